What follows belongs to an exercise in optimizing a design on an open flow for small area; a production flow would make more cautious choices. Function was checked by simulation only, so behaviour that the tests miss may differ from the original. Order is by start time. A run may have started before the one above it ended, and the first run may already hold edits. Not every run is shown, and edits may drop behaviour that the tests do not exercise. Power and IR drop assume default switching activity.

`design/flow/config.mk`:
```
export PLATFORM = sky130hd
export DESIGN_NAME = pio_pin_arbiter
export DESIGN_NICKNAME = pio_pin_arbiter
export VERILOG_FILES = /design/flow/design.v
export SDC_FILE = /design/flow/constraint.sdc
export NUM_CORES = 4
export LEC_CHECK = 0
export CAP_MARGIN = 20
export CORE_MARGIN = 2
export CORE_UTILIZATION = 25
export SLEW_MARGIN = 20
```
`design/flow/design.v`:
```
module pio_pin_arbiter #(
  parameter int unsigned NUM_SM   = 4,
  parameter int unsigned NUM_PINS = 32,
  parameter int unsigned SYNC_STG = 2
) (
  input  logic                   clock,
  input  logic                   reset_n,
  input  logic [NUM_SM-1:0]      out_valid,
  input  logic [32*NUM_SM-1:0]   out_data,
  input  logic [5*NUM_SM-1:0]    out_base,
  input  logic [6*NUM_SM-1:0]    out_count,
  input  logic [NUM_SM-1:0]      dir_valid,
  input  logic [32*NUM_SM-1:0]   dir_data,
  input  logic [5*NUM_SM-1:0]    dir_base,
  input  logic [6*NUM_SM-1:0]    dir_count,
  input  logic [NUM_SM-1:0]      side_valid,
  input  logic [NUM_SM-1:0]      side_pindir,
  input  logic [5*NUM_SM-1:0]    side_data,
  input  logic [5*NUM_SM-1:0]    side_base,
  input  logic [3*NUM_SM-1:0]    side_count,
  input  logic [5*NUM_SM-1:0]    in_base,
  input  logic [NUM_PINS-1:0]    pad_in,
  output logic [NUM_PINS-1:0]    pad_out,
  output logic [NUM_PINS-1:0]    pad_oe,
  output logic [32*NUM_SM-1:0]   in_data,
  output logic                   conflict
);
  logic [NUM_PINS-1:0]              pad_out_q, pad_out_d;
  logic [NUM_PINS-1:0]              pad_oe_q, pad_oe_d;
  logic                             conflict_q, conflict_d;
  logic [SYNC_STG-1:0][NUM_PINS-1:0] sync_q;
  logic [31:0] out_m, out_v, dir_m, dir_v, side_m, side_v;
  logic [31:0] side_to_val, side_to_dir, sm_val_m, sm_dir_m;
  logic [31:0] seen_val, seen_dir;
  function automatic logic [31:0] rotl(input logic [31:0] x, input logic [4:0] s);
    logic [63:0] t;
    t = {x, x} << s;
    rotl = t[63:32];
  endfunction
  function automatic logic [31:0] rotr(input logic [31:0] x, input logic [4:0] s);
    logic [63:0] t;
    t = {x, x} >> s;
    rotr = t[31:0];
  endfunction
  function automatic logic [31:0] win_mask(input logic [5:0] c);
    if (c >= 6'd32) win_mask = 32'hFFFF_FFFF;
    else            win_mask = (32'd1 << c[4:0]) - 32'd1;
  endfunction
  function automatic logic [4:0] side_mask(input logic [2:0] c);
    if (c >= 3'd5) side_mask = 5'h1F;
    else           side_mask = (5'd1 << c) - 5'd1;
  endfunction
  always_comb begin
    pad_out_d   = pad_out_q;
    pad_oe_d    = pad_oe_q;
    conflict_d  = 1'b0;
    seen_val    = '0;
    seen_dir    = '0;
    out_m       = '0;
    out_v       = '0;
    dir_m       = '0;
    dir_v       = '0;
    side_m      = '0;
    side_v      = '0;
    side_to_val = '0;
    side_to_dir = '0;
    sm_val_m    = '0;
    sm_dir_m    = '0;
    for (int i = 0; i < NUM_SM; i++) begin
      out_m = out_valid[i] ?
              rotl(win_mask(out_count[6*i +: 6]), out_base[5*i +: 5]) : '0;
      out_v = rotl(out_data[32*i +: 32], out_base[5*i +: 5]) & out_m;
      dir_m = dir_valid[i] ?
              rotl(win_mask(dir_count[6*i +: 6]), dir_base[5*i +: 5]) : '0;
      dir_v = rotl(dir_data[32*i +: 32], dir_base[5*i +: 5]) & dir_m;
      side_m = side_valid[i] ?
               rotl({27'd0, side_mask(side_count[3*i +: 3])}, side_base[5*i +: 5]) : '0;
      side_v = rotl({27'd0, side_data[5*i +: 5]}, side_base[5*i +: 5]) & side_m;
      side_to_val = side_pindir[i] ? '0 : side_m;
      side_to_dir = side_pindir[i] ? side_m : '0;
      pad_out_d = (pad_out_d & ~out_m) | out_v;
      pad_out_d = (pad_out_d & ~side_to_val) | (side_v & side_to_val);
      pad_oe_d  = (pad_oe_d & ~dir_m) | dir_v;
      pad_oe_d  = (pad_oe_d & ~side_to_dir) | (side_v & side_to_dir);
      sm_val_m = out_m | side_to_val;
      sm_dir_m = dir_m | side_to_dir;
      if ((|(seen_val & sm_val_m)) || (|(seen_dir & sm_dir_m))) conflict_d = 1'b1;
      seen_val = seen_val | sm_val_m;
      seen_dir = seen_dir | sm_dir_m;
    end
  end
  always_ff @(posedge clock or negedge reset_n) begin
    if (!reset_n) begin
      pad_out_q  <= '0;
      pad_oe_q   <= '0;
      conflict_q <= 1'b0;
    end else begin
      pad_out_q  <= pad_out_d;
      pad_oe_q   <= pad_oe_d;
      conflict_q <= conflict_d;
    end
  end
  always_ff @(posedge clock or negedge reset_n) begin
    if (!reset_n) begin
      sync_q <= '0;
    end else begin
      sync_q[0] <= pad_in;
      for (int s = 1; s < SYNC_STG; s++) sync_q[s] <= sync_q[s-1];
    end
  end
  always_comb begin
    in_data = '0;
    for (int i = 0; i < NUM_SM; i++) begin
      in_data[32*i +: 32] = rotr(sync_q[SYNC_STG-1], in_base[5*i +: 5]);
    end
  end
  assign pad_out  = pad_out_q;
  assign pad_oe   = pad_oe_q;
  assign conflict = conflict_q;
endmodule
```
`design/flow/constraint.sdc`:
```
create_clock -name core_clock -period 8.0 [get_ports {clock}]
set_input_delay 1.6000 -clock core_clock [delete_from_list [all_inputs] [get_ports {clock}]]
set_output_delay 1.6000 -clock core_clock [all_outputs]
set_load 0.01 [all_outputs]
```
`design/flow/run.sh`:
```
#!/bin/bash
# synth_recipe.tcl (not shown) runs the flow's synth.tcl, then flattens the netlist and writes it again
# the make line also repeats each setting of config.mk as NAME=value (left out here)
make -C /OpenROAD-flow-scripts/flow DESIGN_CONFIG=/design/flow/config.mk WORK_HOME=/design/flow/orfs CLKGATE_MAP_FILE= SYNTH_SCRIPT=/design/flow/synth_recipe.tcl finish
```
==> results of run 1 <==
-- kinds of logic after synthesis --
group	after synthesis	share of synthesized area, %
simple gates	4133	29.5
compound gates	3324	34.6
mux	1073	24.3
buf+inv	1049	6.38
flops	129	4.90
fa+ha+maj	15	0.270
xor+xnor	7	0.0931
-- worst max-delay path, delay by kind of cell --
| kind | cells | cell delay, ns |
|---|---|---|
| adders and majority gates | 1 | 0.43 |
| and+or+nand+nor | 9 | 2.50 |
| AOI/OAI and AO/OA | 6 | 2.48 |
| buffers and inverters | 3 | 0.81 |
-- metrics by stage --
| step | cell area (sq um) | cells | power (mW) | worst slack [ns] | hold slack, ns |
|---|---|---|---|---|---|
| 6_report | 76600 | 13500 | 8.51 | 0.583 | 0.338 |
| 5_1_grt | 76500 | 13400 | 8.72 | 0.507 | 0.352 |
| 4_1_cts | 76500 | 13400 | 8.21 | 0.951 | 0.345 |
| 3_5_place_dp | 75900 | 13400 | 7.36 | 0.419 | 0.335 |
| 3_3_place_gp | 75900 | 13400 | 7.41 | 0.453 | 0.332 |
| 2_1_floorplan | 65900 | 9730 | 4.36 | 1.99 | 0.331 |
-- power by group --
part           leakage, nW  switching (mW)  internal, mW
sequential            1.49           0.279         0.756
clock                0.258           0.419         0.404
combinational         26.1            4.29          2.36
total                 27.8            4.99          3.52
-- layout by cell type, fill, tap and decap left out, drive strengths merged, types with 80 or more instances in the layout --
cell type / count
a211oi: 144
nand2: 1517
mux4: 405
mux2i: 538
o22ai: 154
o21a: 82
dfrtp: 129
or2: 94
a221oi: 86
o31ai: 116
nor4: 91
o211ai: 161
a31oi: 153
nor2b: 92
a21oi: 525
clkdlybuf4s50: 607
buf: 443
and3: 92
o221ai: 85
o21ai: 829
nor3: 305
mux2: 130
nand3: 314
and2: 112
nor2: 993
inv: 125
a22oi: 80
or3: 92
nand2b: 120
-- routing by layer --
| metal | GRT usage [%] | part of all wire, % | vias to the layer above |
|---|---|---|---|
| li1 | - | - | 38100 |
| met1 | 40.0 | 40 | 42200 |
| met2 | 44.7 | 42 | 6456 |
| met3 | 6.15 | 11 | 1159 |
| met4 | 19.1 | 7.6 | 54 |
| met5 | 0 | 0.078 | - |
-- area by class of cell --
type	instances	area (sq um)
Fill cell	29100	186000
Multi-Input combinational cell	8552	58500
Timing Repair Buffer	1050	9320
Tap cell	3515	4400
Sequential cell	129	3230
Inverter	139	522
Clock buffer	18	429
Clock inverter	14	120
Antenna cell	43	108
-- worst max path at each step --
stage	startpoint	to	slack, ns	cells after the start
2_1_floorplan	out_count[7]	conflict_q	1.99	19
3_5_place_dp	out_count[9]	conflict_q	0.42	23
4_1_cts	out_count[9]	conflict_q	0.95	23
3_3_place_gp	out_count[9]	conflict_q	0.45	23
6_report	dir_count[8]	conflict_q	0.58	19
5_1_grt	out_count[9]	conflict_q	0.51	23
==> run notes, run 1 <==
=================================================================================
Cells along the critical path ...................................... clkdlybuf4s50_1 > nor3_2 > nand2_1 > ha_1 > nor3b_1 > o21ai_0 > a32oi_1 > and2_1 > o32ai_1 > nor2_1 > o311ai_0 > a21oi_1 > nor3_1 > buf_4 > o21ai_0 > or3_1 > nor4b_1 > buf_4 > nand4_1
Most numerous cell in the Yosys netlist ............................      nand2_1
Required time of the critical path .................................      8.42 ns
Post-synthesis async set-or-reset flop share .......................         100%
Area Overhead vs Synth .............................................        16.3%
Wire length per cell after detailed routing ........................      31.8 um
Total global routing overflow ......................................            0
Maximum number of pins on one net before global-route repair .......           84
Number of global-route vias before repair ..........................        77.7k
Aggregate global-route resource usage ..............................        30.3%
Clk Latency, worst-skew pair .......................................      0.52 ns
Largest stage delay on the critical path ...........................      0.93 ns
R2R depth ..........................................................            6
Number of resized instances in the post-cts repair step ............            0
Clock slew seen by the registers of the worst setup and hold paths .      0.09 ns
Via count ..........................................................        87.9k
Class of the most critical setup path ..............................       in2reg
Clock skew .........................................................    0.0103 ns
Fraction of synthesized cell area taken by the top area cell type ..        13.8%
Site Rows ..........................................................          188
Startpoint types ................................................... primary input
Clock tree root buffer cell ........................................    clkbuf_16
Number of nets with antenna violations after detailed routing ......            0
Setup slack, reg-to-reg ............................................      5.66 ns
Count of input and output buffers ..................................          658
Cts-stage hold buffer count ........................................            0
Number of design rule violations left after detail routing .........            0
Leading cell types by total area after synthesis ................... mux4_2 (14%), nand2_1 (8.6%), mux2i_1 (8.2%)
Final setup viols ..................................................            0
Warnings from Yosys ................................................            1
Static leakage .....................................................      27.8 nW
Post-Synthesis Mean Instance Area ..................................   6.77 sq um
Share of post-route cells with drive strength above 1 ..............        12.4%
Number of synthesized register bits ................................          129
Initial antenna violation count ....................................           77
Arrival time at the worst endpoint .................................      7.83 ns
Ports placed on the boundary .......................................          659
Final weighted congestion in routability-driven placement ..........         1.11
Setup repair after global routing missed its margin ................           no
Fin. max-slew vios .................................................            0
Worst hold path class ..............................................      reg2reg
Number of cells produced by synthesis ..............................        9,730
Hold path cells ....................................................            0
Net count of the finished layout ...................................        10.4k
Headroom to the max-slew limit .....................................        9.92%
Post-CTS Repair Setup Buffers ......................................            0
Dpl hpwl ...........................................................   351,000 um
Minimum clock period ...............................................      7.42 ns
Most instantiated flip-flop cell in the synthesis netlist ..........      dfrtp_1
Number of synthesized flops with an enable pin .....................            0
Vias per std cell ..................................................         6.53
Final design utilization ...........................................        29.2%
Starting Density ...................................................        25.1%
Area enclosed by the die boundary ..................................  0.268 sq mm
Number of DRC markers after the initial detailed-route iteration ...        14.4k
Drt first pass iters ...............................................            7
Mapped Nets ........................................................        10.2k
Total Routed Length ................................................   429,000 um
Worst min-delay path startpoint ....................................   sync_q[21]
Fraction of the cycle the final worst path needs ...................        92.7%
Critical Path Slowest Stage Cell ...................................     o311ai_0
Portion of the post-synthesis area used by sequential elements .....        4.90%
Post-route setup TNS ...............................................         0 ns
Outcome ............................................................ finished clean
Category of the worst setup path capture point .....................    flip-flop
Hold EP ............................................................   sync_q[53]
# H-tree levels ....................................................            4
Maximum fanout count along the critical path .......................           18
Clock Sinks ........................................................          129
Pwr dens ...........................................................  111 mW/mm^2
Synth area leader ..................................................       mux4_2
Fmax ...............................................................      135 MHz
Core Footprint .....................................................  0.262 sq mm
TritonCTS clock tree ...............................................        built
Maximum vdd drop ...................................................       167 uV
Endpoints failing hold .............................................            0
Number of max-cap violations .......................................            0
TritonCTS Buffers ..................................................           17
Cell area after technology mapping ................................. 0.0659 sq mm
Max clock buf depth ................................................            2
First-pass GRT wire length .........................................   593,000 um
Die Span Y .........................................................       517 um
Horizontal die dimension ...........................................       517 um
Worst-Margin Slew ..................................................      1.35 ns
Leading cell types by count after synthesis ........................ nand2_1 (1,516), nor2_1 (992), o21ai_0 (801)
Count of different cell masters after synthesis ....................          112
=================================================================================
==> run 2: changes to the inputs <==
==> design/flow/design.v (replaced) <==
module pio_pin_arbiter #(
  parameter int unsigned NUM_SM   = 4,
  parameter int unsigned NUM_PINS = 32,
  parameter int unsigned SYNC_STG = 2
) (
  input  logic                   clock,
  input  logic                   reset_n,
  input  logic [NUM_SM-1:0]      out_valid,
  input  logic [32*NUM_SM-1:0]   out_data,
  input  logic [5*NUM_SM-1:0]    out_base,
  input  logic [6*NUM_SM-1:0]    out_count,
  input  logic [NUM_SM-1:0]      dir_valid,
  input  logic [32*NUM_SM-1:0]   dir_data,
  input  logic [5*NUM_SM-1:0]    dir_base,
  input  logic [6*NUM_SM-1:0]    dir_count,
  input  logic [NUM_SM-1:0]      side_valid,
  input  logic [NUM_SM-1:0]      side_pindir,
  input  logic [5*NUM_SM-1:0]    side_data,
  input  logic [5*NUM_SM-1:0]    side_base,
  input  logic [3*NUM_SM-1:0]    side_count,
  input  logic [5*NUM_SM-1:0]    in_base,
  input  logic [NUM_PINS-1:0]    pad_in,
  output logic [NUM_PINS-1:0]    pad_out,
  output logic [NUM_PINS-1:0]    pad_oe,
  output logic [32*NUM_SM-1:0]   in_data,
  output logic                   conflict
);
  logic [31:0] pad_out_q, pad_out_d;
  logic [31:0] pad_oe_q, pad_oe_d;
  logic        conflict_q, conflict_d;
  logic [1:0][31:0] sync_q;
  function automatic logic [31:0] rotl(input logic [31:0] x, input logic [4:0] s);
    logic [31:0] t;
    t = x;
    if (s[0]) t = {t[30:0], t[31]};
    if (s[1]) t = {t[29:0], t[31:30]};
    if (s[2]) t = {t[27:0], t[31:28]};
    if (s[3]) t = {t[23:0], t[31:24]};
    if (s[4]) t = {t[15:0], t[31:16]};
    rotl = t;
  endfunction
  function automatic logic [31:0] rotr(input logic [31:0] x, input logic [4:0] s);
    logic [31:0] t;
    t = x;
    if (s[0]) t = {t[0], t[31:1]};
    if (s[1]) t = {t[1:0], t[31:2]};
    if (s[2]) t = {t[3:0], t[31:4]};
    if (s[3]) t = {t[7:0], t[31:8]};
    if (s[4]) t = {t[15:0], t[31:16]};
    rotr = t;
  endfunction
  function automatic logic [31:0] therm(input logic [4:0] b);
    logic [31:0] t, u;
    t = '0;
    t[0] = ~b[0];
    t[1] = 1'b1;
    for (int k = 1; k < 5; k++) begin
      u = t;
      for (int j = 0; j < 16; j++) begin
        if (j < (1 << k)) begin
          u[j]            = ~b[k] & t[j];
          u[(1 << k) + j] = ~b[k] | t[j];
        end
      end
      t = u;
    end
    therm = t;
  endfunction
  function automatic logic [31:0] window(input logic [4:0] b, input logic [5:0] n);
    logic [5:0] e;
    logic [31:0] tb, te;
    e  = {1'b0, b} + n;
    tb = therm(b);
    te = therm(e[4:0]);
    window = e[5] ? (tb | ~te) : (tb & ~te);
  endfunction
  function automatic logic [7:0] rotl8(input logic [7:0] x, input logic [2:0] s);
    logic [7:0] t;
    t = x;
    if (s[0]) t = {t[6:0], t[7]};
    if (s[1]) t = {t[5:0], t[7:6]};
    if (s[2]) t = {t[3:0], t[7:4]};
    rotl8 = t;
  endfunction
  function automatic logic [7:0] therm8(input logic [2:0] b);
    for (int q = 0; q < 8; q++) therm8[q] = (3'(q) >= b);
  endfunction
  logic [3:0][31:0] om, od, dm, dd, sm, sd, svm, sdm, wv, wd;
  logic [3:0][5:0]  oc, dc, sc;
  logic [3:0][7:0]  s8, m8, r8, n8, t8;
  logic [3:0][3:0]  h4;
  always_comb begin
    for (int i = 0; i < 4; i++) begin
      oc[i] = out_valid[i] ? (out_count[6*i+5] ? 6'd32 : out_count[6*i +: 6]) : 6'd0;
      dc[i] = dir_valid[i] ? (dir_count[6*i+5] ? 6'd32 : dir_count[6*i +: 6]) : 6'd0;
      sc[i] = side_valid[i] ? ((side_count[3*i +: 3] >= 3'd5) ? 6'd5 : {3'd0, side_count[3*i +: 3]}) : 6'd0;
      om[i] = window(out_base[5*i +: 5], oc[i]);
      dm[i] = window(dir_base[5*i +: 5], dc[i]);
      od[i] = rotl(out_data[32*i +: 32], out_base[5*i +: 5]);
      dd[i] = rotl(dir_data[32*i +: 32], dir_base[5*i +: 5]);
      for (int q = 0; q < 8; q++) m8[i][q] = (6'(q) < sc[i]);
      s8[i] = {3'b000, side_data[5*i +: 5]};
      r8[i] = rotl8(s8[i], side_base[5*i +: 3]);
      n8[i] = rotl8(m8[i], side_base[5*i +: 3]);
      h4[i] = 4'b1 << side_base[5*i+3 +: 2];
      t8[i] = therm8(side_base[5*i +: 3]);
      for (int p = 0; p < 32; p++)
        sm[i][p] = n8[i][p % 8] & (t8[i][p % 8] ? h4[i][p / 8] : h4[i][(p / 8 + 3) % 4]);
      sd[i]  = {4{r8[i]}};
      svm[i] = side_pindir[i] ? 32'd0 : sm[i];
      sdm[i] = side_pindir[i] ? sm[i] : 32'd0;
    end
  end
  always_comb begin
    pad_out_d = pad_out_q;
    pad_oe_d  = pad_oe_q;
    for (int i = 0; i < 4; i++) begin
      pad_out_d = (pad_out_d & ~om[i])  | (od[i] & om[i]);
      pad_out_d = (pad_out_d & ~svm[i]) | (sd[i] & svm[i]);
      pad_oe_d  = (pad_oe_d & ~dm[i])   | (dd[i] & dm[i]);
      pad_oe_d  = (pad_oe_d & ~sdm[i])  | (sd[i] & sdm[i]);
      wv[i] = om[i] | svm[i];
      wd[i] = dm[i] | sdm[i];
    end
    conflict_d = |((wv[0] & wv[1]) | (wv[2] & wv[3]) | ((wv[0] | wv[1]) & (wv[2] | wv[3])))
               | |((wd[0] & wd[1]) | (wd[2] & wd[3]) | ((wd[0] | wd[1]) & (wd[2] | wd[3])));
  end
  always_ff @(posedge clock or negedge reset_n) begin
    if (!reset_n) begin
      pad_out_q  <= '0;
      pad_oe_q   <= '0;
      conflict_q <= 1'b0;
    end else begin
      pad_out_q  <= pad_out_d;
      pad_oe_q   <= pad_oe_d;
      conflict_q <= conflict_d;
    end
  end
  always_ff @(posedge clock or negedge reset_n) begin
    if (!reset_n) begin
      sync_q <= '0;
    end else begin
      sync_q[0] <= pad_in;
      sync_q[1] <= sync_q[0];
    end
  end
  always_comb begin
    for (int i = 0; i < 4; i++) in_data[32*i +: 32] = rotr(sync_q[1], in_base[5*i +: 5]);
  end
  assign pad_out  = pad_out_q;
  assign pad_oe   = pad_oe_q;
  assign conflict = conflict_q;
endmodule
==> design/flow/flow/run.sh (new file) <==
#!/bin/bash
# Standard ORFS layout with two changes:
#  * synthesis maps with an area-oriented ABC script (amap) and a few
#    non-inverting cells left out, so that muxes map to inverting AOI/OAI gates;
#    everything else in synthesis (registers, flattening, renaming) is the standard flow's.
#  * port buffers are the smallest buffer (buf_1) instead of the tool's pick.
#  * the clock tree uses clkbuf_8, small sink clusters and no dummy loads.
set -euo pipefail
W=$(pwd)
F=$W/flow
cat > $W/abc_args.tcl <<T
set abc_args [list -script $F/area.abc {*}\$lib_args {*}\$lib_dont_use_args \\
  -dont_use sky130_fd_sc_hd__mux4_1 -dont_use sky130_fd_sc_hd__mux4_2 -dont_use sky130_fd_sc_hd__mux4_4 \\
  -dont_use sky130_fd_sc_hd__mux2_1 -dont_use sky130_fd_sc_hd__mux2_2 -dont_use sky130_fd_sc_hd__mux2_4 \\
  -dont_use sky130_fd_sc_hd__mux2_8 -dont_use sky130_fd_sc_hd__mux2i_1 -dont_use sky130_fd_sc_hd__mux2i_2 \\
  -dont_use sky130_fd_sc_hd__mux2i_4 -dont_use sky130_fd_sc_hd__o22a_1 -dont_use sky130_fd_sc_hd__o22a_2 \\
  -dont_use sky130_fd_sc_hd__o22a_4 -dont_use sky130_fd_sc_hd__a22o_1 -dont_use sky130_fd_sc_hd__a22o_2 \\
  -dont_use sky130_fd_sc_hd__a22o_4]
puts "abc_args: \$abc_args"
T
sed "s#^source \$::env(SCRIPTS_DIR)/synth_preamble.tcl\$#&\nsource $W/abc_args.tcl#" \
  $FLOW_HOME/scripts/synth.tcl > $W/area_synth_core.tcl
grep -q "source $W/abc_args.tcl" $W/area_synth_core.tcl
sed "s#source \$::env(SCRIPTS_DIR)/synth.tcl#source $W/area_synth_core.tcl#" \
  $W/synth_recipe.tcl > $W/area_synth.tcl
grep -q "area_synth_core.tcl" $W/area_synth.tcl
bash $W/standard.sh SYNTH_SCRIPT=$W/area_synth.tcl \
  "BUFFER_PORTS_ARGS=-buffer_cell sky130_fd_sc_hd__buf_1" \
  "CTS_ARGS=-sink_clustering_enable -repair_clock_nets -dont_use_dummy_load -buf_list sky130_fd_sc_hd__clkbuf_8 -root_buf sky130_fd_sc_hd__clkbuf_8 -sink_clustering_size 10 -sink_clustering_max_diameter 60" \
  finish > $W/flow_make.log 2>&1
==> design/flow/flow/area.abc (new file) <==
strash
dch -f
amap
==> design/flow/standard.sh (new file) <==
#!/bin/bash
# synth_recipe.tcl (not shown) runs the flow's synth.tcl, then flattens the netlist and writes it again
# the make line also repeats each setting of config.mk as NAME=value (left out here)
make -C /OpenROAD-flow-scripts/flow DESIGN_CONFIG=/design/flow/config.mk WORK_HOME=/design/flow/orfs CLKGATE_MAP_FILE= SYNTH_SCRIPT=/design/flow/synth_recipe.tcl "${@:-finish}"
--- a/design/flow/config.mk
+++ b/design/flow/config.mk
@@ -6,6 +6,7 @@
 export NUM_CORES = 4
 export LEC_CHECK = 0
-export CAP_MARGIN = 20
+export CAP_MARGIN = 10
 export CORE_MARGIN = 2
-export CORE_UTILIZATION = 25
-export SLEW_MARGIN = 20
+export CORE_UTILIZATION = 50
+export GPL_TIMING_DRIVEN = 0
+export SLEW_MARGIN = 10
removed: design/flow/run.sh
==> run 2 against run 1 <==
Against the previous run: the layout now fails its checks (setup timing); area after synthesis shrank 46%; final area shrank 48%; worst hold slack better by 0.014 ns; maximum frequency decreased by 7.7%; largest power group unchanged; utilization is 28 points higher; global-route usage up 20 points; critical path depth is 1 higher; wire length is 54% lower; sequential cell count unchanged; non-clock buffer count down 372; combinational power is 34% lower; total power shrank 31%.
==> run notes, run 2 <==
=====================================================================================
Leading cell types by total area after synthesis ....................... o22ai_1 (35%), nor2_1 (12%), dfrtp_1 (9.1%)
Power after layout .....................................................      5.89 mW
Final setup margin .....................................................   -0.0389 ns
Net count of the finished layout .......................................        7,366
Aggregate global-route resource usage ..................................        50.2%
Headroom to the max-slew limit .........................................        7.08%
Leading cell types by count after synthesis ............................ o22ai_1 (2,015), nor2_1 (1,107), clkinv_1 (760)
Fraction of synthesized cell area taken by the top area cell type ......        35.4%
Worst hold path class ..................................................      reg2reg
Post-Place Cell Area ................................................... 0.0396 sq mm
Post-synthesis async set-or-reset flop share ...........................         100%
Number of design rule violations left after detail routing .............            0
Area enclosed by the die boundary ...................................... 0.0735 sq mm
Endpoints failing hold .................................................            0
Clock Sinks ............................................................          129
Initial antenna violation count ........................................           19
Mapped Nets ............................................................        6,669
Class of the most critical setup path ..................................       in2reg
# H-tree levels ........................................................            4
Maximum vdd drop .......................................................       114 uV
Synth area leader ......................................................      o22ai_1
Worst-Margin Slew ......................................................      1.39 ns
Maximum fanout count along the critical path ...........................           29
Final setup viols ......................................................            1
Portion of the post-synthesis area used by sequential elements .........        9.05%
Warnings from Yosys ....................................................            1
Final weighted congestion in routability-driven placement ..............         1.18
Arrival time at the worst endpoint .....................................      8.32 ns
Vias per std cell ......................................................         7.32
Minimum clock period ...................................................      8.04 ns
Total global routing overflow ..........................................            0
Die Span Y .............................................................       271 um
R2R depth ..............................................................            2
Most frequent cells in the layout ...................................... o22ai_1 (2,014), nor2_1 (1,107), clkinv_1 (757), buf_1 (602), nand2_1 (436)
Required time of the critical path .....................................      8.29 ns
Number of DRC markers after the initial detailed-route iteration .......        9,468
Ports placed on the boundary ...........................................          659
Number of nets with antenna violations after detailed routing ..........            0
Category of the worst setup path capture point .........................    flip-flop
Post-Synthesis Mean Instance Area ......................................   5.79 sq um
Fmax ...................................................................      124 MHz
Maximum number of pins on one net before global-route repair ...........           52
Area Overhead vs Synth .................................................        12.3%
Fraction of the cycle the final worst path needs .......................         100%
Worst setup path startpoint ............................................ out_count[5]
Static leakage .........................................................      12.8 nW
Number of cells produced by synthesis ..................................        6,155
Number of resized instances in the post-cts repair step ................            0
Via count ..............................................................        57.2k
Number of synthesized flops with an enable pin .........................            0
CP endpoint ............................................................   conflict_q
Most instantiated flip-flop cell in the synthesis netlist ..............      dfrtp_1
Clock tree root buffer cell ............................................     clkbuf_8
Share of post-route cells with drive strength above 1 ..................        1.58%
Finished layout cell area .............................................. 0.0400 sq mm
Worst-case setup slack after placement .................................    -0.331 ns
Starting Density .......................................................        50.7%
Number of synthesized register bits ....................................          129
Wire length per cell after detailed routing ............................      25.4 um
TritonCTS Buffers ......................................................           17
Max clock buf depth ....................................................            2
Count of fill cells added during filler insertion ......................        7,525
Clock slew seen by the registers of the worst setup and hold paths .....      0.10 ns
Failed layout checks ................................................... setup timing
Site Rows ..............................................................           97
Setup slack, reg-to-reg ................................................      7.02 ns
Clk Latency, worst-skew pair ...........................................      0.53 ns
Most numerous cell in the Yosys netlist ................................      o22ai_1
Outcome ................................................................ finished with violations
Count of input and output buffers ......................................          658
Total Routed Length ....................................................   199,000 um
Dpl hpwl ...............................................................   159,000 um
Number of max-cap violations ...........................................            0
Cts-stage hold buffer count ............................................            0
Core Footprint ......................................................... 0.0703 sq mm
Clock skew .............................................................    0.0173 ns
Drt first pass iters ...................................................           10
Count of different cell masters after synthesis ........................           51
Startpoint types ....................................................... primary input
Pwr dens ...............................................................  147 mW/mm^2
Number of global-route vias before repair ..............................        48.0k
TritonCTS clock tree ...................................................        built
Cell area after technology mapping ..................................... 0.0357 sq mm
Fin. max-slew vios .....................................................            0
Setup repair after global routing missed its margin ....................           no
First-pass GRT wire length .............................................   284,000 um
Horizontal die dimension ...............................................       271 um
Post-CTS Repair Setup Buffers ..........................................            0
Most frequent standard cell in the layout excluding fill and tap cells .      o22ai_1
=====================================================================================
## run 2: cell count changes after synthesis, sizes merged, moves of 312 or more
cell,delta
buf,-312
clkbuf,-598
clkinv,+737
mux2i,-538
mux4,-405
nand2,-1081
o21ai,-475
o22ai,+1861
## run 2: cells by family after synthesis
kind of cell               synth area share, %
DFF                                       9.05
AOI/OAI and AO/OA                         60.4
buffers and inverters                     8.00
and+or+nand+nor                           20.7
adders and majority gates                 1.85
## run 2: critical path, cell delays in order
cell and delay (ns):
buf_1 0.12, nand2b_1 0.23, nor2b_1 0.24, ha_1 0.27, a21o_1 0.17, a21oi_1 0.18
nor2_1 0.07, o32ai_1 0.43, a21oi_1 0.14, a31oi_4 0.76, clkinvlp_4 0.73, a31oi_1 0.32
a21oi_1 0.06, a31oi_1 0.20, clkinv_1 0.15, nor4_1 0.70, o221a_1 0.35, nand4_1 0.18
nor4_1 0.96, nand4_1 0.45
## run 2: cell type report
type	instances	area [sq um]	share of cell area (%)
Clock buffer	17	234	0.584
Inverter	760	2860	7.13
Sequential cell	129	3230	8.06
Tap cell	940	1180	2.94
Antenna cell	24	60.1	0.150
Multi-Input combinational cell	5266	29700	74.1
Timing Repair Buffer	678	2810	7.01
## run 2: worst min-delay path by stage
stage,from,end,cells after the start
finish,sync_q[10],sync_q[42],0
global route,sync_q[25],sync_q[57],0
CTS,sync_q[10],sync_q[42],0
detailed placement,sync_q[17],sync_q[49],0
global placement,sync_q[6],sync_q[38],0
floorplan,sync_q[0],sync_q[32],0
## run 2: power breakdown
part	total [mW]	switching [mW]	internal, mW
clock network	0.479	0.292	0.187
registers	0.987	0.210	0.777
logic	4.42	3.08	1.34
total	5.89	3.58	2.30
## run 2: routing by layer
layer,GRT usage (%),up-vias,wire (um)
li1,-,26000,-
met1,63.3,25600,72300
met2,72.0,4551,78100
met3,17.2,1004,31500
met4,32.9,8,16800
met5,0.132,-,96
## run 2: stage by stage
step / utilization, % / hold slack [ns] / instances / setup TNS, ns
floorplan: - / 0.331 / 6155 / 0
global placement: 55.9 / 0.332 / 7753 / -263.08
detailed placement: 56.4 / 0.335 / 7766 / -0.331
CTS: 56.7 / 0.352 / 7783 / 0
global route: 56.9 / 0.352 / 7797 / 0
finish: 57.0 / 0.352 / 7814 / -0.0389
==> run 3: changes to the inputs <==
--- a/design/flow/flow/run.sh
+++ b/design/flow/flow/run.sh
@@ -1,7 +1,10 @@
 #!/bin/bash
-# Standard ORFS layout with two changes:
+# Standard ORFS layout with these changes:
 #  * synthesis maps with an area-oriented ABC script (amap) and a few
 #    non-inverting cells left out, so that muxes map to inverting AOI/OAI gates;
 #    everything else in synthesis (registers, flattening, renaming) is the standard flow's.
+#    The standard synthesis is run first only to read its register names, and
+#    each register of the area-mapped netlist takes the name of the standard
+#    register that drives the same net (yosys numbers unnamed cells by order).
 #  * port buffers are the smallest buffer (buf_1) instead of the tool's pick.
 #  * the clock tree uses clkbuf_8, small sink clusters and no dummy loads.
@@ -9,4 +12,14 @@
 W=$(pwd)
 F=$W/flow
+P=${FLOW_PLATFORM:-sky130hd}
+
+# 1. standard synthesis: register names only
+bash $W/standard.sh synth > $W/std_synth_make.log 2>&1
+cp $W/orfs/results/$P/pio_pin_arbiter/base/1_2_yosys.v $W/std_synth.v
+cp -r $W/orfs/logs $W/std_synth_logs
+python3 $F/regnames.py std $W/std_synth.v $W/std_regs.txt > $W/regnames_std.log 2>&1
+rm -rf $W/orfs
+
+# 2. area-oriented synthesis and the layout
 cat > $W/abc_args.tcl <<T
 set abc_args [list -script $F/area.abc {*}\$lib_args {*}\$lib_dont_use_args \\
@@ -19,12 +32,27 @@
 puts "abc_args: \$abc_args"
 T
+cat > $W/reg_names.tcl <<T
+write_json $W/pre_regs.json
+puts [exec python3 $F/regnames.py map $W/std_regs.txt $W/pre_regs.json $W/reg_renames.txt]
+set fh [open $W/reg_renames.txt r]
+yosys cd \$::env(DESIGN_NAME)
+foreach line [split [read \$fh] "\n"] {
+  if { \$line eq "" } { continue }
+  lassign [split \$line "\t"] old new
+  yosys rename \$old \$new
+}
+close \$fh
+yosys cd ..
+T
 sed "s#^source \$::env(SCRIPTS_DIR)/synth_preamble.tcl\$#&\nsource $W/abc_args.tcl#" \
   $FLOW_HOME/scripts/synth.tcl > $W/area_synth_core.tcl
 grep -q "source $W/abc_args.tcl" $W/area_synth_core.tcl
-sed "s#source \$::env(SCRIPTS_DIR)/synth.tcl#source $W/area_synth_core.tcl#" \
+sed -e "s#source \$::env(SCRIPTS_DIR)/synth.tcl#source $W/area_synth_core.tcl#" \
+    -e "s#^write_verilog #source $W/reg_names.tcl\n&#" \
   $W/synth_recipe.tcl > $W/area_synth.tcl
 grep -q "area_synth_core.tcl" $W/area_synth.tcl
+grep -q "reg_names.tcl" $W/area_synth.tcl
 bash $W/standard.sh SYNTH_SCRIPT=$W/area_synth.tcl \
   "BUFFER_PORTS_ARGS=-buffer_cell sky130_fd_sc_hd__buf_1" \
   "CTS_ARGS=-sink_clustering_enable -repair_clock_nets -dont_use_dummy_load -buf_list sky130_fd_sc_hd__clkbuf_8 -root_buf sky130_fd_sc_hd__clkbuf_8 -sink_clustering_size 10 -sink_clustering_max_diameter 60" \
-  finish > $W/flow_make.log 2>&1
+  ${FLOW_RUN_TARGET:-finish} > $W/flow_make.log 2>&1
==> design/flow/flow/regnames.py (new file) <==
#!/usr/bin/env python3
"""Give the registers of the area-mapped netlist the names the standard synthesis gives them.

  regnames.py std STD_NETLIST.v OUT.txt      list each register of the standard netlist with its Q net
  regnames.py map STD.txt DESIGN.json OUT.txt  write "old<TAB>new" renames for the design's registers,
                                               pairing registers that drive the same Q net
"""
import json, re, sys

SEQ = re.compile(r'^sky130_fd_sc_hd__(df|sdf|edf|dl|sedf)')


def norm(name):
    name = name.strip()
    return name[1:] if name.startswith('\\') else name


def std_regs(path):
    text = open(path).read()
    regs = []
    # instance: <cell> <name> ( ... );
    for m in re.finditer(r'^\s*(sky130_fd_sc_hd__\w+)\s+(\\\S+|\S+)\s*\((.*?)\);', text, re.S | re.M):
        cell, inst, body = m.groups()
        if not SEQ.match(cell):
            continue
        q = re.search(r'\.Q\(\s*(\\\S+\s|[^)]+?)\s*\)', body)
        regs.append((norm(inst), cell, norm(q.group(1)) if q else ''))
    return regs


def main():
    mode = sys.argv[1]
    if mode == 'std':
        regs = std_regs(sys.argv[2])
        with open(sys.argv[3], 'w') as f:
            for inst, cell, q in regs:
                f.write('%s\t%s\t%s\n' % (inst, cell, q))
        print('standard registers:', len(regs))
        return
    std = [l.rstrip('\n').split('\t') for l in open(sys.argv[2]) if l.strip()]
    by_q = {q: inst for inst, cell, q in std}
    design = json.load(open(sys.argv[3]))
    mods = [m for m in design['modules'].values() if m.get('attributes', {}).get('top')]
    mod = mods[0] if mods else list(design['modules'].values())[0]
    bitnames = {}
    for name, net in mod['netnames'].items():
        if net.get('hide_name'):
            continue
        bits = net['bits']
        off = int(net.get('offset', 0))
        upto = int(net.get('upto', 0))
        for i, b in enumerate(bits):
            if isinstance(b, str):
                continue
            if len(bits) == 1:
                label = name
            else:
                idx = (off + len(bits) - 1 - i) if upto else (off + i)
                label = '%s[%d]' % (name, idx)
            bitnames.setdefault(b, []).append(label)
    renames, seen = [], set()
    nregs = 0
    for cname, c in mod['cells'].items():
        if not SEQ.match(c['type']):
            continue
        nregs += 1
        qb = c['connections'].get('Q', [None])[0]
        target = None
        for label in bitnames.get(qb, []):
            if label in by_q:
                target = by_q[label]
                break
        if target is None:
            sys.exit('register %s (Q %s) pairs with no standard register' % (cname, bitnames.get(qb)))
        if target in seen:
            sys.exit('standard register %s paired twice' % target)
        seen.add(target)
        if target != cname:
            renames.append((cname, target))
    if nregs != len(std) or len(seen) != len(std):
        sys.exit('register count %d differs from the standard synthesis (%d)' % (nregs, len(std)))
    with open(sys.argv[4], 'w') as f:
        for old, new in renames:
            f.write('%s\t%s\n' % (old, new))
    print('registers: %d, renamed: %d' % (nregs, len(renames)))


main()
--- a/design/flow/config.mk
+++ b/design/flow/config.mk
@@ -10,3 +10,4 @@
 export CORE_UTILIZATION = 50
 export GPL_TIMING_DRIVEN = 0
+export SETUP_SLACK_MARGIN = 0.5
 export SLEW_MARGIN = 10
==> run 3 against run 2 <==
Against the previous run: the run now finishes clean; largest cell class unchanged; utilization barely moved; sequential power fell by 0.9%; clock power barely moved; highest routed layer unchanged; non-clock buffer count fell by 2; critical endpoint unchanged; setup slack improved by 0.65 ns; first-iteration DRC count rose by 10%; register-to-register slack improved by 0.02 ns.
==> run notes, run 3 <==
=====================================================================================
Power after layout .....................................................      5.95 mW
Share of post-route cells with drive strength above 1 ..................        1.72%
Wire length per cell after detailed routing ............................      26.3 um
Outcome ................................................................ finished clean
Area Overhead vs Synth .................................................        12.3%
Worst-Margin Slew ......................................................      1.41 ns
Static leakage .........................................................      12.8 nW
Maximum fanout count along the critical path ...........................           38
R2R depth ..............................................................            2
Minimum clock period ...................................................      7.39 ns
Synth area leader ......................................................      o22ai_1
Number of max-cap violations ...........................................            0
TritonCTS clock tree ...................................................        built
First-pass GRT wire length .............................................   292,000 um
Post-synthesis async set-or-reset flop share ...........................         100%
Total global routing overflow ..........................................            0
Most numerous cell in the Yosys netlist ................................      o22ai_1
Number of synthesized flops with an enable pin .........................            0
Number of DRC markers after the initial detailed-route iteration .......        10.5k
Worst setup path startpoint ............................................  out_base[1]
Clock skew .............................................................    0.0195 ns
Leading cell types by count after synthesis ............................ o22ai_1 (2,015), nor2_1 (1,107), clkinv_1 (760)
Net count of the finished layout .......................................        7,365
Via count ..............................................................        57.9k
# H-tree levels ........................................................            4
Warnings from Yosys ....................................................            1
Number of nets with antenna violations after detailed routing ..........            0
Maximum number of pins on one net before global-route repair ...........           52
Cell area after technology mapping ..................................... 0.0357 sq mm
Leading cell types by total area after synthesis ....................... o22ai_1 (35%), nor2_1 (12%), dfrtp_1 (9.1%)
Ports placed on the boundary ...........................................          659
Fmax ...................................................................      135 MHz
Aggregate global-route resource usage ..................................        51.8%
Startpoint types ....................................................... primary input
Pwr dens ...............................................................  149 mW/mm^2
Setup repair after global routing missed its margin ....................           no
Die Span Y .............................................................       271 um
Fraction of the cycle the final worst path needs .......................        92.4%
Area enclosed by the die boundary ...................................... 0.0735 sq mm
Dpl hpwl ...............................................................   165,000 um
Count of different cell masters after synthesis ........................           51
Setup slack, reg-to-reg ................................................      7.04 ns
Number of design rule violations left after detail routing .............            0
Category of the worst setup path capture point .........................    flip-flop
Number of synthesized register bits ....................................          129
Total Routed Length ....................................................   205,000 um
Core Footprint ......................................................... 0.0703 sq mm
TritonCTS Buffers ......................................................           17
Clk Latency, worst-skew pair ...........................................      0.53 ns
Count of input and output buffers ......................................          658
Post-route non-filler standard cell count ..............................        7,803
Site Rows ..............................................................           97
Drt first pass iters ...................................................            9
Class of the most critical setup path ..................................       in2reg
Mapped Nets ............................................................        6,669
Hold path cells ........................................................            0
Portion of the post-synthesis area used by sequential elements .........        9.05%
Hold EP ................................................................   sync_q[50]
Required time of the critical path .....................................      8.31 ns
Fin. max-slew vios .....................................................            0
Most instantiated flip-flop cell in the synthesis netlist ..............      dfrtp_1
Post-route setup TNS ...................................................         0 ns
Max clock buf depth ....................................................            2
Maximum vdd drop .......................................................       118 uV
Worst min-delay path startpoint ........................................   sync_q[18]
Most frequent standard cell in the layout excluding fill and tap cells .      o22ai_1
Count of fill cells added during filler insertion ......................        7,318
Clock Sinks ............................................................          129
Post-Synthesis Mean Instance Area ......................................   5.79 sq um
Horizontal die dimension ...............................................       271 um
Number of global-route vias before repair ..............................        48.1k
Most frequent cells in the layout ...................................... o22ai_1 (2,014), nor2_1 (1,107), clkinv_1 (755), buf_1 (598), nand2_1 (436)
Clock tree root buffer cell ............................................     clkbuf_8
Endpoints failing hold .................................................            0
Arrival time at the worst endpoint .....................................      7.70 ns
Clock slew seen by the registers of the worst setup and hold paths .....      0.09 ns
Count of placed standard cells including taps ..........................        7,766
Vias per std cell ......................................................         7.42
Final weighted congestion in routability-driven placement ..............         1.15
Headroom to the max-slew limit .........................................        5.52%
Fraction of synthesized cell area taken by the top area cell type ......        35.4%
Starting Density .......................................................        50.7%
Worst hold path class ..................................................      reg2reg
Initial antenna violation count ........................................           19
Final setup viols ......................................................            0
Number of cells produced by synthesis ..................................        6,155
=====================================================================================
## run 3: cell counts after synthesis
Identical to the previous run, type by type.
## run 3: stage by stage
| step | hold slack, ns | setup slack, ns | cell area (sq um) | utilization, % |
|---|---|---|---|---|
| finish | 0.328 | 0.610 | 40000 | 57.0 |
| global route | 0.341 | 0.601 | 40000 | 57.0 |
| CTS | 0.327 | 0.398 | 39900 | 56.7 |
| detailed placement | 0.336 | -0.331 | 39600 | 56.4 |
| global placement | 0.333 | -2.31 | 39300 | 55.9 |
| floorplan | 0.331 | 1.11 | 35700 | - |
## run 3: worst max-delay path by stage
| stage | end | slack [ns] | cells past startpoint |
|---|---|---|---|
| final | conflict_q | 0.61 | 19 |
| after global routing | conflict_q | 0.60 | 23 |
| after CTS | conflict_q | 0.40 | 17 |
| after detailed placement | conflict_q | -0.33 | 20 |
| after global placement | conflict_q | -2.31 | 20 |
| after floorplan | flip-flop | 1.11 | 26 |
## run 3: cells by family (layout without fill, tap and decap cells)
family / Yosys count / after routing / share of synthesized area [%]
other cells: 0 / 14 / 0
fa+ha+maj: 48 / 48 / 1.85
flops: 129 / 129 / 9.05
simple gates: 1815 / 1815 / 20.7
compound gates: 3403 / 3404 / 60.4
buf+inv: 760 / 1453 / 8.00
## run 3: layer usage
metal  wire length [um]  global-route usage [%]  up-vias
met5                193                   0.395        -
met4              17000                    32.9       16
met3              31700                    15.9     1083
met2              81900                    74.8     4785
met1              74700                    66.4    25900
li1                   -                       -    26100
## run 3: critical path: stages
cell        delay (ns)
buf_2             0.51
ha_1              0.35
a21o_1            0.18
a21oi_1           0.21
nor2_1            0.09
o32ai_1           0.34
a21oi_1           0.09
a31oi_2           0.63
buf_8             0.25
clkinvlp_4        0.43
a31oi_1           0.30
a21oi_1           0.06
a31oi_1           0.22
clkinv_1          0.16
o22ai_1           0.71
o221a_1           0.36
nand4_1           0.15
nor4_2            0.65
nand4_1           0.38
## run 3: report_power, final
group / switching, mW / internal, mW
combinational: 3.15 / 1.34
sequential: 0.201 / 0.777
clock: 0.291 / 0.187
total: 3.64 / 2.30
## run 3: what timing repair did
item | CTS | global route
resized for setup | 3 | 7
gates cloned | 0 | 1
hold buffers | 0 | 0
setup buffers | 0 | 4
setup endpoints to repair | 2 | 2
## run 3: cell type report
type	count	area (sq um)	area share, %
timing repair buffer	676	2790	6.97
inverter	760	2860	7.15
sequential	129	3230	8.06
antenna	14	35.0	0.0875
clock buffer	17	234	0.584
tap	940	1180	2.94
multi-input combinational	5267	29700	74.2
==> run 4: changes to the inputs <==
--- a/design/flow/design.v
+++ b/design/flow/design.v
@@ -105,6 +105,5 @@
       h4[i] = 4'b1 << side_base[5*i+3 +: 2];
       t8[i] = therm8(side_base[5*i +: 3]);
-      for (int p = 0; p < 32; p++)
-        sm[i][p] = n8[i][p % 8] & (t8[i][p % 8] ? h4[i][p / 8] : h4[i][(p / 8 + 3) % 4]);
+      sm[i] = rotl({24'd0, m8[i]}, side_base[5*i +: 5]);
       sd[i]  = {4{r8[i]}};
       svm[i] = side_pindir[i] ? 32'd0 : sm[i];
@@ -112,17 +111,25 @@
     end
   end
+  logic [3:0][31:0] vv, vd;
+  logic [31:0] hv2, hv1, hd2, hd1;
   always_comb begin
+    for (int i = 0; i < 4; i++) begin
+      wv[i] = om[i] | svm[i];
+      wd[i] = dm[i] | sdm[i];
+      vv[i] = (od[i] & ~svm[i]) | (sd[i] & svm[i]);
+      vd[i] = (dd[i] & ~sdm[i]) | (sd[i] & sdm[i]);
+    end
     pad_out_d = pad_out_q;
     pad_oe_d  = pad_oe_q;
     for (int i = 0; i < 4; i++) begin
-      pad_out_d = (pad_out_d & ~om[i])  | (od[i] & om[i]);
-      pad_out_d = (pad_out_d & ~svm[i]) | (sd[i] & svm[i]);
-      pad_oe_d  = (pad_oe_d & ~dm[i])   | (dd[i] & dm[i]);
-      pad_oe_d  = (pad_oe_d & ~sdm[i])  | (sd[i] & sdm[i]);
-      wv[i] = om[i] | svm[i];
-      wd[i] = dm[i] | sdm[i];
+      pad_out_d = (pad_out_d & ~wv[i]) | (vv[i] & wv[i]);
+      pad_oe_d  = (pad_oe_d & ~wd[i])  | (vd[i] & wd[i]);
     end
-    conflict_d = |((wv[0] & wv[1]) | (wv[2] & wv[3]) | ((wv[0] | wv[1]) & (wv[2] | wv[3])))
-               | |((wd[0] & wd[1]) | (wd[2] & wd[3]) | ((wd[0] | wd[1]) & (wd[2] | wd[3])));
+    hv2 = wv[3] | wv[2];
+    hv1 = hv2 | wv[1];
+    hd2 = wd[3] | wd[2];
+    hd1 = hd2 | wd[1];
+    conflict_d = |((wv[2] & wv[3]) | (wv[1] & hv2) | (wv[0] & hv1) |
+                   (wd[2] & wd[3]) | (wd[1] & hd2) | (wd[0] & hd1));
   end
   always_ff @(posedge clock or negedge reset_n) begin
--- a/design/flow/flow/run.sh
+++ b/design/flow/flow/run.sh
@@ -3,5 +3,6 @@
 #  * synthesis maps with an area-oriented ABC script (amap) and a few
 #    non-inverting cells left out, so that muxes map to inverting AOI/OAI gates;
-#    everything else in synthesis (registers, flattening, renaming) is the standard flow's.
+#    adders are left to ABC too (no full-adder cell extraction, no Kogge-Stone
+#    carry map); everything else (registers, flattening, renaming) is the standard flow's.
 #    The standard synthesis is run first only to read its register names, and
 #    each register of the area-mapped netlist takes the name of the standard
@@ -53,5 +54,5 @@
 grep -q "area_synth_core.tcl" $W/area_synth.tcl
 grep -q "reg_names.tcl" $W/area_synth.tcl
-bash $W/standard.sh SYNTH_SCRIPT=$W/area_synth.tcl \
+bash $W/standard.sh SYNTH_SCRIPT=$W/area_synth.tcl ADDER_MAP_FILE= SYNTH_OPERATIONS_ARGS=-nofsm \
   "BUFFER_PORTS_ARGS=-buffer_cell sky130_fd_sc_hd__buf_1" \
   "CTS_ARGS=-sink_clustering_enable -repair_clock_nets -dont_use_dummy_load -buf_list sky130_fd_sc_hd__clkbuf_8 -root_buf sky130_fd_sc_hd__clkbuf_8 -sink_clustering_size 10 -sink_clustering_max_diameter 60" \
==> design/flow/flow/area.abc (replaced) <==
strash
balance
rewrite
refactor
balance
rewrite
rewrite -z
balance
refactor -z
rewrite -z
balance
dch -f
amap
==> run 4 against run 3 <==
Against the previous run: now fails the layout checks on capacitance limit, slew limit; count of clock-buffer cells in the layout unchanged; global-route usage rose by 5.7 points; setup slack got worse by 0.058 ns; non-clock buffer count is 23 higher; sequential share of layout area is 0.26 points higher; highest routed layer unchanged; register-to-register slack worse by 1.6 ns; wire length up 5.0%; final cell count shrank 6.3%; first-iteration DRC count grew 16%.
==> run notes, run 4 <==
=====================================================================================
Outcome ................................................................ finished with violations
Fmax ...................................................................      134 MHz
Clock skew .............................................................    0.0178 ns
Fin. max-slew vios .....................................................            9
Clock slew seen by the registers of the worst setup and hold paths .....      0.10 ns
Starting Density .......................................................        50.4%
Final setup margin .....................................................     0.551 ns
Headroom to the max-slew limit .........................................       -3.08%
Worst Hold Slack .......................................................     0.329 ns
Number of design rule violations left after detail routing .............            0
Most frequent cells in the layout ...................................... o22ai_1 (1,937), nor2_1 (883), buf_1 (606), clkinv_1 (599), nand2_1 (353)
Max clock buf depth ....................................................            2
Wire length per cell after detailed routing ............................      29.5 um
Post-Place Cell Area ................................................... 0.0379 sq mm
Clock Sinks ............................................................          129
Startpoint types ....................................................... primary input
Endpoints failing hold .................................................            0
Number of cells produced by synthesis ..................................        5,702
Area enclosed by the die boundary ...................................... 0.0696 sq mm
Pwr dens ...............................................................  149 mW/mm^2
Die Span Y .............................................................       264 um
Failed layout checks ................................................... capacitance limit, slew limit
Number of synthesized register bits ....................................          129
Vias per std cell ......................................................         7.77
# H-tree levels ........................................................            4
Aggregate global-route resource usage ..................................        57.4%
Fraction of the cycle the final worst path needs .......................        93.1%
Ports placed on the boundary ...........................................          659
Post-synthesis async set-or-reset flop share ...........................         100%
Cell area after technology mapping ..................................... 0.0338 sq mm
Number of synthesized flops with an enable pin .........................            0
Setup repair after global routing missed its margin ....................           no
Class of the most critical setup path ..................................       in2reg
Leading cell types by total area after synthesis ....................... o22ai_1 (36%), nor2_1 (9.8%), dfrtp_1 (9.6%)
Drt first pass iters ...................................................           14
Maximum vdd drop .......................................................       151 uV
Dpl hpwl ...............................................................   174,000 um
Number of max-cap violations ...........................................            1
Count of different cell masters after synthesis ........................           47
Number of DRC markers after the initial detailed-route iteration .......        12.1k
Mapped Nets ............................................................        6,168
Total Routed Length ....................................................   216,000 um
Area Overhead vs Synth .................................................        14.8%
Worst-case setup slack after placement .................................     -2.35 ns
Leading cell types by count after synthesis ............................ o22ai_1 (1,937), nor2_1 (885), clkinv_1 (644)
Count of placed standard cells including taps ..........................        7,260
TritonCTS Buffers ......................................................           17
Most numerous cell in the Yosys netlist ................................      o22ai_1
Portion of the post-synthesis area used by sequential elements .........        9.56%
Warnings from Yosys ....................................................            1
Number of global-route vias before repair ..............................        45.8k
First-pass GRT wire length .............................................   300,000 um
Fraction of synthesized cell area taken by the top area cell type ......        35.9%
Static leakage .........................................................      11.4 nW
Count of input and output buffers ......................................          658
Minimum clock period ...................................................      7.45 ns
Finished layout cell area .............................................. 0.0388 sq mm
Arrival time at the worst endpoint .....................................      7.89 ns
Worst-Margin Slew ......................................................      1.55 ns
Number of nets with antenna violations after detailed routing ..........            0
Post-route setup TNS ...................................................         0 ns
Cts-stage hold buffer count ............................................            0
Required time of the critical path .....................................      8.45 ns
Post-Synthesis Mean Instance Area ......................................   5.92 sq um
Horizontal die dimension ...............................................       264 um
Site Rows ..............................................................           95
Core Footprint ......................................................... 0.0670 sq mm
Via count ..............................................................        56.8k
Net count of the finished layout .......................................        6,890
Most frequent standard cell in the layout excluding fill and tap cells .      o22ai_1
Total global routing overflow ..........................................            0
Maximum fanout count along the critical path ...........................           50
Category of the worst setup path capture point .........................    flip-flop
Worst hold path class ..................................................      reg2reg
Post-route non-filler standard cell count ..............................        7,313
Final setup viols ......................................................            0
Clock tree root buffer cell ............................................     clkbuf_8
Initial antenna violation count ........................................           14
TritonCTS clock tree ...................................................        built
Maximum number of pins on one net before global-route repair ...........           52
Clk Latency, worst-skew pair ...........................................      0.60 ns
Most instantiated flip-flop cell in the synthesis netlist ..............      dfrtp_1
Final weighted congestion in routability-driven placement ..............         1.20
Share of post-route cells with drive strength above 1 ..................        3.18%
Synth area leader ......................................................      o22ai_1
=====================================================================================
[run 4: cell types whose count changed after synthesis, moves of 55 or more]
cell | previous run | this run
nor2_1 | 1107 | 885
clkinv_1 | 760 | 644
or3_1 | 4 | 111
a21oi_1 | 409 | 307
nand2_1 | 436 | 353
o22ai_1 | 2015 | 1937
o32a_1 | 17 | 81
a31oi_1 | 30 | 90
a21o_1 | 60 | 2
a221oi_1 | 36 | 91
[run 4: layer usage]
metal,track usage (%),wire [um],vias to the layer above
met5,1.46,199,-
met4,40.2,20100,10
met3,20.9,37400,1153
met2,78.7,80600,5510
met1,73.9,77500,25200
li1,-,-,24900
[run 4: timing repair]
action / in CTS / in global routing
resized for setup: 86 / 63
cloned: 0 / 4
endpoints found under the setup margin: 34 / 3
setup buffers: 0 / 6
pin swaps: 0 / 3
[run 4: critical path, cell delays in order]
cell and delay [ns]:
buf_2 0.60, clkinv_2 0.76, nor2_1 0.46, a21oi_1 0.17, a221oi_4 0.58, clkinv_2 0.48, a21oi_1 0.73, clkinv_1 0.34
nor3_1 0.21, o22ai_1 0.12, nor4bb_1 0.50, nand4_1 0.18, nor3_1 0.39, nand3_1 0.15, or4_1 0.59
[run 4: stage by stage]
step | utilization (%) | power (mW)
6_report | 57.8 | 5.78
5_1_grt | 57.8 | 5.84
4_1_cts | 57.3 | 5.36
3_5_place_dp | 56.5 | 4.83
3_3_place_gp | 55.7 | 4.75
2_1_floorplan | - | 3.11
[run 4: logic make-up (layout without fill, tap and decap cells)]
family                 count (synthesis)  in the layout  synth area share [%]
AOI/OAI and AO/OA                   3264           3264                  62.2
buffers and inverters                644           1364                  7.16
DFF                                  129            129                  9.56
other                                  0             18                     0
and+or+nand+nor                     1665           1665                  21.1
[run 4: worst paths after layout]
kind	start	end	slack, ns	cells after the start
min in group asynchronous	reset_n	sync_q[51]	0.96	1
max in group asynchronous	reset_n	async pin	5.88	4
worst min register to register	sync_q[30]	sync_q[62]	0.33	0
worst max register to register	flip-flop	flip-flop	5.40	6
worst max-delay path	out_base[9]	conflict_q	0.55	15
worst min-delay path	sync_q[30]	sync_q[62]	0.33	0
[run 4: report_power, final]
group	switching (mW)	internal (mW)
registers	0.235	0.757
logic	3.04	1.22
clock network	0.334	0.187
total	3.61	2.16
[run 4: cell type report]
cell class / count / area, sq um
flip-flops and latches: 129 / 3230
multi-input cells: 4929 / 28500
clock buffers: 17 / 234
repair inverters: 4 / 20.0
repair buffers: 699 / 3100
fillers: 6918 / 28300
diodes: 18 / 45.0
inverters: 644 / 2540
well taps: 873 / 1090
==> run 5: changes to the inputs <==
--- a/design/flow/flow/run.sh
+++ b/design/flow/flow/run.sh
@@ -1,5 +1,6 @@
 #!/bin/bash
 # Standard ORFS layout with these changes:
-#  * synthesis maps with an area-oriented ABC script (amap) and a few
+#  * synthesis maps with area-oriented ABC scripts (amap after a few kinds of
+#    logic restructuring; the smallest result is kept) and a few
 #    non-inverting cells left out, so that muxes map to inverting AOI/OAI gates;
 #    adders are left to ABC too (no full-adder cell extraction, no Kogge-Stone
@@ -24,5 +25,6 @@
 # 2. area-oriented synthesis and the layout
 cat > $W/abc_args.tcl <<T
-set abc_args [list -script $F/area.abc {*}\$lib_args {*}\$lib_dont_use_args \\
+source $F/abc_best.tcl
+set abc_args [list -script $F/abc_amap.abc {*}\$lib_args {*}\$lib_dont_use_args \\
   -dont_use sky130_fd_sc_hd__mux4_1 -dont_use sky130_fd_sc_hd__mux4_2 -dont_use sky130_fd_sc_hd__mux4_4 \\
   -dont_use sky130_fd_sc_hd__mux2_1 -dont_use sky130_fd_sc_hd__mux2_2 -dont_use sky130_fd_sc_hd__mux2_4 \\
@@ -46,7 +48,9 @@
 yosys cd ..
 T
-sed "s#^source \$::env(SCRIPTS_DIR)/synth_preamble.tcl\$#&\nsource $W/abc_args.tcl#" \
+sed -e "s#^source \$::env(SCRIPTS_DIR)/synth_preamble.tcl\$#&\nsource $W/abc_args.tcl#" \
+    -e "s#^  log_cmd abc {\*}\$abc_args\$#  abc_best [glob $F/abc_*.abc]#" \
   $FLOW_HOME/scripts/synth.tcl > $W/area_synth_core.tcl
 grep -q "source $W/abc_args.tcl" $W/area_synth_core.tcl
+grep -q "abc_best" $W/area_synth_core.tcl
 sed -e "s#source \$::env(SCRIPTS_DIR)/synth.tcl#source $W/area_synth_core.tcl#" \
     -e "s#^write_verilog #source $W/reg_names.tcl\n&#" \
==> design/flow/flow/abc_amap.abc (new file) <==
strash
dch -f
amap
==> design/flow/flow/abc_best.tcl (new file) <==
# Map with each area script in turn and keep the smallest result.
proc abc_best { scripts } {
  global abc_args lib_args
  design -save pre_abc
  set best ""
  set best_area 0
  foreach s $scripts {
    design -load pre_abc
    abc {*}[lreplace $abc_args 1 1 $s]
    set st [tee -q -s result.string stat {*}$lib_args]
    if { ![regexp {Chip area for module[^:]*: ([0-9.]+)} $st -> area] } {
      error "no area for $s"
    }
    puts "abc_best: [file tail $s] area $area"
    if { $best eq "" || $area < $best_area } {
      set best $s
      set best_area $area
    }
  }
  puts "abc_best: using [file tail $best] ($best_area)"
  design -load pre_abc
  abc {*}[lreplace $abc_args 1 1 $best]
}
==> design/flow/flow/abc_dc2_amap.abc (new file) <==
strash
dc2
dch -f
amap
==> design/flow/flow/abc_dc2_if_amap.abc (new file) <==
strash
dc2
dch -f
if -a -K 6
strash
dch -f
amap
==> design/flow/flow/abc_dch_amap.abc (new file) <==
strash
dch
amap
==> design/flow/flow/abc_gdch_amap.abc (new file) <==
strash
&get -n
&st
&dch -f
&put
amap
==> design/flow/flow/abc_gif_amap.abc (new file) <==
strash
&get -n
&st
&synch2
&if -a -K 6
&st
&put
dch -f
amap
==> design/flow/flow/abc_if2_amap.abc (new file) <==
strash
dch -f
if -a -K 6
strash
dch -f
if -a -K 6
strash
dch -f
amap
==> design/flow/flow/abc_if4_amap.abc (new file) <==
strash
dch -f
if -a -K 4
strash
dch -f
amap
==> design/flow/flow/abc_if8_amap.abc (new file) <==
strash
dch -f
if -a -K 8
strash
dch -f
amap
==> design/flow/flow/abc_if_amap.abc (new file) <==
strash
dch -f
if -a -K 6
strash
dch -f
amap
==> design/flow/flow/abc_ifmfs_amap.abc (new file) <==
strash
dch -f
if -a -K 6
mfs2
strash
dch -f
amap
==> design/flow/flow/abc_resyn_amap.abc (new file) <==
strash
balance
rewrite
refactor
balance
rewrite
rewrite -z
balance
refactor -z
rewrite -z
balance
dch -f
amap
==> design/flow/flow/abc_resyn_if_amap.abc (new file) <==
strash
balance
rewrite
refactor
balance
rewrite
rewrite -z
balance
refactor -z
rewrite -z
balance
dch -f
if -a -K 6
strash
dch -f
amap
removed: design/flow/flow/area.abc
==> run 5 against run 4 <==
Against the previous run: the run now finishes clean; global-route usage decreased by 2.8 points; worst hold slack got worse by 0.0025 ns; wire length decreased by 4.8%.
==> run notes, run 5 <==
=====================================================================================
Outcome ................................................................ finished clean
Clock tree root buffer cell ............................................     clkbuf_8
Wire length per cell after detailed routing ............................      27.8 um
Area occupied by registers ............................................. 0.00323 sq mm
Synth area leader ......................................................      o22ai_1
Worst-case setup slack after placement .................................     -1.24 ns
Via count ..............................................................        56.3k
Vias per std cell ......................................................         7.63
Number of global-route vias before repair ..............................        46.2k
Count of input and output buffers ......................................          658
Number of nets with antenna violations after detailed routing ..........            0
Arrival time at the worst endpoint .....................................      7.92 ns
Static leakage .........................................................      11.4 nW
Final setup margin .....................................................     0.435 ns
Final setup viols ......................................................            0
Minimum clock period ...................................................      7.57 ns
Post-route non-filler standard cell count ..............................        7,383
Fraction of the cycle the final worst path needs .......................        94.6%
Cts-stage hold buffer count ............................................            0
Share of post-route cells with drive strength above 1 ..................        2.46%
Worst-Margin Slew ......................................................      1.40 ns
Number of cells produced by synthesis ..................................        5,800
Post-Synthesis Mean Instance Area ......................................   5.78 sq um
Area of the multi-input gates .......................................... 0.0282 sq mm
Most frequent standard cell in the layout excluding fill and tap cells .      o22ai_1
Number of synthesized register bits ....................................          129
TritonCTS clock tree ...................................................        built
Aggregate global-route resource usage ..................................        54.7%
Setup repair after global routing missed its margin ....................          yes
Total Routed Length ....................................................   205,000 um
Net count of the finished layout .......................................        6,973
Leading cell types by total area after synthesis ....................... o22ai_1 (38%), nor2_1 (11%), dfrtp_1 (9.6%)
Clock skew .............................................................    0.0186 ns
Maximum number of pins on one net before global-route repair ...........           45
Count of placed standard cells including taps ..........................        7,335
Initial antenna violation count ........................................           15
Final weighted congestion in routability-driven placement ..............         1.21
Power after layout .....................................................      5.64 mW
Warnings from Yosys ....................................................            1
Horizontal die dimension ...............................................       263 um
Fmax ...................................................................      132 MHz
Leading cell types by count after synthesis ............................ o22ai_1 (2,019), nor2_1 (960), clkinv_1 (570)
Class of the most critical setup path ..................................       in2reg
Pwr dens ...............................................................  149 mW/mm^2
Max clock buf depth ....................................................            2
Mapped Nets ............................................................        6,266
Number of max-cap violations ...........................................            0
Worst min-delay path startpoint ........................................    sync_q[7]
Headroom to the max-slew limit .........................................        5.56%
Post-synthesis async set-or-reset flop share ...........................         100%
Most numerous cell in the Yosys netlist ................................      o22ai_1
Clock slew seen by the registers of the worst setup and hold paths .....      0.08 ns
Maximum vdd drop .......................................................       124 uV
Dpl hpwl ...............................................................   164,000 um
Drt first pass iters ...................................................           10
Fin. max-slew vios .....................................................            0
Worst hold path class ..................................................      reg2reg
Count of fill cells added during filler insertion ......................        6,879
Startpoint types ....................................................... primary input
Category of the worst setup path capture point .........................    flip-flop
Fraction of synthesized cell area taken by the top area cell type ......        37.7%
Cell area after technology mapping ..................................... 0.0335 sq mm
Endpoints failing hold .................................................            0
Number of synthesized flops with an enable pin .........................            0
TritonCTS Buffers ......................................................           17
Core Footprint ......................................................... 0.0661 sq mm
Ports placed on the boundary ...........................................          659
Number of design rule violations left after detail routing .............            0
Starting Density .......................................................        50.7%
Site Rows ..............................................................           94
Area enclosed by the die boundary ...................................... 0.0692 sq mm
Most instantiated flip-flop cell in the synthesis netlist ..............      dfrtp_1
# H-tree levels ........................................................            4
First-pass GRT wire length .............................................   288,000 um
Most frequent cells in the layout ...................................... o22ai_1 (2,019), nor2_1 (960), buf_1 (600), clkinv_1 (528), a21oi_1 (438)
Portion of the post-synthesis area used by sequential elements .........        9.62%
Area Overhead vs Synth .................................................        13.2%
Number of DRC markers after the initial detailed-route iteration .......        10.3k
Clock Sinks ............................................................          129
Total global routing overflow ..........................................            0
Clk Latency, worst-skew pair ...........................................      0.52 ns
Count of different cell masters after synthesis ........................           46
Worst setup path startpoint ............................................  out_base[9]
Required time of the critical path .....................................      8.36 ns
Maximum fanout count along the critical path ...........................           44
Die Span Y .............................................................       263 um
=====================================================================================
run 5: per-layer routing:
layer | vias to the layer above | track usage [%] | routed length, um
met3 | 1171 | 21.5 | 35600
met2 | 5160 | 77.3 | 78800
li1 | 25200 | - | -
met5 | - | 1.11 | 156
met4 | 10 | 38.3 | 19000
met1 | 24800 | 67.4 | 71800
run 5: cell families (layout without fill, tap and decap cells):
family / after synthesis / count (layout) / synth area share [%]
AO/OA/AOI/OAI: 3383 / 3383 / 62.6
buffers and inverters: 570 / 1275 / 6.38
flip-flops: 129 / 129 / 9.62
other: 0 / 14 / 0
AND/OR/NAND/NOR: 1718 / 1718 / 21.4
run 5: final timing paths:
kind | end | slack [ns] | cells past startpoint
worst min-delay path | sync_q[39] | 0.33 | 0
min in group asynchronous | sync_q[32] | 1.09 | 1
worst max-delay path | conflict_q | 0.43 | 16
worst min register to register | sync_q[39] | 0.33 | 0
max in group asynchronous | sync_q[56] | 6.06 | 3
worst max register to register | flip-flop | 5.99 | 4
run 5: power breakdown:
group	leakage, nW	total, mW	switching (mW)	internal, mW
registers	1.52	0.958	0.199	0.759
logic	9.72	4.19	3.02	1.17
clock network	0.122	0.493	0.306	0.187
total	11.4	5.64	3.52	2.12
run 5: worst max-delay path, cell delays in order:
cell,delay [ns]
buf_2,0.61
clkinvlp_4,0.81
nor2_1,0.32
a21oi_1,0.08
o21ai_1,0.61
clkinv_2,0.49
o32a_1,0.42
a211oi_1,0.62
clkinv_1,0.55
or2_0,0.38
a21oi_1,0.36
o22ai_1,0.26
a21oi_1,0.20
nand4_1,0.15
nor3_1,0.23
nand4_1,0.18
run 5: area by class of cell:
type                            instances  share of cell area (%)
Antenna cell                           14                  0.0923
Clock buffer                           17                   0.616
Inverter                              570                    5.94
Multi-Input combinational cell       5101                    74.4
Sequential cell                       129                    8.50
Tap cell                              864                    2.85
Timing Repair Buffer                  680                    7.49
Timing Repair inverter                  8                   0.112
run 5: repair_timing:
| item | in CTS | in global routing |
|---|---|---|
| cloned | 0 | 8 |
| resized for setup | 26 | 42 |
| setup buffers | 0 | 4 |
| setup endpoints to repair | 45 | 41 |
run 5: metrics by stage:
step | hold slack (ns) | setup TNS, ns | area [sq um] | utilization, %
after CTS | 0.334 | 0 | 37600 | 56.9
final | 0.327 | 0 | 38000 | 57.4
after detailed placement | 0.335 | -16.48 | 37300 | 56.5
after global placement | 0.333 | -245.64 | 37100 | 56.1
after global routing | 0.352 | 0 | 37900 | 57.4
after floorplan | 0.331 | 0 | 33500 | -
==> run 6: changes to the inputs <==
--- a/design/flow/design.v
+++ b/design/flow/design.v
@@ -112,5 +112,4 @@
   end
   logic [3:0][31:0] vv, vd;
-  logic [31:0] hv2, hv1, hd2, hd1;
   always_comb begin
     for (int i = 0; i < 4; i++) begin
@@ -126,10 +125,6 @@
       pad_oe_d  = (pad_oe_d & ~wd[i])  | (vd[i] & wd[i]);
     end
-    hv2 = wv[3] | wv[2];
-    hv1 = hv2 | wv[1];
-    hd2 = wd[3] | wd[2];
-    hd1 = hd2 | wd[1];
-    conflict_d = |((wv[2] & wv[3]) | (wv[1] & hv2) | (wv[0] & hv1) |
-                   (wd[2] & wd[3]) | (wd[1] & hd2) | (wd[0] & hd1));
+    conflict_d = |((wv[0] & wv[1]) | (wv[2] & wv[3]) | ((wv[0] | wv[1]) & (wv[2] | wv[3])))
+               | |((wd[0] & wd[1]) | (wd[2] & wd[3]) | ((wd[0] | wd[1]) & (wd[2] | wd[3])));
   end
   always_ff @(posedge clock or negedge reset_n) begin
--- a/design/flow/config.mk
+++ b/design/flow/config.mk
@@ -6,8 +6,8 @@
 export NUM_CORES = 4
 export LEC_CHECK = 0
-export CAP_MARGIN = 10
+export CAP_MARGIN = 20
 export CORE_MARGIN = 2
 export CORE_UTILIZATION = 50
 export GPL_TIMING_DRIVEN = 0
 export SETUP_SLACK_MARGIN = 0.5
-export SLEW_MARGIN = 10
+export SLEW_MARGIN = 20
==> run 6 against run 5 <==
Against the previous run: non-clock buffer count fell by 8; setup slack improved by 0.25 ns; die area fell by 0.90%; critical endpoint unchanged; highest routed layer unchanged; still clean; maximum frequency rose by 3.4%; sequential share of layout area rose by 0.093 points; register-to-register slack got worse by 0.30 ns; global-route usage rose by 0.26 points; utilization fell by 0.32 points.
==> run notes, run 6 <==
=====================================================================================
Crit path depth ........................................................           18
R2R depth ..............................................................            6
Core Footprint ......................................................... 0.0657 sq mm
Arrival time at the worst endpoint .....................................      7.75 ns
Number of nets with antenna violations after detailed routing ..........            0
Drt first pass iters ...................................................           13
Die Span Y .............................................................       262 um
Fmax ...................................................................      137 MHz
Number of DRC markers after the initial detailed-route iteration .......        10.9k
Power after layout .....................................................      5.42 mW
Cells along the critical path .......................................... buf_2 > clkinv_2 > nor2_1 > a21oi_1 > nand2_1 > o21ai_0 > nor2_1 > nor2_1 > nand2_1 > nand2_1 > clkinvlp_4 > a211oi_1 > nor3_1 > o22ai_1 > a2111oi_1 > o2111ai_1 > nor4_1 > nand4_1
Mapped Nets ............................................................        6,182
Warnings from Yosys ....................................................            1
Number of cells produced by synthesis ..................................        5,716
Leading cell types by total area after synthesis ....................... o22ai_1 (40%), nor2_1 (11%), dfrtp_1 (9.7%)
Max clock buf depth ....................................................            2
CP endpoint ............................................................   conflict_q
Post-synthesis async set-or-reset flop share ...........................         100%
Initial antenna violation count ........................................           23
Final design utilization ...............................................        57.1%
Endpoints failing hold .................................................            0
Aggregate global-route resource usage ..................................        54.9%
TritonCTS Buffers ......................................................           17
Most numerous cell in the Yosys netlist ................................      o22ai_1
Worst setup path startpoint ............................................ out_base[17]
Number of synthesized flops with an enable pin .........................            0
Dpl hpwl ...............................................................   161,000 um
Site Rows ..............................................................           94
Clock tree root buffer cell ............................................     clkbuf_8
Clock skew .............................................................    0.0262 ns
Class of the most critical setup path ..................................       in2reg
Cts-stage hold buffer count ............................................            0
Synth area leader ......................................................      o22ai_1
Fraction of synthesized cell area taken by the top area cell type ......        39.6%
TritonCTS clock tree ...................................................        built
Number of max-cap violations ...........................................            0
Largest stage delay on the critical path ...............................      0.88 ns
Minimum clock period ...................................................      7.32 ns
First-pass GRT wire length .............................................   282,000 um
Fraction of the cycle the final worst path needs .......................        91.4%
Share of post-route cells with drive strength above 1 ..................        2.32%
Clk Latency, worst-skew pair ...........................................      0.60 ns
Maximum vdd drop .......................................................       140 uV
Setup repair after global routing missed its margin ....................           no
Number of synthesized register bits ....................................          129
Horizontal die dimension ...............................................       262 um
Post-CTS Repair Setup Buffers ..........................................            0
Outcome ................................................................ finished clean
Count of different cell masters after synthesis ........................           47
Setup slack, reg-to-reg ................................................      5.69 ns
Most frequent standard cell in the layout excluding fill and tap cells .      o22ai_1
Leading cell types by count after synthesis ............................ o22ai_1 (2,104), nor2_1 (981), clkinv_1 (566)
Clock slew seen by the registers of the worst setup and hold paths .....      0.11 ns
Starting Density .......................................................        50.6%
Static leakage .........................................................      11.2 nW
Post-route setup TNS ...................................................         0 ns
Total Routed Length ....................................................   204,000 um
Maximum number of pins on one net before global-route repair ...........           45
Ports placed on the boundary ...........................................          659
Critical Path Slowest Stage Cell .......................................    a2111oi_1
Portion of the post-synthesis area used by sequential elements .........        9.71%
Buffers and inverters on the worst path ................................            3
Maximum fanout count along the critical path ...........................           39
Final weighted congestion in routability-driven placement ..............         1.19
Fin. max-slew vios .....................................................            0
Category of the worst setup path capture point .........................    flip-flop
Net count of the finished layout .......................................        6,877
Final setup viols ......................................................            0
Clock Sinks ............................................................          129
Count of input and output buffers ......................................          658
Delay-heaviest family, CP .............................................. simple AND/OR/NAND/NOR gates
Most instantiated flip-flop cell in the synthesis netlist ..............      dfrtp_1
Total global routing overflow ..........................................            0
Pwr dens ...............................................................  144 mW/mm^2
Post-Synthesis Mean Instance Area ......................................   5.81 sq um
Area enclosed by the die boundary ...................................... 0.0685 sq mm
Number of global-route vias before repair ..............................        44.5k
Count of placed standard cells including taps ..........................        7,248
Post-route non-filler standard cell count ..............................        7,297
Area Overhead vs Synth .................................................        13.0%
Wire length per cell after detailed routing ............................      28.0 um
Worst-Margin Slew ......................................................      1.37 ns
# H-tree levels ........................................................            4
Cell area after technology mapping ..................................... 0.0332 sq mm
Via count ..............................................................        55.9k
Required time of the critical path .....................................      8.43 ns
Vias per std cell ......................................................         7.66
Headroom to the max-slew limit .........................................        8.85%
Most frequent cells in the layout ...................................... o22ai_1 (2,100), nor2_1 (981), buf_1 (594), clkinv_1 (528), a21oi_1 (397)
Number of design rule violations left after detail routing .............            0
Startpoint types ....................................................... primary input
Worst hold path class ..................................................      reg2reg
=====================================================================================
==> run 6: logic make-up (layout without fill, tap and decap cells) <==
group,Yosys count,count (layout),share of synthesized area (%)
buf+inv,566,1259,6.39
other cells,0,24,0
flops,129,129,9.71
simple gates,1634,1634,20.4
compound gates,3387,3387,63.5
==> run 6: worst min-delay path by stage <==
stage,start,to,slack (ns),cells past startpoint
after floorplan,sync_q[0],sync_q[32],0.33,0
final,sync_q[5],sync_q[37],0.32,0
after global placement,sync_q[26],sync_q[58],0.33,0
after CTS,sync_q[5],sync_q[37],0.32,0
after global routing,sync_q[30],sync_q[62],0.32,0
after detailed placement,sync_q[5],sync_q[37],0.33,0
==> run 6: area by class of cell <==
cell class                      count  area, sq um
Sequential cell                   129         3230
Tap cell                          864         1080
Inverter                          566         2190
Timing Repair inverter              4         20.0
Antenna cell                       24         60.1
Timing Repair Buffer              672         2790
Clock buffer                       17          234
Fill cell                        6894        28200
Multi-Input combinational cell   5021        27900
==> run 6: repair_timing <==
action / CTS / global route
cloned: 0 / 4
resized for setup: 31 / 17
endpoints found under the setup margin: 23 / 18
==> run 6: where the power goes <==
part	switching [mW]	internal (mW)	total, mW
clock network	0.307	0.187	0.494
registers	0.173	0.759	0.932
logic	2.82	1.17	4.00
total	3.31	2.12	5.42
==> run 6: metal layers <==
| layer | vias to the layer above | global-route usage (%) | part of all wire, % |
|---|---|---|---|
| met5 | - | 0.417 | 0.054 |
| met4 | 14 | 45.6 | 11 |
| met3 | 1333 | 19.5 | 16 |
| met2 | 5117 | 78.3 | 39 |
| met1 | 24600 | 66.0 | 35 |
| li1 | 24900 | - | - |
==> run 6: metrics by stage <==
step	cell area [sq um]	hold WS, ns	setup WS [ns]
floorplan	33200	0.331	1.77
global placement	36800	0.332	-3.10
detailed placement	37000	0.335	-1.06
CTS	37300	0.324	0.521
global route	37500	0.324	0.514
finish	37500	0.321	0.685
==> run 7: changes to the inputs <==
--- a/design/flow/config.mk
+++ b/design/flow/config.mk
@@ -8,5 +8,5 @@
 export CAP_MARGIN = 20
 export CORE_MARGIN = 2
-export CORE_UTILIZATION = 50
+export CORE_UTILIZATION = 62
 export GPL_TIMING_DRIVEN = 0
 export SETUP_SLACK_MARGIN = 0.5
==> run 7 against run 6 <==
Against the previous run: critical path depth is 2 higher; area after synthesis is the same; final area down 0.24%; largest cell class unchanged; setup slack got worse by 0.38 ns; global-route usage grew 8.6 points; sequential power rose by 2.3%; wire length is 7.3% lower; synthesized cell count unchanged; still clean on timing, DRC and antenna; count of clock-buffer cells in the layout did not move.
==> run notes, run 7 <==
=====================================================================================
Site Rows ..............................................................           84
Most instantiated flip-flop cell in the synthesis netlist ..............      dfrtp_1
# H-tree levels ........................................................            4
Maximum vdd drop .......................................................       127 uV
Dpl hpwl ...............................................................   145,000 um
Number of synthesized register bits ....................................          129
Most numerous cell in the Yosys netlist ................................      o22ai_1
Number of nets with antenna violations after detailed routing ..........            0
Category of the worst setup path capture point .........................    flip-flop
Area Overhead vs Synth .................................................        12.7%
Power after layout .....................................................      5.39 mW
Startpoint types ....................................................... primary input
Worst hold path class ..................................................      reg2reg
Vias per std cell ......................................................         7.98
Most frequent standard cell in the layout excluding fill and tap cells .      o22ai_1
Final design utilization ...............................................        71.0%
Via count ..............................................................        57.0k
Cells along the critical path .......................................... buf_2 > clkinv_2 > nor2_1 > a21oi_1 > nand2_1 > o21ai_0 > nand2_1 > o21ai_0 > nor2_1 > nor2_1 > o21ai_1 > clkinv_2 > o22ai_1 > clkinv_1 > a211oi_1 > a22oi_1 > nor4_1 > nand4_1 > nor3_1 > nand4_1
Horizontal die dimension ...............................................       236 um
Clock Sinks ............................................................          129
TritonCTS clock tree ...................................................        built
Total global routing overflow ..........................................            0
Count of input and output buffers ......................................          658
Post-route non-filler standard cell count ..............................        7,135
Starting Density .......................................................        63.0%
Aggregate global-route resource usage ..................................        63.6%
Setup slack, reg-to-reg ................................................      5.56 ns
Warnings from Yosys ....................................................            1
Area enclosed by the die boundary ...................................... 0.0555 sq mm
Worst min-delay path startpoint ........................................    sync_q[3]
Post-synthesis async set-or-reset flop share ...........................         100%
CP dominant cell by count ..............................................       nor2_1
Clk Latency, worst-skew pair ...........................................      0.52 ns
Hold path cells ........................................................            0
Most frequent cells in the layout ...................................... o22ai_1 (2,099), nor2_1 (981), buf_1 (594), clkinv_1 (533), a21oi_1 (397)
Minimum clock period ...................................................      7.70 ns
Maximum fanout count along the critical path ...........................           38
Post-Synthesis Mean Instance Area ......................................   5.81 sq um
Number of design rule violations left after detail routing .............            0
Number of max-cap violations ...........................................            0
Fraction of synthesized cell area taken by the top area cell type ......        39.6%
Wire length per cell after detailed routing ............................      26.5 um
Maximum number of pins on one net before global-route repair ...........           45
Worst Hold Slack .......................................................     0.335 ns
Required time of the critical path .....................................      8.30 ns
Total Routed Length ....................................................   189,000 um
Die Span Y .............................................................       236 um
Count of placed standard cells including taps ..........................        7,070
Endpoints failing hold .................................................            0
Class of the most critical setup path ..................................       in2reg
R2R depth ..............................................................            6
Max clock buf depth ....................................................            2
Largest stage delay on the critical path ...............................      0.76 ns
Hold EP ................................................................   sync_q[35]
Share of post-route cells with drive strength above 1 ..................        2.34%
TritonCTS Buffers ......................................................           17
Number of DRC markers after the initial detailed-route iteration .......        13.7k
Ports placed on the boundary ...........................................          659
Leading cell types by count after synthesis ............................ o22ai_1 (2,104), nor2_1 (981), clkinv_1 (566)
Net count of the finished layout .......................................        6,881
Pwr dens ...............................................................  144 mW/mm^2
Cell area after technology mapping ..................................... 0.0332 sq mm
Fmax ...................................................................      130 MHz
Worst-Margin Slew ......................................................      1.36 ns
Arrival time at the worst endpoint .....................................      7.99 ns
Number of synthesized flops with an enable pin .........................            0
Initial antenna violation count ........................................           31
Setup repair after global routing missed its margin ....................          yes
Count of different cell masters after synthesis ........................           47
Clock slew seen by the registers of the worst setup and hold paths .....      0.09 ns
Count of fill cells added during filler insertion ......................        4,979
Critical Path Slowest Stage Cell .......................................      o21ai_1
Fin. max-slew vios .....................................................            0
Number of cells produced by synthesis ..................................        5,716
Clock tree root buffer cell ............................................     clkbuf_8
Portion of the post-synthesis area used by sequential elements .........        9.71%
Post-CTS Repair Setup Buffers ..........................................            0
Final setup viols ......................................................            0
Synth area leader ......................................................      o22ai_1
Headroom to the max-slew limit .........................................        9.51%
Final weighted congestion in routability-driven placement ..............         1.30
Number of global-route vias before repair ..............................        47.0k
Outcome ................................................................ finished clean
Leading cell types by total area after synthesis ....................... o22ai_1 (40%), nor2_1 (11%), dfrtp_1 (9.7%)
Static leakage .........................................................      11.2 nW
Clock skew .............................................................    0.0305 ns
Mapped Nets ............................................................        6,182
First-pass GRT wire length .............................................   276,000 um
Fraction of the cycle the final worst path needs .......................        96.2%
Drt first pass iters ...................................................           32
Core Footprint ......................................................... 0.0528 sq mm
=====================================================================================
-- run 7: cell counts after synthesis --
No cell type changed its count.
-- run 7: kinds of logic (layout without fill, tap and decap cells) --
group,count (synthesis),count (layout),synth area share (%)
flip-flops,129,129,9.71
AO/OA/AOI/OAI,3387,3387,63.5
other,0,34,0
AND/OR/NAND/NOR,1634,1634,20.4
buffers and inverters,566,1263,6.39
-- run 7: worst max path at each step --
stage                            start         end  slack (ns)  depth (start not counted)
after detailed placement  dir_base[15]  conflict_q       -1.10                         20
final                      dir_base[1]  conflict_q        0.30                         20
after global routing      out_base[11]  conflict_q        0.29                         21
after floorplan           out_base[16]  conflict_q        1.77                         19
after CTS                 dir_base[11]  conflict_q        0.55                         20
after global placement    out_base[16]  conflict_q       -2.21                         20
-- run 7: power by group --
part | leakage, nW | total (mW) | internal (mW) | switching [mW]
sequential | 1.50 | 0.953 | 0.759 | 0.194
clock | 0.122 | 0.476 | 0.187 | 0.289
combinational | 9.61 | 3.96 | 1.18 | 2.78
-- run 7: layout make-up --
cell class	count	area (sq um)	share of cell area, %
antenna	34	85.1	0.227
clock buffer	17	234	0.625
inverter	566	2210	5.91
multi-input combinational	5021	28000	74.6
sequential	129	3230	8.62
tap	688	861	2.30
timing repair buffer	674	2860	7.62
timing repair inverter	6	30.0	0.0802
-- run 7: stage by stage --
step                cell area [sq um]  TNS, ns  setup WS (ns)
floorplan                       33200        0           1.77
global placement                36600  -163.54          -2.21
detailed placement              36800    -2.17          -1.10
CTS                             37000        0          0.554
global route                    37400        0          0.291
finish                          37500        0          0.301
-- run 7: critical path, delay by kind of cell --
family | cells | cell delay (ns)
AND/OR/NAND/NOR | 9 | 2.32
AO/OA/AOI/OAI | 7 | 2.32
buffers and inverters | 4 | 1.74
-- run 7: repair_timing --
item	in CTS	in global routing
resized for setup	18	25
gates cloned	0	6
hold buffers	0	0
endpoints found under the setup margin	9	28
-- run 7: per-layer routing --
layer  vias up  share of wire [%]  GRT usage, %  wire [um]
met1     24400                 32          71.0      59800
li1      24900                  -             -          -
met5         -               0.19          4.42        360
met2      5804                 36          85.5      68000
met3      1840                 19          35.8      36300
met4        16                 13          55.5      24700
==> run 8: changes to the inputs <==
--- a/design/flow/design.v
+++ b/design/flow/design.v
@@ -83,11 +83,7 @@
     rotl8 = t;
   endfunction
-  function automatic logic [7:0] therm8(input logic [2:0] b);
-    for (int q = 0; q < 8; q++) therm8[q] = (3'(q) >= b);
-  endfunction
   logic [3:0][31:0] om, od, dm, dd, sm, sd, svm, sdm, wv, wd;
   logic [3:0][5:0]  oc, dc, sc;
-  logic [3:0][7:0]  s8, m8, r8, n8, t8;
-  logic [3:0][3:0]  h4;
+  logic [3:0][7:0]  s8, m8, r8;
   always_comb begin
     for (int i = 0; i < 4; i++) begin
@@ -100,10 +96,7 @@
       dd[i] = rotl(dir_data[32*i +: 32], dir_base[5*i +: 5]);
       for (int q = 0; q < 8; q++) m8[i][q] = (6'(q) < sc[i]);
+      sm[i] = rotl({24'd0, m8[i]}, side_base[5*i +: 5]);
       s8[i] = {3'b000, side_data[5*i +: 5]};
       r8[i] = rotl8(s8[i], side_base[5*i +: 3]);
-      n8[i] = rotl8(m8[i], side_base[5*i +: 3]);
-      h4[i] = 4'b1 << side_base[5*i+3 +: 2];
-      t8[i] = therm8(side_base[5*i +: 3]);
-      sm[i] = rotl({24'd0, m8[i]}, side_base[5*i +: 5]);
       sd[i]  = {4{r8[i]}};
       svm[i] = side_pindir[i] ? 32'd0 : sm[i];
==> design/flow/flow/abc_dc2_if4_amap.abc (new file) <==
strash
dc2
dch -f
if -a -K 4
strash
dch -f
amap
==> design/flow/flow/abc_gif4_amap.abc (new file) <==
strash
&get -n
&st
&dch -f
&if -a -K 4
&st
&put
dch -f
amap
==> design/flow/flow/abc_if3_amap.abc (new file) <==
strash
dch -f
if -a -K 3
strash
dch -f
amap
==> design/flow/flow/abc_if44_amap.abc (new file) <==
strash
dch -f
if -a -K 4
strash
dch -f
if -a -K 4
strash
dch -f
amap
==> design/flow/flow/abc_if4_amapx.abc (new file) <==
strash
dch -f
if -a -K 4
strash
dch -f
amap -F 2 -A 6
==> design/flow/flow/abc_if4n_amap.abc (new file) <==
strash
dch
if -a -K 4
strash
dch
amap
==> design/flow/flow/abc_if5_amap.abc (new file) <==
strash
dch -f
if -a -K 5
strash
dch -f
amap
==> design/flow/flow/abc_resyn_if4_amap.abc (new file) <==
strash
balance
rewrite
refactor
balance
rewrite
rewrite -z
balance
refactor -z
rewrite -z
balance
dch -f
if -a -K 4
strash
dch -f
amap
--- a/design/flow/config.mk
+++ b/design/flow/config.mk
@@ -8,5 +8,5 @@
 export CAP_MARGIN = 20
 export CORE_MARGIN = 2
-export CORE_UTILIZATION = 62
+export CORE_UTILIZATION = 50
 export GPL_TIMING_DRIVEN = 0
 export SETUP_SLACK_MARGIN = 0.5
==> run 8 against run 7 <==
Against the previous run: still clean on timing, DRC and antenna; first-iteration DRC count down 18%; total power up 1.1%; die area up 24%.
==> run notes, run 8 <==
=====================================================================================
Top layer in use .......................................................         met5
TritonCTS clock tree ...................................................        built
Count of different cell masters after synthesis ........................           45
Largest stage delay on the critical path ...............................      0.75 ns
Fraction of synthesized cell area taken by the top area cell type ......        39.5%
Most frequent cells in the layout ...................................... o22ai_1 (2,095), nor2_1 (977), buf_1 (594), clkinv_1 (514), a21oi_1 (381)
Area of the multi-input gates .......................................... 0.0280 sq mm
Core Footprint ......................................................... 0.0657 sq mm
Critical Path Slowest Stage Cell .......................................     clkinv_2
Final weighted congestion in routability-driven placement ..............         1.16
Net switching power of the design ......................................      3.34 mW
Clock slew seen by the registers of the worst setup and hold paths .....      0.09 ns
Number of max-cap violations ...........................................            0
Number of synthesized flops with an enable pin .........................            0
Dpl hpwl ...............................................................   161,000 um
Aggregate global-route resource usage ..................................        54.7%
Site Rows ..............................................................           94
Maximum vdd drop .......................................................       142 uV
Cell area after technology mapping ..................................... 0.0332 sq mm
Number of synthesized register bits ....................................          129
Share of post-route cells with drive strength above 1 ..................        2.78%
Area occupied by registers ............................................. 0.00323 sq mm
Post-Place Cell Area ................................................... 0.0371 sq mm
Fmax ...................................................................      133 MHz
Ports placed on the boundary ...........................................          659
Power Internal .........................................................      2.11 mW
Fraction of power spent switching nets .................................        61.2%
Fraction of the cycle the final worst path needs .......................        93.6%
TritonCTS Buffers ......................................................           17
Clock tree root buffer cell ............................................     clkbuf_8
Pwr dens ...............................................................  145 mW/mm^2
# H-tree levels ........................................................            4
Outcome ................................................................ finished clean
Delay-heaviest family, CP .............................................. simple AND/OR/NAND/NOR gates
Initial antenna violation count ........................................           18
Buffers and inverters on the worst path ................................            4
Count of placed standard cells including taps ..........................        7,241
Mapped Nets ............................................................        6,171
WL met2 ................................................................    79,000 um
Clk Latency, worst-skew pair ...........................................      0.60 ns
Post-route met1 wirelength .............................................    70,700 um
Minimum clock period ...................................................      7.49 ns
Worst hold path class ..................................................      reg2reg
Sequential fraction of design power ....................................        17.5%
Detail Route met3 WL ...................................................    32,700 um
Leading cell types by count after synthesis ............................ o22ai_1 (2,100), nor2_1 (977), clkinv_1 (563)
Logic gate share of total power ........................................        73.0%
Most frequent standard cell in the layout excluding fill and tap cells .      o22ai_1
Endpoints failing hold .................................................            0
Most numerous cell in the Yosys netlist ................................      o22ai_1
Count of input and output buffers ......................................          658
Clock Sinks ............................................................          129
Required time of the critical path .....................................      8.25 ns
Number of DRC markers after the initial detailed-route iteration .......        11.2k
First-pass GRT wire length .............................................   282,000 um
Number of cells produced by synthesis ..................................        5,705
Startpoint types ....................................................... primary input
Headroom to the max-slew limit .........................................        15.0%
Setup slack, reg-to-reg ................................................      5.63 ns
Final design utilization ...............................................        57.3%
Post-synthesis async set-or-reset flop share ...........................         100%
Cells along the critical path .......................................... buf_2 > clkinv_2 > nor2_1 > a21oi_1 > nand2_1 > nand2_2 > inv_4 > a211oi_1 > a211oi_1 > clkinv_1 > nor2b_1 > nor2_1 > nor4_2 > nand3_1 > nor4_2 > nand4_1
Cts-stage hold buffer count ............................................            0
Number of nets with antenna violations after detailed routing ..........            0
Clock skew .............................................................    0.0402 ns
Clock network fraction of design power .................................         9.5%
Number of design rule violations left after detail routing .............            0
Vias per std cell ......................................................         7.65
Post-route non-filler standard cell count ..............................        7,283
Horizontal die dimension ...............................................       262 um
Post-Synthesis Mean Instance Area ......................................   5.83 sq um
Class of the most critical setup path ..................................       in2reg
Category of the worst setup path capture point .........................    flip-flop
Synth area leader ......................................................      o22ai_1
Total global routing overflow ..........................................            0
Worst-Margin Slew ......................................................      1.28 ns
Static leakage .........................................................      11.3 nW
Setup repair after global routing missed its margin ....................           no
Finished layout cell area .............................................. 0.0377 sq mm
Leading cell types by total area after synthesis ....................... o22ai_1 (40%), nor2_1 (11%), dfrtp_1 (9.7%)
Number of global-route vias before repair ..............................        45.4k
Max clock buf depth ....................................................            2
Area enclosed by the die boundary ...................................... 0.0686 sq mm
Maximum fanout count along the critical path ...........................           41
Area Overhead vs Synth .................................................        13.4%
Warnings from Yosys ....................................................            1
Portion of the post-synthesis area used by sequential elements .........        9.71%
Total Routed Length ....................................................   203,000 um
Wire length per cell after detailed routing ............................      27.9 um
Starting Density .......................................................        50.6%
Die Span Y .............................................................       262 um
Count of fill cells added during filler insertion ......................        6,746
Most instantiated flip-flop cell in the synthesis netlist ..............      dfrtp_1
Post-CTS Repair Setup Buffers ..........................................            0
Drt first pass iters ...................................................           12
Maximum number of pins on one net before global-route repair ...........           47
Net count of the finished layout .......................................        6,871
Fin. max-slew vios .....................................................            0
Final setup viols ......................................................            0
Arrival time at the worst endpoint .....................................      7.74 ns
Via count ..............................................................        55.7k
=====================================================================================
run 8: cell count changes in the layout (fill, tap and decap cells not counted), moves of 13 or more:
cell,change
diode_2,-18
a31oi_1,+19
a21oi_1,-16
and3_1,+17
inv_4,+13
a211oi_1,-20
clkinv_1,-19
nor3_1,-17
run 8: area by class of cell:
| cell class | instances | share of cell area [%] |
|---|---|---|
| Timing Repair inverter | 8 | 0.106 |
| Inverter | 563 | 5.93 |
| Antenna cell | 16 | 0.106 |
| Timing Repair Buffer | 673 | 7.42 |
| Tap cell | 864 | 2.87 |
| Sequential cell | 129 | 8.57 |
| Multi-Input combinational cell | 5013 | 74.4 |
| Clock buffer | 17 | 0.621 |
run 8: cells by family after synthesis:
kind of cell | count (synthesis) | share of synthesized area (%)
AO/OA/AOI/OAI | 3391 | 63.7
buffers and inverters | 563 | 6.36
flip-flops | 129 | 9.71
AND/OR/NAND/NOR | 1622 | 20.3
run 8: routing by layer:
layer | up-vias | GRT usage, %
li1 | 24900 | -
met1 | 24500 | 65.7
met2 | 5130 | 78.4
met3 | 1233 | 20.1
met4 | 4 | 43.2
met5 | - | 0.347
run 8: per-stage QoR:
step | total power [mW] | setup slack [ns] | setup TNS [ns] | hold slack, ns
finish | 5.45 | 0.509 | 0 | 0.336
global route | 5.62 | 0.512 | 0 | 0.344
CTS | 5.12 | 0.505 | 0 | 0.334
detailed placement | 4.61 | -1.79 | -4.95 | 0.335
global placement | 4.54 | -3.57 | -224.68 | 0.332
floorplan | 3.11 | 1.87 | 0 | 0.331
run 8: timing repair:
action / in CTS / in global routing
pin swaps: 0 / 1
cloned: 0 / 8
gates resized for setup: 51 / 40
endpoints found under the setup margin: 16 / 7
run 8: power by group through the flow:
stage          logic [mW]  clock network (mW)  registers [mW]
3_3_place_gp         3.60                   0           0.938
6_report             3.98               0.515           0.953
5_1_grt              4.16               0.521           0.935
2_1_floorplan        2.23                   0           0.878
4_1_cts              3.70               0.497           0.922
3_5_place_dp         3.67                   0           0.934
run 8: path summary, 6_finish.rpt:
path,start,end,cells past startpoint
min in group asynchronous,reset_n,async pin,1
max,dir_base[14],conflict_q,16
max reg2reg,flip-flop,flip-flop,4
min,sync_q[16],sync_q[48],0
max in group asynchronous,reset_n,sync_q[63],4
min reg2reg,sync_q[16],sync_q[48],0

-- port drivers added, routing unchanged --
The flow's constraints put no driver on any port. The routed layouts listed below were extracted and timed again, unchanged, in two steps.
Step 1: set_driving_cell puts a clkbuf_16 on clock and a buf_2 on each other input, an assumption about the parent block.
Step 2 also shifts input and output timing later by t, the mid clock arrival at the registers, as if the neighbouring blocks saw the same clock.
a / b / c = no drivers / after step 1 / after step 2; a / b = the first two.
run	shift t [ns]	setup slack, ns	slew at the worst register clock pin (ns)
run 1	0.605	0.583 / 0.641 / 0.036	0.09 / 0.09
run 2	0.556	-0.039 / -0.025 / -0.582	0.10 / 0.10
run 3	0.552	0.610 / 0.627 / 0.075	0.10 / 0.10
run 4	0.659	0.551 / 0.540 / -0.120	0.10 / 0.10
run 5	0.561	0.435 / 0.456 / -0.106	0.10 / 0.10
run 6	0.649	0.685 / 0.730 / 0.081	0.11 / 0.11
run 7	0.567	0.301 / 0.289 / -0.277	0.12 / 0.12
run 8	0.637	0.509 / 0.524 / -0.113	0.12 / 0.12
The setup slack of run 4, which loses most, moves by -0.011 ns with the drivers and by -0.671 ns with both steps.
